This design comes from an exercise in tuning for small area on the open sky130 flow, not from production work.
Function was checked by simulation only, so behaviour that the tests miss may differ from the original.
Order is by start time. A run may have started before the one above it ended, and the first run may already hold edits.
Not every run is shown, and edits may drop behaviour that the tests do not exercise.
Power figures rest on the tool's default switching activity, not on a simulated workload.

[run.sh]
#!/bin/bash
# synth_recipe.tcl (not shown) runs the flow's synth.tcl, then flattens the netlist and writes it again
# the make line also repeats each setting of config.mk as NAME=value (left out here)
make -C /OpenROAD-flow-scripts/flow DESIGN_CONFIG=/design/flow/config.mk WORK_HOME=/design/flow/orfs CLKGATE_MAP_FILE= SYNTH_SCRIPT=/design/flow/synth_recipe.tcl finish
[config.mk]
export PLATFORM = sky130hd
export DESIGN_NAME = data_mem_cas
export DESIGN_NICKNAME = data_mem_cas
export VERILOG_FILES = /design/flow/design.v
export SDC_FILE = /design/flow/constraint.sdc
export NUM_CORES = 4
export LEC_CHECK = 0
export CAP_MARGIN = 20
export CORE_MARGIN = 2
export CORE_UTILIZATION = 40
export SLEW_MARGIN = 20
[constraint.sdc]
create_clock -name core_clock -period 5.0 [get_ports {clk}]
set_input_delay 1.0000 -clock core_clock [delete_from_list [all_inputs] [get_ports {clk}]]
set_output_delay 1.0000 -clock core_clock [all_outputs]
set_load 0.01 [all_outputs]
[design.v]
module data_mem_cas #(
  parameter int DATA_W         = 32,
  parameter int DEPTH          = 32,
  parameter int ADDR_W         = 5,
  parameter int CLEAR_ON_RESET = 1
) (
  input  logic                  clk,
  input  logic                  rst_n,
  input  logic                  rd_en,
  input  logic [ADDR_W-1:0]     rd_addr,
  output logic [DATA_W-1:0]     rd_data,
  output logic                  rd_valid,
  input  logic                  wr_en,
  input  logic [ADDR_W-1:0]     wr_addr,
  input  logic [DATA_W/8-1:0]   wr_be,
  input  logic [DATA_W-1:0]     wr_data,
  input  logic                  cas_en,
  input  logic [ADDR_W-1:0]     cas_addr,
  output logic                  cas_done,
  output logic                  cas_swapped,
  output logic                  cas_err,
  output logic                  busy
);
  localparam int                NBYTES    = DATA_W / 8;
  localparam logic [ADDR_W:0]   DEPTH_X   = (ADDR_W+1)'(DEPTH);
  localparam logic [ADDR_W:0]   CAS_LIM   = (ADDR_W+1)'(DEPTH - 1);
  localparam logic [ADDR_W-1:0] LAST_ADDR = ADDR_W'(DEPTH - 1);
  typedef enum logic [1:0] {CLEAR, IDLE, CAS_CMP, CAS_WR} state_t;
  state_t              state_reg;
  logic                busy_reg;
  logic [ADDR_W-1:0]   clr_cnt_reg;
  logic [ADDR_W-1:0]   cas_a_reg;
  logic [DATA_W-1:0]   lo_reg;
  logic [DATA_W-1:0]   hi_reg;
  logic [DATA_W-1:0]   rd_data_reg;
  logic                rd_valid_reg;
  logic                cas_done_reg;
  logic                cas_swapped_reg;
  logic                cas_err_reg;
  logic [DATA_W-1:0]   mem [DEPTH];
  logic                idle;
  logic                rd_in_range;
  logic                wr_in_range;
  logic                rd_accept;
  logic                wr_accept;
  logic                cas_legal;
  logic                bypass;
  logic                do_swap;
  logic [ADDR_W-1:0]   cas_b;
  logic [DATA_W-1:0]   rd_word;
  logic [DATA_W-1:0]   rd_merged;
  assign idle        = (state_reg == IDLE);
  assign rd_in_range = ({1'b0, rd_addr} < DEPTH_X);
  assign wr_in_range = ({1'b0, wr_addr} < DEPTH_X);
  assign cas_legal   = ({1'b0, cas_addr} < CAS_LIM);
  assign rd_accept   = idle && rd_en && !cas_en;
  assign wr_accept   = idle && wr_en && !cas_en && wr_in_range;
  assign bypass      = wr_accept && (wr_addr == rd_addr);
  assign cas_b       = cas_a_reg + ADDR_W'(1);
  assign do_swap     = (state_reg == CAS_WR) && (lo_reg > hi_reg);
  assign rd_word     = rd_in_range ? mem[rd_addr] : '0;
  generate
    for (genvar gi = 0; gi < NBYTES; gi++) begin : g_merge
      assign rd_merged[gi*8 +: 8] = (bypass && wr_be[gi]) ? wr_data[gi*8 +: 8]
                                                              : rd_word[gi*8 +: 8];
    end
  endgenerate
  always_ff @(posedge clk) begin
    if (rst_n) begin
      if (state_reg == CLEAR) begin
        mem[clr_cnt_reg] <= '0;
      end else if (do_swap) begin
        mem[cas_a_reg] <= hi_reg;
        mem[cas_b]     <= lo_reg;
      end else if (wr_accept) begin
        for (int b = 0; b < NBYTES; b++) begin
          if (wr_be[b]) begin
            mem[wr_addr][b*8 +: 8] <= wr_data[b*8 +: 8];
          end
        end
      end
    end
  end
  always_ff @(posedge clk or negedge rst_n) begin
    if (!rst_n) begin
      state_reg       <= (CLEAR_ON_RESET != 0) ? CLEAR : IDLE;
      busy_reg        <= (CLEAR_ON_RESET != 0);
      clr_cnt_reg     <= '0;
      cas_a_reg       <= '0;
      lo_reg          <= '0;
      hi_reg          <= '0;
      rd_data_reg     <= '0;
      rd_valid_reg    <= 1'b0;
      cas_done_reg    <= 1'b0;
      cas_swapped_reg <= 1'b0;
      cas_err_reg     <= 1'b0;
    end else begin
      rd_valid_reg    <= 1'b0;
      cas_done_reg    <= 1'b0;
      cas_swapped_reg <= 1'b0;
      cas_err_reg     <= 1'b0;
      case (state_reg)
        CLEAR: begin
          clr_cnt_reg <= clr_cnt_reg + ADDR_W'(1);
          if (clr_cnt_reg == LAST_ADDR) begin
            clr_cnt_reg <= '0;
            state_reg   <= IDLE;
            busy_reg    <= 1'b0;
          end
        end
        IDLE: begin
          if (cas_en) begin
            if (cas_legal) begin
              cas_a_reg <= cas_addr;
              state_reg <= CAS_CMP;
              busy_reg  <= 1'b1;
            end else begin
              cas_done_reg <= 1'b1;
              cas_err_reg  <= 1'b1;
            end
          end
          if (rd_accept) begin
            rd_data_reg  <= rd_merged;
            rd_valid_reg <= 1'b1;
          end
        end
        CAS_CMP: begin
          lo_reg    <= mem[cas_a_reg];
          hi_reg    <= mem[cas_b];
          state_reg <= CAS_WR;
        end
        CAS_WR: begin
          cas_done_reg    <= 1'b1;
          cas_swapped_reg <= (lo_reg > hi_reg);
          state_reg       <= IDLE;
          busy_reg        <= 1'b0;
        end
        default: begin
          state_reg <= IDLE;
          busy_reg  <= 1'b0;
        end
      endcase
    end
  end
  assign rd_data     = rd_data_reg;
  assign rd_valid    = rd_valid_reg;
  assign cas_done    = cas_done_reg;
  assign cas_swapped = cas_swapped_reg;
  assign cas_err     = cas_err_reg;
  assign busy        = busy_reg;
endmodule
==> results of run 1 <==
kinds of logic after synthesis:
logic type | share of synthesized area
flops | 0.4462
buf+inv | 0.03666
compound gates | 0.02205
xor+xnor | 0.001147
simple gates | 0.02167
mux | 0.4649
fa+ha+maj | 0.007316
metal layers:
layer | vias up | global-route usage
met5 | - | 0
met4 | 6 | 0.1228
met3 | 575 | 0.06647
met2 | 2939 | 0.4466
met1 | 26150 | 0.3746
li1 | 19330 | -
placed cells by master, fill, tap and decap left out, types with 25 or more instances in the layout:
master / count
ha_1: 42
a21oi_1: 84
edfxtp_1: 1024
o21ai_0: 87
inv_1: 44
nand2_1: 170
or3_2: 25
nor2_1: 81
o21ai_1: 126
clkbuf_1: 35
dfrtp_1: 107
mux2i_1: 105
mux4_2: 960
mux2i_2: 31
buf_12: 84
mux2_4: 52
clkbuf_16: 147
mux2_2: 989
buf_4: 339
clkdlybuf4s50_1: 86
report_power, final:
group,total (uW),internal [uW],switching (uW),leakage (uW)
Sequential,12400,11600,771,0.0113
Clock,10100,5810,4260,0.00215
Combinational,22300,10100,12200,0.0180
per-stage QoR:
stage                     instance area [um2]  setup WS (ns)  hold slack (ns)
after detailed placement                81240         0.4333           0.4696
after global placement                  81240         0.4065           0.4675
final                                   85690         0.7191           0.3309
after CTS                               85660         0.7577           0.2989
after floorplan                         75250          1.241           0.5066
after global routing                    85680         0.6642           0.3289
worst register-to-register path: cells and delay by family, from the launching register on:
| family | cells | cell delay (ns) |
|---|---|---|
| compound gates | 4 | 0.88 |
| fa+ha+maj | 1 | 0.38 |
| buf+inv | 4 | 1.02 |
| flops | 1 | 0.36 |
| simple gates | 3 | 1.35 |
worst min-delay path by stage:
stage / from / to / slack (ns) / cells past startpoint
2_1_floorplan: clr_cnt_reg[3]$_DFFE_PN0P_ / clr_cnt_reg[3]$_DFFE_PN0P_ / 0.51 / 1
3_3_place_gp: rd_data_reg[5]$_DFFE_PN0P_ / rd_data_reg[5]$_DFFE_PN0P_ / 0.47 / 2
3_5_place_dp: rd_data_reg[8]$_DFFE_PN0P_ / rd_data_reg[8]$_DFFE_PN0P_ / 0.47 / 2
4_1_cts: rst_n / lo_reg[3]$_DFFE_PN0P_ / 0.30 / 2
5_1_grt: rst_n / lo_reg[3]$_DFFE_PN0P_ / 0.33 / 2
6_report: rst_n / hi_reg[3]$_DFFE_PN0P_ / 0.33 / 2
layout make-up:
class / count / area (um2)
diodes: 2 / 5.005
flip-flops and latches: 1137 / 33600
fillers: 16330 / 101700
well taps: 2495 / 3122
clock buffers: 189 / 3895
multi-input cells: 2875 / 39210
inverters: 44 / 165.2
clock inverters: 64 / 525.5
repair buffers: 514 / 5167
==> summary.txt, run 1 <==
Run status
  • Status: timing/DRC/antenna clean

Setup path
  • Crit path cell chain: buf_4, ha_1, nand4_1, nor3_2, o21ai_0, a31oi_1, o21ai_4, buf_12, or4_2, buf_4, o21ai_1, buf_4
  • Critical path arrival: 4.79 ns
  • Worst R2R Setup Slack: 0.72 ns
  • Worst reg-to-reg path cell count: 12
  • Crit Path Max Fanout: 38
  • Worst setup path category: reg -> reg
  • CP Launch Type: flip-flop
  • Slowest stage delay, CP: 0.71 ns
  • RR Endpoint: mem[20][17]$_DFFE_PP_
  • Most used cell, CP: buf_4
  • Worst r2r src: lo_reg[14]$_DFFE_PN0P_
  • Worst Setup SP: lo_reg[14]$_DFFE_PN0P_
  • Element type at the critical path end: flip-flop
  • CP delay by family, top: simple AND/OR/NAND/NOR gates
  • Critical Path Stages: 12
  • Critical path's slowest cell: or4_2
  • Critical path data required time: 5.51 ns
  • Critical Path End: mem[20][17]$_DFFE_PP_
  • CP Buf/Inv Count: 4

CTS
  • Worst-path clk slew: 0.06 ns
  • CTS buffer count: 138
  • Max H-tree Level: 4
  • CTS resizes: 0
  • Clock Latency Late Sink: 0.82 ns
  • Sink Count: 1137
  • CTS Buffer Depth: 3
  • CTS tree: built
  • # hold bufs at CTS: 0
  • Post-CTS setup buffers: 0
  • Root buf cell: clkbuf_16

Logic synthesis
  • Post-synth top area share: 0.4086
  • Most common cell in the netlist: edfxtp_1
  • Yosys reg bits: 1137
  • Synth cell types: 51
  • Sequential share of the synthesized area: 0.4462
  • Syn_area_per_cell: 16.13 um2
  • Area leader, netlist: edfxtp_1
  • Ys async rst share: 0.09938
  • Mapped Area: 75250 um2
  • Primary FF master, synth: edfxtp_1
  • Top post-synthesis cells by count: 1024 x edfxtp_1, 989 x mux2_2, 960 x mux4_2, 373 x clkbuf_1, 213 x o21ai_0
  • Top cells by area, synth: edfxtp_1 41%, mux4_2 29%, mux2_2 15%
  • Number of synthesized flops with an enable pin: 1024
  • Yosys warnings: 1
  • Syn Inst Count: 4664
  • Syn Nets: 4764

Routing
  • Top Layer Used: met5
  • Via density: 6.694
  • Met3 wire len: 27020 um
  • 1st-iter DRT viols: 6931
  • Post-route DRC: 0
  • M1 wire length: 103400 um
  • Met2 routed WL: 128500 um
  • Routed vias: 49000
  • Avg WL per Cell: 37.16 um
  • Routed Antenna Nets: 0
  • Pre-antenna DRT Iters: 5
  • Final wirelength: 272000 um

STA
  • Upper clock frequency limit: 233.6 MHz
  • Final hold vios: 0
  • Measured slew at the worst slew-check pin: 1.074 ns
  • Pins Over Slew Limit: 0
  • Skew final: 0.02883 ns
  • Max_slew headroom: 0.2689
  • Unrepaired setup endpoints after global routing: false
  • TNS Setup: 0 ns
  • Final setup vio count: 0
  • Final Cycle Share: 0.8562
  • Minimum clock period: 4.281 ns

Power and ir drop
  • Overall Power: 44760 uW
  • Pleak: 0.03145 uW
  • VDD IR max: 520.4 uV
  • PD cells: 522.4 nW/um2

GRT
  • Vias in the first global route: 49010
  • Initial antenna violation count: 4
  • Total track usage: 0.2830
  • Global-route wire length before repair: 383500 um
  • Total grt overflow: 0
  • Largest net degree at the start of global routing: 117

Cells and area
  • Area grow syn2layout: 13.87%
  • Top reg by flops: mem
  • Nets: 4810
  • Share of layout cells above drive strength 1: 0.5627
  • Final core occ: 0.4572
  • Final Instance Count excl. Fillers: 7320
  • Max FFs per register: 1024

Placement
  • Routability Congestion: 0.9023
  • Dpl hpwl: 179200 um
  • Cell total after placement: 7064
  • PortBufs: 92

Die
  • Num rows: 159
  • Die Height: 437.7 um
  • Die width: 437.7 um
  • Total die area: 191600 um2
  • Starting density of the core: 0.4015
  • # IOs: 93
  • Core area: 187400 um2

Flow run
  • Max-cap violation count: 0

Hold path
  • Hold/Removal Path Class: in -> async
==> inputs of run 2 (changes only) <==
==> design.v (replaced) <==
module data_mem_cas (
  input  logic        clk,
  input  logic        rst_n,
  input  logic        rd_en,
  input  logic [4:0]  rd_addr,
  output logic [31:0] rd_data,
  output logic        rd_valid,
  input  logic        wr_en,
  input  logic [4:0]  wr_addr,
  input  logic [3:0]  wr_be,
  input  logic [31:0] wr_data,
  input  logic        cas_en,
  input  logic [4:0]  cas_addr,
  output logic        cas_done,
  output logic        cas_swapped,
  output logic        cas_err,
  output logic        busy
);
  localparam logic [1:0] IDLE = 2'b00, CLEAR = 2'b01, CAS1 = 2'b10, CAS2 = 2'b11;
  logic [1:0]  state_reg;
  logic [4:0]  cnt_reg;        
  logic        fin_reg;        
  logic        err_reg;
  logic        rd_valid_reg;
  logic [31:0] rd_data_reg;
  logic        idle, clear, cas1, cas2, cas;
  logic        rd_accept, wr_accept, cas_legal;
  logic [4:0]  x;
  logic [15:0] sel_e, sel_o;
  logic [31:0] mem_e [16];
  logic [31:0] mem_o [16];
  logic [31:0] ev, od, rd_word, rd_merged;
  logic [31:0] bus_e, bus_o;
  logic        gt, swap;
  assign idle      = (state_reg == IDLE);
  assign clear     = (state_reg == CLEAR);
  assign cas1      = (state_reg == CAS1);
  assign cas2      = (state_reg == CAS2);
  assign cas       = cas1 || cas2;
  assign cas_legal = (cas_addr != 5'd31);
  assign rd_accept = idle && rd_en && !cas_en;
  assign wr_accept = idle && wr_en && !cas_en;
  assign x  = cas ? cnt_reg : rd_addr;
  logic [3:0] pl, ph;
  logic [15:0] rd_row;
  always_comb begin
    for (int i = 0; i < 4; i++) begin
      pl[i] = (x[2:1] == 2'(i));
      ph[i] = !clear && (x[4:3] == 2'(i));
    end
    for (int j = 0; j < 16; j++) rd_row[j] = ph[j/4] && pl[j%4];
    for (int j = 0; j < 16; j++) begin
      sel_o[j] = rd_row[j];
      sel_e[j] = x[0] ? ((j != 0) ? rd_row[(j+15) % 16] : 1'b0) : rd_row[j];
    end
  end
  logic [31:0] ge_n [5];
  logic [31:0] go_n [5];
  generate
    for (genvar g = 0; g < 5; g++) begin : g_grp
      for (genvar i = 0; i < 32; i++) begin : g_bit
        aoi222 u_e (.a1(sel_e[3*g]),   .a2(mem_e[3*g][i]),
                    .b1(sel_e[3*g+1]), .b2(mem_e[3*g+1][i]),
                    .c1(sel_e[3*g+2]), .c2(mem_e[3*g+2][i]), .y(ge_n[g][i]));
        aoi222 u_o (.a1(sel_o[3*g]),   .a2(mem_o[3*g][i]),
                    .b1(sel_o[3*g+1]), .b2(mem_o[3*g+1][i]),
                    .c1(sel_o[3*g+2]), .c2(mem_o[3*g+2][i]), .y(go_n[g][i]));
      end
    end
  endgenerate
  generate
    for (genvar i = 0; i < 32; i++) begin : g_comb
      rd_comb u_e (.g0(ge_n[0][i]), .g1(ge_n[1][i]), .g2(ge_n[2][i]), .g3(ge_n[3][i]),
                   .g4(ge_n[4][i]), .s(sel_e[15]), .m(mem_e[15][i]), .y(ev[i]));
      rd_comb u_o (.g0(go_n[0][i]), .g1(go_n[1][i]), .g2(go_n[2][i]), .g3(go_n[3][i]),
                   .g4(go_n[4][i]), .s(sel_o[15]), .m(mem_o[15][i]), .y(od[i]));
    end
  endgenerate
  assign rd_word = x[0] ? od : ev;
  always_comb begin
    for (int b = 0; b < 4; b++)
      rd_merged[b*8 +: 8] = (wr_accept && wr_be[b] && (wr_addr == rd_addr)) ? wr_data[b*8 +: 8]
                                                                            : rd_word[b*8 +: 8];
  end
  logic [7:0] ng_reg, nl_reg;
  logic [3:0] bg, bl;
  logic       w_gt, w_lt;
  always_ff @(posedge clk) begin
    for (int n = 0; n < 8; n++) begin
      ng_reg[n] <= ev[n*4 +: 4] > od[n*4 +: 4];
      nl_reg[n] <= ev[n*4 +: 4] < od[n*4 +: 4];
    end
  end
  always_comb begin
    for (int b = 0; b < 4; b++) begin
      bg[b] = ng_reg[2*b+1] | !nl_reg[2*b+1] & ng_reg[2*b];
      bl[b] = nl_reg[2*b+1] | !ng_reg[2*b+1] & nl_reg[2*b];
    end
  end
  assign w_gt = bg[3] | !bl[3] & (bg[2] | !bl[2] & (bg[1] | !bl[1] & bg[0]));
  assign w_lt = bl[3] | !bg[3] & (bl[2] | !bg[2] & (bl[1] | !bg[1] & bl[0]));
  assign gt   = cnt_reg[0] ? w_lt : w_gt;
  assign swap = cas2 && gt;
  assign bus_e = idle ? wr_data : od;
  assign bus_o = idle ? wr_data : ev;
  logic [31:0] wd;
  always_comb begin
    for (int k = 0; k < 32; k++) wd[k] = wr_accept && (wr_addr == 5'(k));
  end
  generate
    for (genvar j = 0; j < 16; j++) begin : g_row
      logic sw_e, sw_o;
      assign sw_e = clear || (swap && sel_e[j]);
      assign sw_o = clear || (swap && sel_o[j]);
      for (genvar b = 0; b < 4; b++) begin : g_byte
        logic we_e, we_o, wen_e, wen_o;
        logic [7:0] d_e, d_o;
        oai21 u_we_e  (.a1(!wr_be[b]), .a2(!wd[2*j]),   .b1(!sw_e), .y(we_e));
        oai21 u_we_o  (.a1(!wr_be[b]), .a2(!wd[2*j+1]), .b1(!sw_o), .y(we_o));
        inv1  u_wen_e (.a(we_e), .y(wen_e));
        inv1  u_wen_o (.a(we_o), .y(wen_o));
        for (genvar i = 0; i < 8; i++) begin : g_bit
          ao22 u_e (.a1(we_e), .a2(bus_e[b*8+i]), .b1(wen_e), .b2(mem_e[j][b*8+i]), .x(d_e[i]));
          ao22 u_o (.a1(we_o), .a2(bus_o[b*8+i]), .b1(wen_o), .b2(mem_o[j][b*8+i]), .x(d_o[i]));
        end
        always_ff @(posedge clk) begin
          mem_e[j][b*8 +: 8] <= d_e;
          mem_o[j][b*8 +: 8] <= d_o;
        end
      end
    end
  endgenerate
  always_ff @(posedge clk or negedge rst_n) begin
    if (!rst_n) begin
      state_reg    <= CLEAR;
      cnt_reg      <= '0;
      fin_reg      <= 1'b0;
      err_reg      <= 1'b0;
      rd_valid_reg <= 1'b0;
      rd_data_reg  <= '0;
    end else begin
      fin_reg      <= (state_reg == CAS2);
      err_reg      <= idle && cas_en && !cas_legal;
      rd_valid_reg <= rd_accept;
      if (rd_accept) rd_data_reg <= rd_merged;
      case (state_reg)
        CLEAR: begin
          cnt_reg <= cnt_reg + 5'd1;
          if (cnt_reg == 5'd31) state_reg <= IDLE;
        end
        IDLE: begin
          if (cas_en && cas_legal) begin
            cnt_reg   <= cas_addr;
            state_reg <= CAS1;
          end
        end
        CAS1:    state_reg <= CAS2;
        default: state_reg <= IDLE;
      endcase
    end
  end
  assign rd_data     = rd_data_reg;
  assign rd_valid    = rd_valid_reg;
  assign cas_done    = fin_reg || err_reg;
  assign cas_swapped = fin_reg && gt;    
  assign cas_err     = err_reg;
  assign busy        = (state_reg != IDLE);
endmodule
module ao22 (
  input  logic a1, a2, b1, b2,
  output logic x
);
  assign x = (a1 & a2) | (b1 & b2);
endmodule
module aoi222 (
  input  logic a1, a2, b1, b2, c1, c2,
  output logic y
);
  assign y = ~((a1 & a2) | (b1 & b2) | (c1 & c2));
endmodule
module oai21 (
  input  logic a1, a2, b1,
  output logic y
);
  assign y = ~((a1 | a2) & b1);
endmodule
module inv1 (
  input  logic a,
  output logic y
);
  assign y = ~a;
endmodule
module rd_comb (
  input  logic g0, g1, g2, g3, g4, s, m,
  output logic y
);
  assign y = ~(g0 & g1 & g2 & g3 & g4) | (s & m);
endmodule
module cmp32 (
  input  logic [31:0] a,
  input  logic [31:0] b,
  output logic        gt,
  output logic        lt
);
  logic [31:0] g0, l0;
  logic [15:0] g1, l1;
  logic [7:0]  g2, l2;
  logic [3:0]  g3, l3;
  logic [1:0]  g4, l4;
  assign g0 = a & ~b;
  assign l0 = ~a & b;
  always_comb begin
    for (int i = 0; i < 16; i++) begin
      g1[i] = g0[2*i+1] | (~l0[2*i+1] & g0[2*i]);
      l1[i] = l0[2*i+1] | (~g0[2*i+1] & l0[2*i]);
    end
    for (int i = 0; i < 8; i++) begin
      g2[i] = g1[2*i+1] | (~l1[2*i+1] & g1[2*i]);
      l2[i] = l1[2*i+1] | (~g1[2*i+1] & l1[2*i]);
    end
    for (int i = 0; i < 4; i++) begin
      g3[i] = g2[2*i+1] | (~l2[2*i+1] & g2[2*i]);
      l3[i] = l2[2*i+1] | (~g2[2*i+1] & l2[2*i]);
    end
    for (int i = 0; i < 2; i++) begin
      g4[i] = g3[2*i+1] | (~l3[2*i+1] & g3[2*i]);
      l4[i] = l3[2*i+1] | (~g3[2*i+1] & l3[2*i]);
    end
  end
  assign gt = g4[1] | (~l4[1] & g4[0]);
  assign lt = l4[1] | (~g4[1] & l4[0]);
endmodule
--- a/config.mk
+++ b/config.mk
@@ -7,5 +7,13 @@
 export LEC_CHECK = 0
 export CAP_MARGIN = 20
 export CORE_MARGIN = 2
-export CORE_UTILIZATION = 40
+export CORE_UTILIZATION = 65
+export CTS_BUF_LIST = sky130_fd_sc_hd__clkbuf_16
+export CTS_CLUSTER_DIAMETER = 100
+export CTS_CLUSTER_SIZE = 24
+export GPL_TIMING_DRIVEN = 0
+export PLACE_DENSITY = 0.76
+export SETUP_SLACK_MARGIN = 0.3
 export SLEW_MARGIN = 20
+export SYNTH_HIERARCHICAL = 1
+export SYNTH_MINIMUM_KEEP_SIZE = 0
==> run 2 against run 1 <==
  * Final area shrank 48%
  * Combinational power decreased by 22%
  * Global-route usage rose by 10 points
  * Total power decreased by 20%
  * Clock-buffer cell count shrank 136
  * Non-clock buffer count fell by 334
  * Clock skew rose by 0.00090 ns
  * Synthesized cell count fell by 24%
  * Critical path type is now in -> reg
  * Flip-flop and latch count down 55
  * Core utilization grew 27 points
  * Hold slack lost 0.051 ns
==> summary.txt, run 2 <==
Power and ir drop
  • Overall Power: 35800 uW
  • Comb power frac: 0.487
  • VDD IR max: 456.3 uV
  • Register share of total power: 0.385
  • P_sw: 15650 uW
  • Sw frac: 0.4372
  • Clock Power Share: 0.127
  • Pleak: 0.01775 uW
  • Cell internal pwr: 20150 uW
  • PD cells: 805.5 nW/um2

Logic synthesis
  • Top cells by area, synth: dfxtp_1 52%, a22o_1 22%, a222oi_1 8.0%
  • Area leader, netlist: dfxtp_1
  • Post-synth top area share: 0.5198
  • Mapped Area: 40060 um2
  • Yosys reg bits: 1082
  • Syn Inst Count: 3553
  • Most common cell in the netlist: dfxtp_1
  • Top post-synthesis cells by count: 1040 x dfxtp_1, 1026 x a22o_1, 320 x a222oi_1, 257 x nand2_1, 174 x inv_1
  • Number of synthesized flops with an enable pin: 0
  • Ys async rst share: 0.03882
  • Yosys warnings: 13
  • Syn_area_per_cell: 11.27 um2
  • Synth cell types: 60
  • Primary FF master, synth: dfxtp_1
  • Sequential share of the synthesized area: 0.5460
  • Syn Nets: 3643

Cells and area
  • Area grow syn2layout: 10.97%
  • Share of layout cells above drive strength 1: 0.05569
  • Nets: 3832
  • Finished Cell Area: 44450 um2
  • Most common cell after layout, fill and taps aside: dfxtp_1
  • Final Instance Count excl. Fillers: 4545
  • Fillers: 4316
  • Most frequent cells in the layout: 1040 x dfxtp_1, 1026 x a22o_1, 320 x a222oi_1

Routing
  • Via density: 7.555
  • Routed vias: 34340
  • 1st-iter DRT viols: 5609
  • Post-route DRC: 0
  • Pre-antenna DRT Iters: 8
  • Routed Antenna Nets: 0
  • Final wirelength: 127300 um
  • Avg WL per Cell: 28.01 um

GRT
  • Total track usage: 0.3867
  • Initial antenna violation count: 1
  • Global-route wire length before repair: 194200 um
  • Largest net degree at the start of global routing: 34
  • Vias in the first global route: 33080
  • Total grt overflow: 0

Die
  • Total die area: 63630 um2
  • Die Height: 252.2 um
  • # IOs: 93
  • Die width: 252.2 um
  • Core area: 61370 um2
  • Num rows: 91
  • Starting density of the core: 0.6527

CTS
  • Max H-tree Level: 2
  • CTS buffer count: 51
  • Clock Latency Late Sink: 0.64 ns
  • Root buf cell: clkbuf_16
  • Worst-path clk slew: 0.09 ns
  • Sink Count: 1082
  • CTS Buffer Depth: 3
  • CTS tree: built

STA
  • Skew final: 0.02974 ns
  • Final Cycle Share: 0.9271
  • Max_slew headroom: 0.2388
  • Final hold vios: 0
  • Minimum clock period: 4.635 ns
  • Pins Over Slew Limit: 0
  • Measured slew at the worst slew-check pin: 1.142 ns
  • Final WS setup: 0.3647 ns
  • Final setup vio count: 0
  • Unrepaired setup endpoints after global routing: true
  • Upper clock frequency limit: 215.7 MHz

Setup path
  • RR Endpoint: mem_o[13][27]$_DFF_P_
  • Element type at the critical path end: flip-flop
  • Critical path data required time: 5.52 ns
  • Worst reg-to-reg path cell count: 11
  • Worst r2r src: state_reg[1]$_DFFE_PN0P_
  • Worst setup path category: in -> reg
  • Crit Path Max Fanout: 33
  • Critical path arrival: 5.15 ns
  • Worst R2R Setup Slack: 0.61 ns
  • CP Launch Type: primary input
  • Critical Path End: mem_o[13][27]$_DFF_P_
  • Worst Setup SP: rd_addr[0]

Placement
  • Routability Congestion: 1.016
  • Cell total after placement: 4473
  • Dpl hpwl: 92100 um
  • Setup WS pre-CTS: -0.9279 ns
  • Placed Area: 42900 um2
  • PortBufs: 86

Hold path
  • Hold/Removal Path Class: in -> async

Flow run
  • Max-cap violation count: 0

Run status
  • Status: timing/DRC/antenna clean
-- run 2: cell count changes after synthesis, moves of 345 or more --
cell      delta
mux4_2     -960
clkbuf_1   -345
edfxtp_1  -1024
mux2_2     -982
a22o_1    +1026
dfxtp_1   +1040
-- run 2: worst min-delay path by stage --
stage / start / endpoint / slack, ns / depth (start not counted)
after floorplan: mem_e[0][0]$_DFF_P_ / mem_e[0][0]$_DFF_P_ / 0.44 / 1
after global placement: mem_e[0][18]$_DFF_P_ / mem_e[0][18]$_DFF_P_ / 0.45 / 1
after detailed placement: mem_o[15][15]$_DFF_P_ / mem_o[15][15]$_DFF_P_ / 0.45 / 1
after CTS: rst_n / rd_data_reg[26]$_DFFE_PN0P_ / 0.27 / 1
after global routing: rst_n / rd_valid_reg$_DFF_PN0_ / 0.29 / 1
final: rst_n / rd_valid_reg$_DFF_PN0_ / 0.28 / 1
-- run 2: routing by layer --
layer | GRT usage | vias to the layer above | part of all wire
met2 | 0.6118 | 2049 | 0.46
met4 | 0.1677 | 2 | 0.042
met5 | 0 | - | 0.000094
met3 | 0.06818 | 320 | 0.096
met1 | 0.5226 | 16980 | 0.41
li1 | - | 14990 | -
-- run 2: per-module statistics from Yosys (local to each module, per instance) --
module	flops+latches	area, um2	times used
ao22	0	8.758	1024
inv1	0	3.754	128
data_mem_cas	1082	25720	1
rd_comb	0	16.27	64
oai21	0	5.005	128
aoi222	0	10.01	320
-- run 2: cells by family (layout without fill, tap and decap cells) --
logic type / Yosys count / in the layout / synth area share
other cells: 0 / 2 / 0
fa+ha+maj: 34 / 34 / 0.01062
xor+xnor: 7 / 7 / 0.001531
mux: 42 / 42 / 0.01087
buf+inv: 221 / 421 / 0.02124
flops: 1082 / 1082 / 0.5460
simple gates: 505 / 505 / 0.06125
compound gates: 1662 / 1662 / 0.3484
-- run 2: metrics by stage --
step | TNS [ns] | hold slack, ns | util
floorplan | 0 | 0.4383 | -
global placement | -1840.71 | 0.4503 | 0.6831
detailed placement | -443.46 | 0.4525 | 0.6990
CTS | 0 | 0.2666 | 0.7219
global route | 0 | 0.2877 | 0.7242
finish | 0 | 0.2797 | 0.7243
-- run 2: what timing repair did --
item / 4_1_cts / 5_1_grt
hold endpoints to repair: 0 / 0
gates resized for setup: 2 / 11
endpoints found under the setup margin: 577 / 490
hold buffers: 0 / 0
pin swaps: 1 / 1
setup buffers: 1 / 3
-- run 2: cell type report --
class / instances / area, um2 / share of cell area
clock inverter: 11 / 58.81 / 0.001323
tap: 790 / 988.4 / 0.02224
sequential: 1082 / 21870 / 0.4920
buffer: 44 / 188.9 / 0.004250
multi-input combinational: 2250 / 17760 / 0.3995
antenna: 2 / 5.005 / 0.0001126
clock buffer: 53 / 1326 / 0.02984
inverter: 177 / 664.4 / 0.01495
timing repair buffer: 136 / 1589 / 0.03575
-- run 2: worst max-delay path, cell delays in order --
cell and delay, ns:
clkdlybuf4s50_1 0.69, mux2i_4 0.46, clkbuf_4 0.39, mux2_8 0.52
a222oi_1 0.50, and3_1 0.30, nand4_1 0.27, nand2_1 0.15
nand2_1 0.44, a22o_1 0.37
-- run 2: power by group through the flow --
| stage | clock, uW | combinational [uW] | sequential, uW |
|---|---|---|---|
| after global routing | 4890 | 18600 | 14000 |
| after floorplan | 0 | 11100 | 13300 |
| after CTS | 4580 | 16800 | 13700 |
| final | 4560 | 17500 | 13800 |
| after detailed placement | 0 | 16700 | 13800 |
| after global placement | 0 | 15400 | 13600 |
==> inputs of run 3 (changes only) <==
==> flow/run.sh (new file) <==
#!/bin/bash
set -o pipefail
cp standard.sh standard_sh.txt
export BUFFER_PORTS_ARGS="-buffer_cell sky130_fd_sc_hd__buf_1"
bash standard.sh > standard.log 2>&1
==> standard.sh (new file) <==
#!/bin/bash
# synth_recipe.tcl (not shown) runs the flow's synth.tcl, then flattens the netlist and writes it again
# the make line also repeats each setting of config.mk as NAME=value (left out here)
make -C /OpenROAD-flow-scripts/flow DESIGN_CONFIG=/design/flow/config.mk WORK_HOME=/design/flow/orfs CLKGATE_MAP_FILE= SYNTH_SCRIPT=/design/flow/synth_recipe.tcl "${@:-finish}"
removed: run.sh
==> run 3 against run 2 <==
  * Hold slack worse by 0.031 ns
  * Clock skew is 0.00051 ns lower
  * Still clean on timing, DRC and antenna
  * Global-route usage is 0.97 points lower
  * Largest cell class unchanged
  * Core utilization is 0.99 points lower
==> summary.txt, run 3 <==
Run status
  • Status: timing/DRC/antenna clean

Cells and area
  • Final Instance Count excl. Fillers: 4549
  • Final core occ: 0.7144
  • Area grow syn2layout: 9.452%
  • Most common cell after layout, fill and taps aside: dfxtp_1
  • Nets: 3831
  • Share of layout cells above drive strength 1: 0.05382
  • Fillers: 4451
  • Most frequent cells in the layout: 1040 x dfxtp_1, 1026 x a22o_1, 320 x a222oi_1

Placement
  • Setup WS pre-CTS: -0.4896 ns
  • Dpl hpwl: 90660 um
  • Routability Congestion: 1.058
  • PortBufs: 86
  • Cell total after placement: 4473

Logic synthesis
  • Syn Nets: 3643
  • Top post-synthesis cells by count: 1040 x dfxtp_1, 1026 x a22o_1, 320 x a222oi_1, 257 x nand2_1, 174 x inv_1
  • Post-synth top area share: 0.5198
  • Area leader, netlist: dfxtp_1
  • Yosys reg bits: 1082
  • Most common cell in the netlist: dfxtp_1
  • Syn Inst Count: 3553
  • Mapped Area: 40060 um2
  • Ys async rst share: 0.03882
  • Primary FF master, synth: dfxtp_1
  • Yosys warnings: 13
  • Top cells by area, synth: dfxtp_1 52%, a22o_1 22%, a222oi_1 8.0%
  • Sequential share of the synthesized area: 0.5460
  • Number of synthesized flops with an enable pin: 0
  • Syn_area_per_cell: 11.27 um2
  • Synth cell types: 60

Setup path
  • Worst reg-to-reg path cell count: 15
  • CP delay by family, top: compound AO/OA/AOI/OAI gates
  • Crit path cell chain: buf_4, nor2_1, a22oi_2, buf_8, nor2_4, and2_4, a222oi_1, and3_1, nand4_1, ha_1, nor2b_1, o21ai_0, nand2b_1, a21oi_1, a41oi_1
  • Critical Path Stages: 15
  • Worst r2r src: state_reg[1]$_DFFE_PN0P_
  • Critical path data required time: 5.51 ns
  • Element type at the critical path end: flip-flop
  • Worst R2R Setup Slack: 0.43 ns
  • CP Launch Type: flip-flop
  • Slowest stage delay, CP: 0.58 ns
  • Critical path's slowest cell: dfrtp_1
  • Worst setup path category: reg -> reg
  • CP Buf/Inv Count: 2
  • Crit Path Max Fanout: 33
  • Critical path arrival: 5.08 ns
  • RR Endpoint: ng_reg[4]$_DFF_P_

Die
  • Die Height: 252.2 um
  • Num rows: 91
  • # IOs: 93
  • Total die area: 63630 um2
  • Core area: 61370 um2
  • Die width: 252.2 um
  • Starting density of the core: 0.6527

STA
  • Max_slew headroom: 0.08794
  • Final WS setup: 0.4341 ns
  • Final Cycle Share: 0.9132
  • Unrepaired setup endpoints after global routing: false
  • TNS Setup: 0 ns
  • Final setup vio count: 0
  • Minimum clock period: 4.566 ns
  • Measured slew at the worst slew-check pin: 1.358 ns
  • Skew final: 0.02923 ns
  • Upper clock frequency limit: 219.0 MHz
  • Final hold vios: 0
  • Pins Over Slew Limit: 0

CTS
  • Clock Latency Late Sink: 0.65 ns
  • # hold bufs at CTS: 0
  • Sink Count: 1082
  • Root buf cell: clkbuf_16
  • CTS tree: built
  • Worst-path clk slew: 0.10 ns
  • CTS buffer count: 51
  • CTS Buffer Depth: 3
  • Max H-tree Level: 2

Hold path
  • Hold/Removal Path Class: in -> async

Power and ir drop
  • VDD IR max: 417.6 uV
  • PD cells: 808.7 nW/um2
  • Overall Power: 35460 uW
  • Pleak: 0.01752 uW

GRT
  • Largest net degree at the start of global routing: 34
  • Initial antenna violation count: 9
  • Vias in the first global route: 32410
  • Total track usage: 0.3770
  • Total grt overflow: 0
  • Global-route wire length before repair: 189800 um

Routing
  • Routed Antenna Nets: 0
  • Post-route DRC: 0
  • 1st-iter DRT viols: 5586
  • Avg WL per Cell: 27.38 um
  • Pre-antenna DRT Iters: 10
  • Via density: 7.511
  • Final wirelength: 124600 um
  • Routed vias: 34170

Flow run
  • Max-cap violation count: 0
[run 3: cell type report]
class | count | area [um2] | area share
well taps | 790 | 988.4 | 0.02255
clock buffers | 53 | 1326 | 0.03025
plain buffers | 44 | 186.4 | 0.004252
clock inverters | 12 | 65.06 | 0.001484
inverters | 177 | 664.4 | 0.01515
repair buffers | 135 | 1026 | 0.02340
diodes | 6 | 15.01 | 0.0003425
multi-input cells | 2250 | 17700 | 0.4037
flip-flops and latches | 1082 | 21870 | 0.4989
[run 3: stage by stage]
stage	hold WS, ns	cell area [um2]
final	0.2484	43840
after CTS	0.2417	43720
after detailed placement	0.4521	42310
after global routing	0.2666	43830
after global placement	0.4506	41380
after floorplan	0.4383	40070
[run 3: how the worst max path moves through the flow]
stage	start	endpoint
global route	state_reg[1]$_DFFE_PN0P_	ng_reg[4]$_DFF_P_
global placement	rd_addr[4]	mem_o[1][28]$_DFF_P_
detailed placement	rd_addr[4]	ng_reg[2]$_DFF_P_
CTS	cnt_reg[0]$_DFFE_PN0P_	ng_reg[2]$_DFF_P_
finish	state_reg[1]$_DFFE_PN0P_	ng_reg[4]$_DFF_P_
floorplan	rd_addr[1]	mem_o[0][12]$_DFF_P_
[run 3: kinds of logic after synthesis]
logic type / synth area share
flip-flops: 0.5460
buffers and inverters: 0.02124
AO/OA/AOI/OAI: 0.3484
AND/OR/NAND/NOR: 0.06125
multiplexers: 0.01087
XOR/XNOR: 0.001531
adder cells (fa/ha/maj): 0.01062
[run 3: metal layers]
metal | track usage | wire length (um) | vias to the layer above
li1 | - | - | 14980
met1 | 0.5096 | 50250 | 16820
met2 | 0.6018 | 56890 | 2086
met3 | 0.06756 | 12250 | 278
met4 | 0.1503 | 5094 | 8
met5 | 0 | 80 | -
[run 3: repair_timing]
| item | 4_1_cts | 5_1_grt |
|---|---|---|
| pin swaps | 1 | 0 |
| setup buffers | 1 | 0 |
| hold endpoints to repair | 0 | 0 |
| endpoints found under the setup margin | 439 | 46 |
| gates resized for setup | 2 | 4 |
[run 3: worst register-to-register path: cells and delay by family, from the launching register on]
kind	cells	cell delay, ns
buffers and inverters	2	0.51
AO/OA/AOI/OAI	5	1.51
AND/OR/NAND/NOR	7	1.43
flip-flops	1	0.58
adder cells (fa/ha/maj)	1	0.39
[run 3: where the power goes]
| part | total (uW) | switching (uW) | internal, uW |
|---|---|---|---|
| logic | 17200 | 11000 | 6110 |
| registers | 13700 | 1770 | 12000 |
| clock network | 4560 | 2650 | 1910 |
[run 3: per-module statistics from Yosys (local to each module, per instance)]
module	cells inside	cell area, um2	times used
aoi222	1	10.01	320
oai21	1	5.005	128
inv1	1	3.754	128
rd_comb	3	16.27	64
data_mem_cas	1761	25720	1
ao22	1	8.758	1024
==> inputs of run 4 (changes only) <==
--- a/config.mk
+++ b/config.mk
@@ -8,12 +8,12 @@
 export CAP_MARGIN = 20
 export CORE_MARGIN = 2
 export CORE_UTILIZATION = 65
-export CTS_BUF_LIST = sky130_fd_sc_hd__clkbuf_16
-export CTS_CLUSTER_DIAMETER = 100
-export CTS_CLUSTER_SIZE = 24
+export CTS_BUF_LIST = sky130_fd_sc_hd__clkbuf_8
+export CTS_CLUSTER_DIAMETER = 80
+export CTS_CLUSTER_SIZE = 16
 export GPL_TIMING_DRIVEN = 0
 export PLACE_DENSITY = 0.76
-export SETUP_SLACK_MARGIN = 0.3
+export SETUP_SLACK_MARGIN = 0.2
 export SLEW_MARGIN = 20
 export SYNTH_HIERARCHICAL = 1
 export SYNTH_MINIMUM_KEEP_SIZE = 0
==> run 4 against run 3 <==
  * Clock power is 8.8% lower
  * Die area did not move
  * Sequential power about the same
  * Combinational power is essentially flat
  * Cell count increased by 0.42%
  * Core utilization down 0.52 points
  * Fmax fell by 1.2%
  * Clock-buffer cell count increased by 24
  * Wire length increased by 1.5%
  * Critical endpoint is now ng_reg[1]$_DFF_P_
==> summary.txt, run 4 <==
STA
  • Final hold vios: 0
  • Minimum clock period: 4.623 ns
  • Unrepaired setup endpoints after global routing: false
  • Final setup vio count: 0
  • Final Cycle Share: 0.9247
  • Measured slew at the worst slew-check pin: 1.188 ns
  • Pins Over Slew Limit: 0
  • Upper clock frequency limit: 216.3 MHz
  • Max_slew headroom: 0.2080
  • Skew final: 0.04171 ns

Power and ir drop
  • VDD IR max: 439.9 uV
  • Overall Power: 35080 uW
  • Pleak: 0.01741 uW
  • PD cells: 806.1 nW/um2

Setup path
  • CP Buf/Inv Count: 2
  • Crit Path Max Fanout: 33
  • Critical path's slowest cell: dfrtp_1
  • Critical Path End: ng_reg[1]$_DFF_P_
  • Critical path arrival: 5.20 ns
  • Worst setup path category: reg -> reg
  • Slowest stage delay, CP: 0.61 ns
  • RR Endpoint: ng_reg[1]$_DFF_P_
  • CP delay by family, top: compound AO/OA/AOI/OAI gates
  • Worst R2R Setup Slack: 0.38 ns
  • Critical path data required time: 5.58 ns
  • Worst reg-to-reg path cell count: 15
  • Worst Setup SP: state_reg[1]$_DFFE_PN0P_
  • Critical Path Stages: 15
  • CP Launch Type: flip-flop
  • Element type at the critical path end: flip-flop
  • Crit path cell chain: buf_4, nor2_1, a22oi_2, buf_6, nor2_4, and2_4, a222oi_1, and3_1, nand4_1, ha_1, nor2b_1, o21ai_0, nand2b_1, a21oi_1, a41oi_1
  • Worst r2r src: state_reg[1]$_DFFE_PN0P_

Placement
  • Cell total after placement: 4462
  • Dpl hpwl: 92530 um
  • PortBufs: 86
  • Routability Congestion: 1.126
  • Placed Area: 42220 um2

Routing
  • Via density: 7.499
  • 1st-iter DRT viols: 5474
  • Routed Antenna Nets: 0
  • Routed vias: 34250
  • Post-route DRC: 0
  • Pre-antenna DRT Iters: 9
  • Final wirelength: 126400 um
  • Avg WL per Cell: 27.67 um

Logic synthesis
  • Top post-synthesis cells by count: 1040 x dfxtp_1, 1026 x a22o_1, 320 x a222oi_1, 257 x nand2_1, 174 x inv_1
  • Syn Nets: 3643
  • Post-synthesis mux area share: 0.01087
  • Compound-gate portion of the synthesized area: 0.3484
  • Sequential share of the synthesized area: 0.5460
  • Top cells by area, synth: dfxtp_1 52%, a22o_1 22%, a222oi_1 8.0%
  • Syn Inst Count: 3553
  • Synth cell types: 60
  • Yosys warnings: 13
  • Mapped Area: 40060 um2
  • Largest family of logic cells by synthesized area: compound AO/OA/AOI/OAI gates
  • XOR/XNOR Fraction of Synth Area: 0.001531
  • Adder-cell area share of the yosys netlist: 0.01062
  • Number of synthesized flops with an enable pin: 0
  • Simple-gate share of the synthesized area: 0.06125
  • Primary FF master, synth: dfxtp_1
  • Syn_area_per_cell: 11.27 um2
  • Area leader, netlist: dfxtp_1
  • Post-synth top area share: 0.5198
  • Ys async rst share: 0.03882
  • Yosys reg bits: 1082
  • Most common cell in the netlist: dfxtp_1

Die
  • Die Height: 252.2 um
  • Starting density of the core: 0.6527
  • Num rows: 91
  • Total die area: 63630 um2
  • Core area: 61370 um2
  • # IOs: 93
  • Die width: 252.2 um

GRT
  • GR peak layer: met2
  • Met2 usage: 0.6121
  • Global-route wire length before repair: 193100 um
  • GRT met3 Usage: 0.07817
  • Total track usage: 0.3841
  • M1 GR Usage: 0.5079
  • Initial antenna violation count: 10
  • Vias in the first global route: 32990
  • Largest net degree at the start of global routing: 34
  • Total grt overflow: 0

Cells and area
  • Final Instance Count excl. Fillers: 4568
  • Nets: 3848
  • Finished Cell Area: 43520 um2
  • Share of layout cells above drive strength 1: 0.05909
  • Area grow syn2layout: 8.649%
  • Most frequent cells in the layout: 1040 x dfxtp_1, 1026 x a22o_1, 320 x a222oi_1
  • Final core occ: 0.7091
  • Most common cell after layout, fill and taps aside: dfxtp_1

CTS
  • # hold bufs at CTS: 0
  • Worst-path clk slew: 0.10 ns
  • CTS buffer count: 77
  • Sink Count: 1082
  • CTS tree: built
  • Max H-tree Level: 3
  • Clock Latency Late Sink: 0.73 ns
  • Root buf cell: clkbuf_8
  • CTS Buffer Depth: 3

Hold path
  • Hold/Removal Path Class: in -> async

Flow run
  • Max-cap violation count: 0

Run status
  • Status: timing/DRC/antenna clean
run 4: cell count changes in the layout (fill, tap and decap cells not counted), sizes merged:
cell    delta
buf        -8
bufinv     +1
clkbuf    +23
clkinv     -2
diode      -2
inv        +7
run 4: cell families after synthesis:
| family | count (synthesis) |
|---|---|
| AOI/OAI and AO/OA | 1662 |
| xor gates and xnor gates | 7 |
| adders and majority gates | 34 |
| buffers and inverters | 221 |
| DFF | 1082 |
| muxes | 42 |
| and+or+nand+nor | 505 |
run 4: layer usage:
metal  up-vias  share of wire
li1      15020              -
met1     16850           0.40
met2      2019           0.46
met3       359           0.10
met4         8          0.047
met5         -        0.00042
run 4: how the worst min path moves through the flow:
| stage | from | end | slack (ns) |
|---|---|---|---|
| 2_1_floorplan | mem_e[0][0]$_DFF_P_ | mem_e[0][0]$_DFF_P_ | 0.44 |
| 3_3_place_gp | mem_o[2][19]$_DFF_P_ | mem_o[2][19]$_DFF_P_ | 0.45 |
| 3_5_place_dp | mem_e[3][20]$_DFF_P_ | mem_e[3][20]$_DFF_P_ | 0.45 |
| 4_1_cts | rst_n | rd_data_reg[25]$_DFFE_PN0P_ | 0.17 |
| 5_1_grt | rst_n | rd_data_reg[21]$_DFFE_PN0P_ | 0.20 |
| 6_report | rst_n | rd_data_reg[25]$_DFFE_PN0P_ | 0.21 |
run 4: area by class of cell:
cell class                 count  area [um2]
tap                          790       988.4
antenna                        4       10.01
buffer                        44       186.4
timing repair buffer         126       912.1
clock inverter                18       113.9
sequential                  1082       21870
clock buffer                  77        1060
multi-input combinational   2250       17710
fill                        4446       17850
inverter                     177       664.4
run 4: what timing repair did:
action / CTS / global route
gates resized for setup: 2 / 4
pin swaps: 1 / 0
setup buffers: 1 / 3
endpoints found under the setup margin: 310 / 96
run 4: through the flow:
stage                     worst slack (ns)   TNS, ns  hold WS [ns]
after floorplan                     0.2863         0        0.4383
after global placement              -2.432  -1717.77        0.4509
after detailed placement           -0.6547   -170.29        0.4515
after CTS                           0.2181         0        0.1719
after global routing                0.2447         0        0.1981
final                               0.3767         0        0.2085
run 4: power breakdown:
part	total, uW	switching [uW]	internal [uW]
combinational	17200	11100	6060
clock	4160	2690	1470
sequential	13800	1800	12000
run 4: modules after synthesis (local to each module, per instance):
module / flip-flops and latches / area [um2] / times used / cells
ao22: 0 / 8.758 / 1024 / 1
aoi222: 0 / 10.01 / 320 / 1
rd_comb: 0 / 16.27 / 64 / 3
oai21: 0 / 5.005 / 128 / 1
data_mem_cas: 1082 / 25720 / 1 / 1761
inv1: 0 / 3.754 / 128 / 1
run 4: worst reg2reg max path, stage by stage (launching register included):
cell      delay [ns]
dfrtp_1         0.61
buf_4           0.28
nor2_1          0.10
a22oi_2         0.54
buf_6           0.27
nor2_4          0.16
and2_4          0.34
a222oi_1        0.53
and3_1          0.34
nand4_1         0.30
ha_1            0.40
nor2b_1         0.13
o21ai_0         0.15
nand2b_1        0.07
a21oi_1         0.20
a41oi_1         0.07
==> inputs of run 5 (changes only) <==
--- a/design.v
+++ b/design.v
@@ -29,7 +29,7 @@
   logic [15:0] sel_e, sel_o;
   logic [31:0] mem_e [16];
   logic [31:0] mem_o [16];
-  logic [31:0] ev, od, rd_word, rd_merged;
+  logic [31:0] ev, od, rd_next;
   logic [31:0] bus_e, bus_o;
   logic        gt, swap;
   assign idle      = (state_reg == IDLE);
@@ -76,12 +76,26 @@
                    .g4(go_n[4][i]), .s(sel_o[15]), .m(mem_o[15][i]), .y(od[i]));
     end
   endgenerate
-  assign rd_word = x[0] ? od : ev;
-  always_comb begin
-    for (int b = 0; b < 4; b++)
-      rd_merged[b*8 +: 8] = (wr_accept && wr_be[b] && (wr_addr == rd_addr)) ? wr_data[b*8 +: 8]
-                                                                            : rd_word[b*8 +: 8];
-  end
+  logic       rd_byp;
+  logic [3:0] rs_h, rs_w, rs_e, rs_o;
+  assign rd_byp = wr_accept && (wr_addr == rd_addr);
+  always_comb begin
+    for (int b = 0; b < 4; b++) begin
+      rs_h[b] = !rd_accept;
+      rs_w[b] = rd_accept && rd_byp && wr_be[b];
+      rs_e[b] = rd_accept && !(rd_byp && wr_be[b]) && !x[0];
+      rs_o[b] = rd_accept && !(rd_byp && wr_be[b]) && x[0];
+    end
+  end
+  generate
+    for (genvar i = 0; i < 32; i++) begin : g_rd
+      logic t_n, o_n;
+      aoi222 u_t (.a1(rs_h[i/8]), .a2(rd_data_reg[i]), .b1(rs_w[i/8]), .b2(wr_data[i]),
+                  .c1(rs_e[i/8]), .c2(ev[i]), .y(t_n));
+      nand2 u_o (.a(rs_o[i/8]), .b(od[i]), .y(o_n));
+      nand2 u_d (.a(t_n), .b(o_n), .y(rd_next[i]));
+    end
+  endgenerate
   logic [7:0] ng_reg, nl_reg;
   logic [3:0] bg, bl;
   logic       w_gt, w_lt;
@@ -142,7 +156,7 @@
       fin_reg      <= (state_reg == CAS2);
       err_reg      <= idle && cas_en && !cas_legal;
       rd_valid_reg <= rd_accept;
-      if (rd_accept) rd_data_reg <= rd_merged;
+      rd_data_reg  <= rd_next;
       case (state_reg)
         CLEAR: begin
           cnt_reg <= cnt_reg + 5'd1;
@@ -230,3 +244,9 @@
   assign gt = g4[1] | (~l4[1] & g4[0]);
   assign lt = l4[1] | (~g4[1] & l4[0]);
 endmodule
+module nand2 (
+  input  logic a, b,
+  output logic y
+);
+  assign y = ~(a & b);
+endmodule
==> run 5 against run 4 <==
  * Still clean
  * Sequential share of layout area up 0.36 points
  * Global-route usage down 0.45 points
  * Wire length down 2.2%
  * Die area down 0.87%
  * Total power down 0.62%
  * First-iteration DRC count up 1.8%
  * Clock power down 2%
  * Fmax down 0.67%
  * Clock skew down 0.0084 ns
  * Clock-buffer cell count up 1
  * Critical endpoint is now ng_reg[0]$_DFF_P_
  * Largest cell class unchanged
==> summary.txt, run 5 <==
Run status
  • Status: timing/DRC/antenna clean

Routing
  • Routed Antenna Nets: 0
  • Via density: 7.570
  • 1st-iter DRT viols: 5573
  • Post-route DRC: 0
  • Final wirelength: 123700 um
  • Routed vias: 34100
  • Avg WL per Cell: 27.45 um
  • Pre-antenna DRT Iters: 9

Logic synthesis
  • Compound-gate portion of the synthesized area: 0.3535
  • Post-synthesis mux area share: 0.001103
  • Adder-cell area share of the yosys netlist: 0.01072
  • Top cells by area, synth: dfxtp_1 52%, a22o_1 23%, a222oi_1 8.9%
  • Most common cell in the netlist: dfxtp_1
  • Syn Nets: 3576
  • Simple-gate share of the synthesized area: 0.06225
  • Sequential share of the synthesized area: 0.5509
  • Ys async rst share: 0.03882
  • Post-synth top area share: 0.5244
  • Syn Inst Count: 3486
  • Mapped Area: 39700 um2
  • Synth cell types: 63
  • Number of synthesized flops with an enable pin: 0
  • Area leader, netlist: dfxtp_1
  • Yosys warnings: 13
  • Yosys reg bits: 1082
  • Largest family of logic cells by synthesized area: compound AO/OA/AOI/OAI gates
  • Top post-synthesis cells by count: 1040 x dfxtp_1, 1025 x a22o_1, 352 x a222oi_1, 269 x nand2_1, 176 x inv_1
  • XOR/XNOR Fraction of Synth Area: 0.001544
  • Syn_area_per_cell: 11.39 um2
  • Primary FF master, synth: dfxtp_1

STA
  • Fin Hold WS: 0.1889 ns
  • Unrepaired setup endpoints after global routing: false
  • Final setup vio count: 0
  • Skew final: 0.03331 ns
  • Max_slew headroom: 0.2313
  • Measured slew at the worst slew-check pin: 1.144 ns
  • Pins Over Slew Limit: 0
  • Upper clock frequency limit: 214.8 MHz
  • Final hold vios: 0
  • Final Cycle Share: 0.9309
  • Minimum clock period: 4.654 ns

GRT
  • Global-route wire length before repair: 190500 um
  • Initial antenna violation count: 7
  • Largest net degree at the start of global routing: 34
  • Total track usage: 0.3797
  • Vias in the first global route: 33040
  • Total grt overflow: 0

Setup path
  • Critical path data required time: 5.55 ns
  • Critical path arrival: 5.21 ns
  • Worst Setup SP: rd_addr[2]
  • Worst setup path category: in -> reg
  • CP Launch Type: primary input
  • Worst r2r src: state_reg[1]$_DFFE_PN0P_
  • Element type at the critical path end: flip-flop
  • Crit Path Max Fanout: 17
  • Worst reg-to-reg path cell count: 14

CTS
  • CTS buffer count: 77
  • Clock Latency Late Sink: 0.73 ns
  • Max H-tree Level: 3
  • CTS tree: built
  • Root buf cell: clkbuf_8
  • CTS Buffer Depth: 3
  • Sink Count: 1082
  • Worst-path clk slew: 0.10 ns

Placement
  • Routability Congestion: 1.049
  • PortBufs: 91
  • Dpl hpwl: 90000 um

Flow run
  • Max-cap violation count: 0

Power and ir drop
  • PD cells: 806.8 nW/um2
  • VDD IR max: 483.1 uV
  • Overall Power: 34860 uW
  • Pleak: 0.01720 uW

Cells and area
  • Fillers: 4332
  • Area grow syn2layout: 8.853%
  • Most frequent cells in the layout: 1040 x dfxtp_1, 1025 x a22o_1, 352 x a222oi_1
  • Most common cell after layout, fill and taps aside: dfxtp_1
  • Nets: 3789
  • Share of layout cells above drive strength 1: 0.05678

Die
  • Die Height: 251.1 um
  • Core area: 60360 um2
  • Starting density of the core: 0.6577
  • # IOs: 93
  • Total die area: 63070 um2
  • Die width: 251.1 um
  • Num rows: 90

Hold path
  • Hold/Removal Path Class: in -> async
[run 5: changes by cell type in the layout (fill, tap and decap cells not counted), sizes merged, moves of 3 or more]
cell,previous run,this run
o21ai,229,171
a222oi,320,352
mux2i,33,1
nand3,18,5
nand2,257,269
a21oi,19,29
clkbuf,105,97
mux2,9,3
and2,4,9
nor2b,20,17
nor4,0,3
[run 5: timing repair]
item	4_1_cts	5_1_grt
setup buffers	0	3
gates resized for setup	0	1
setup endpoints to repair	0	2
hold buffers	0	0
[run 5: final cells by class]
class | count | area, um2 | area share
timing repair buffer | 134 | 1066 | 0.02467
antenna | 6 | 15.01 | 0.0003474
buffer | 29 | 125.1 | 0.002895
sequential | 1082 | 21870 | 0.5061
clock inverter | 18 | 90.09 | 0.002085
tap | 782 | 978.4 | 0.02264
clock buffer | 78 | 1074 | 0.02484
inverter | 178 | 668.1 | 0.01546
multi-input combinational | 2197 | 17330 | 0.4009
[run 5: path summary, 6_finish.rpt]
kind                       slack, ns                   endpoint
hold / removal                  0.19  rd_data_reg[21]$_DFF_PN0_
max in group asynchronous       4.24   state_reg[0]$_DFFE_PN1P_
min in group core_clock         0.48       mem_e[13][2]$_DFF_P_
setup / recovery                0.35          ng_reg[0]$_DFF_P_
hold reg to reg                 0.48       mem_e[13][2]$_DFF_P_
setup reg to reg                0.45          ng_reg[4]$_DFF_P_
[run 5: power breakdown]
group / total, uW / switching [uW] / internal, uW
Clock: 4090 / 2660 / 1430
Combinational: 16900 / 10900 / 6020
Sequential: 13800 / 1820 / 12000
Total: 34900 / 15400 / 19500
[run 5: Yosys stat by module, one instance, submodules excluded]
module        area [um2]  cells inside  flip-flops and latches
aoi222             10.01             1                       0
nand2              3.754             1                       0
inv1               3.754             1                       0
rd_comb            16.27             3                       0
ao22               8.758             1                       0
data_mem_cas       24810          1598                    1082
oai21              5.005             1                       0
[run 5: routing by layer]
| layer | GRT usage | wire [um] | vias up |
|---|---|---|---|
| met5 | 0 | 15 | - |
| met1 | 0.5034 | 49300 | 16780 |
| met4 | 0.1638 | 5529 | 4 |
| met2 | 0.5983 | 55860 | 2125 |
| met3 | 0.08656 | 12950 | 324 |
| li1 | - | - | 14860 |
[run 5: kinds of logic after synthesis]
group,count (synthesis)
DFF,1082
muxes,4
buffers and inverters,207
xor gates and xnor gates,7
and+or+nand+nor,513
AOI/OAI and AO/OA,1639
adders and majority gates,34
[run 5: stage by stage]
stage / setup slack (ns) / std cells / utilization / instance area, um2 / setup TNS [ns]
floorplan: 0.2507 / 3486 / - / 39700 / 0
global placement: -2.467 / 4359 / 0.6797 / 41020 / -1472.57
detailed placement: -0.3110 / 4396 / 0.6951 / 41960 / -37.52
CTS: 0.3998 / 4492 / 0.7144 / 43120 / 0
global route: 0.2454 / 4502 / 0.7159 / 43210 / 0
finish: 0.3456 / 4504 / 0.7160 / 43210 / 0
[run 5: critical path, cell delays in order]
cell and delay [ns]:
buf_1 0.23, clkbuf_1 0.44, and3b_1 0.26, o31ai_2 0.79, nor2_4 0.30, buf_16 0.25, a222oi_1 0.32, and3_1 0.28
nand4_1 0.25, ha_1 0.38, nor2b_1 0.13, o21ai_0 0.14, nand2b_1 0.07, a21oi_1 0.23, a41oi_1 0.11
==> inputs of run 6 (changes only) <==
--- a/design.v
+++ b/design.v
@@ -96,23 +96,16 @@
       nand2 u_d (.a(t_n), .b(o_n), .y(rd_next[i]));
     end
   endgenerate
-  logic [7:0] ng_reg, nl_reg;
-  logic [3:0] bg, bl;
+  logic [3:0] bg_reg, bl_reg;
   logic       w_gt, w_lt;
   always_ff @(posedge clk) begin
-    for (int n = 0; n < 8; n++) begin
-      ng_reg[n] <= ev[n*4 +: 4] > od[n*4 +: 4];
-      nl_reg[n] <= ev[n*4 +: 4] < od[n*4 +: 4];
-    end
-  end
-  always_comb begin
     for (int b = 0; b < 4; b++) begin
-      bg[b] = ng_reg[2*b+1] | !nl_reg[2*b+1] & ng_reg[2*b];
-      bl[b] = nl_reg[2*b+1] | !ng_reg[2*b+1] & nl_reg[2*b];
-    end
-  end
-  assign w_gt = bg[3] | !bl[3] & (bg[2] | !bl[2] & (bg[1] | !bl[1] & bg[0]));
-  assign w_lt = bl[3] | !bg[3] & (bl[2] | !bg[2] & (bl[1] | !bg[1] & bl[0]));
+      bg_reg[b] <= ev[b*8 +: 8] > od[b*8 +: 8];
+      bl_reg[b] <= ev[b*8 +: 8] < od[b*8 +: 8];
+    end
+  end
+  assign w_gt = bg_reg[3] | !bl_reg[3] & (bg_reg[2] | !bl_reg[2] & (bg_reg[1] | !bl_reg[1] & bg_reg[0]));
+  assign w_lt = bl_reg[3] | !bg_reg[3] & (bl_reg[2] | !bg_reg[2] & (bl_reg[1] | !bg_reg[1] & bl_reg[0]));
   assign gt   = cnt_reg[0] ? w_lt : w_gt;
   assign swap = cas2 && gt;
   assign bus_e = idle ? wr_data : od;
==> run 6 against run 5 <==
  * Register-to-register slack worse by 0.13 ns
  * Global-route usage down 1.2 points
  * Largest power group unchanged
  * Clock power up 1%
  * Critical path type is now reg -> reg
  * Clock-buffer cell count up 1
  * Total power down 4.4%
==> summary.txt, run 6 <==
STA
  • Minimum clock period: 4.679 ns
  • Unrepaired setup endpoints after global routing: false
  • Upper clock frequency limit: 213.7 MHz
  • Max_slew headroom: 0.2585
  • Skew final: 0.03422 ns
  • Measured slew at the worst slew-check pin: 1.112 ns
  • Pins Over Slew Limit: 0
  • Final hold vios: 0
  • Final Cycle Share: 0.9357
  • Final setup vio count: 0
  • TNS Setup: 0 ns

CTS
  • Root buf cell: clkbuf_8
  • Max H-tree Level: 3
  • Clock Latency Late Sink: 0.72 ns
  • CTS tree: built
  • # hold bufs at CTS: 0
  • Worst-path clk slew: 0.11 ns
  • Sink Count: 1074
  • CTS buffer count: 77
  • CTS Buffer Depth: 3
  • Post-CTS setup buffers: 0

Cells and area
  • Fillers: 4353
  • Area grow syn2layout: 8.726%
  • Most common cell after layout, fill and taps aside: dfxtp_1
  • Finished Cell Area: 42900 um2
  • Final core occ: 0.7135
  • Nets: 3767
  • Most frequent cells in the layout: 1032 x dfxtp_1, 1024 x a22o_1, 352 x a222oi_1
  • Reg area: 21710 um2
  • Multi-input logic area: 17360 um2
  • Share of layout cells above drive strength 1: 0.05900

Logic synthesis
  • Synth cell types: 55
  • Top post-synthesis cells by count: 1032 x dfxtp_1, 1024 x a22o_1, 352 x a222oi_1, 267 x nand2_1, 176 x inv_1
  • Primary FF master, synth: dfxtp_1
  • Syn Inst Count: 3468
  • XOR/XNOR Fraction of Synth Area: 0.001554
  • Number of synthesized flops with an enable pin: 0
  • Top cells by area, synth: dfxtp_1 52%, a22o_1 23%, a222oi_1 8.9%
  • Most common cell in the netlist: dfxtp_1
  • Adder-cell area share of the yosys netlist: 0.01078
  • Compound-gate portion of the synthesized area: 0.3535
  • Mapped Area: 39460 um2
  • Post-synthesis mux area share: 0.002156
  • Yosys reg bits: 1074
  • Syn_area_per_cell: 11.38 um2
  • Largest family of logic cells by synthesized area: compound AO/OA/AOI/OAI gates
  • Sequential share of the synthesized area: 0.5502
  • Simple-gate share of the synthesized area: 0.06142
  • Syn Nets: 3558
  • Post-synth top area share: 0.5236
  • Ys async rst share: 0.03911
  • Yosys warnings: 13
  • Area leader, netlist: dfxtp_1

Routing
  • Post-route DRC: 0
  • Routed Antenna Nets: 0
  • Final wirelength: 120400 um
  • Via density: 7.461
  • Pre-antenna DRT Iters: 8
  • 1st-iter DRT viols: 4830
  • Routed vias: 33470
  • Avg WL per Cell: 26.84 um

Placement
  • Placed Area: 41620 um2
  • Dpl hpwl: 88010 um
  • Routability Congestion: 0.9967
  • PortBufs: 90

Setup path
  • Element type at the critical path end: flip-flop
  • RR Endpoint: bg_reg[3]$_DFF_P_
  • Worst setup path category: reg -> reg
  • Worst r2r src: state_reg[1]$_DFFE_PN0P_
  • Worst R2R Setup Slack: 0.32 ns
  • CP Launch Type: flip-flop
  • Critical path arrival: 5.23 ns
  • Critical path data required time: 5.55 ns
  • Crit Path Max Fanout: 17
  • Worst reg-to-reg path cell count: 15

Die
  • Die width: 250.4 um
  • Num rows: 90
  • Die Height: 250.4 um
  • # IOs: 93
  • Starting density of the core: 0.6562
  • Total die area: 62690 um2
  • Core area: 60130 um2

Power and ir drop
  • Pleak: 0.01708 uW
  • VDD IR max: 503.0 uV
  • Sw frac: 0.4324
  • Comb power frac: 0.472
  • PD cells: 776.5 nW/um2
  • P_sw: 14410 uW
  • Register share of total power: 0.404
  • Clock Power Share: 0.124
  • Cell internal pwr: 18910 uW

Run status
  • Status: timing/DRC/antenna clean

GRT
  • Initial antenna violation count: 13
  • Vias in the first global route: 32630
  • Total track usage: 0.3677
  • Total grt overflow: 0
  • Global-route wire length before repair: 185400 um
  • Largest net degree at the start of global routing: 34

Flow run
  • Max-cap violation count: 0

Hold path
  • Hold/Removal Path Class: in -> async
## run 6: cell types whose count changed after synthesis, moves of 8 or more
cell / change
dfxtp_1: -8
a21oi_1: -8
nor2b_1: -11
a41oi_1: -8
nand2b_1: -12
a21o_1: +10
clkbuf_1: -9
o21ai_0: -8
## run 6: final cells by class
type                    count  share of cell area
diodes                      9           0.0005249
plain buffers              31            0.003237
clock buffers              79             0.02534
clock inverters            18            0.002275
inverters                 177             0.01549
multi-input cells        2188              0.4047
flip-flops and latches   1074              0.5061
well taps                 782             0.02281
repair buffers            128             0.01951
## run 6: power by group through the flow
| stage | clock network (uW) | logic, uW | registers [uW] |
|---|---|---|---|
| 5_1_grt | 4470 | 16800 | 13700 |
| 4_1_cts | 4170 | 15200 | 13400 |
| 6_report | 4130 | 15700 | 13500 |
| 3_5_place_dp | 0 | 15200 | 13500 |
| 3_3_place_gp | 0 | 14100 | 13400 |
| 2_1_floorplan | 0 | 10500 | 13000 |
## run 6: metal layers
metal | wire length, um | GRT usage
met2 | 55840 | 0.5917
met4 | 4670 | 0.1475
met5 | 46 | 0
met3 | 11060 | 0.07794
met1 | 48790 | 0.4850
## run 6: per-module statistics from Yosys (local to each module, per instance)
module / copies in the design / cells inside
rd_comb: 64 / 3
inv1: 128 / 1
nand2: 64 / 1
ao22: 1024 / 1
aoi222: 352 / 1
oai21: 128 / 1
data_mem_cas: 1 / 1580
## run 6: metrics by stage
stage / worst slack, ns / hold slack (ns) / power [uW] / instances
2_1_floorplan: 0.3655 / 0.4383 / 23540 / 3468
3_3_place_gp: -2.331 / 0.4504 / 27430 / 4340
3_5_place_dp: -0.3866 / 0.4515 / 28710 / 4376
4_1_cts: 0.2220 / 0.1593 / 32800 / 4473
5_1_grt: 0.2034 / 0.1751 / 34980 / 4485
6_report: 0.3214 / 0.1921 / 33310 / 4486
## run 6: kinds of logic after synthesis
family                   after synthesis
adder cells (fa/ha/maj)               34
flip-flops                          1074
AO/OA/AOI/OAI                       1632
buffers and inverters                208
multiplexers                           8
XOR/XNOR                               7
AND/OR/NAND/NOR                      505
## run 6: worst max-delay path by stage
stage	cells past startpoint	start	to
detailed placement	12	rd_addr[3]	bg_reg[3]$_DFF_P_
global route	15	state_reg[1]$_DFFE_PN0P_	bg_reg[0]$_DFF_P_
finish	15	state_reg[1]$_DFFE_PN0P_	bg_reg[3]$_DFF_P_
CTS	15	state_reg[1]$_DFFE_PN0P_	bg_reg[3]$_DFF_P_
global placement	10	rd_addr[4]	mem_e[15][22]$_DFF_P_
floorplan	10	rd_addr[1]	mem_o[0][0]$_DFF_P_
## run 6: critical path, cell delays in order (launching register included)
cell	delay, ns
dfrtp_1	0.37
buf_4	0.18
buf_2	0.22
and3b_1	0.25
nor2_4	0.61
nor2_4	0.26
buf_16	0.24
a222oi_1	0.38
and3_1	0.32
nand4_1	0.19
inv_1	0.15
ha_1	0.26
a21o_1	0.20
a221o_1	0.35
a221oi_1	0.34
a31oi_1	0.15
## run 6: what timing repair did
action	4_1_cts	5_1_grt
cloned	0	2
pin swaps	0	2
resized for setup	2	5
setup endpoints to repair	3	5
==> inputs of run 7 (changes only) <==
--- a/config.mk
+++ b/config.mk
@@ -7,12 +7,12 @@
 export LEC_CHECK = 0
 export CAP_MARGIN = 20
 export CORE_MARGIN = 2
-export CORE_UTILIZATION = 65
+export CORE_UTILIZATION = 75
 export CTS_BUF_LIST = sky130_fd_sc_hd__clkbuf_8
 export CTS_CLUSTER_DIAMETER = 80
 export CTS_CLUSTER_SIZE = 16
 export GPL_TIMING_DRIVEN = 0
-export PLACE_DENSITY = 0.76
+export PLACE_DENSITY = 0.86
 export SETUP_SLACK_MARGIN = 0.2
 export SLEW_MARGIN = 20
 export SYNTH_HIERARCHICAL = 1
==> run 7 against run 6 <==
  * Core utilization grew 11 points
  * Flip-flop and latch count is the same
  * Largest cell class unchanged
  * Largest power group unchanged
  * First-iteration DRC count grew 34%
  * Still clean on timing, DRC and antenna
  * Clock skew is essentially flat
==> summary.txt, run 7 <==
Setup path
  • RR Endpoint: bg_reg[2]$_DFF_P_
  • CP Launch Type: flip-flop
  • Worst r2r src: state_reg[1]$_DFFE_PN0P_
  • Critical path's slowest cell: a31oi_2
  • Element type at the critical path end: flip-flop
  • Slowest stage delay, CP: 0.62 ns
  • Critical path arrival: 5.22 ns
  • Worst setup path category: reg -> reg
  • Worst R2R Setup Slack: 0.38 ns
  • Most used cell, CP: buf_4
  • Crit path cell chain: buf_4, buf_2, buf_4, a31oi_2, nor2_4, buf_8, a222oi_1, and3_1, nand4_1, inv_1, ha_1, a21o_1, a221o_1, a221oi_2, a31oi_1
  • Critical path data required time: 5.59 ns
  • Crit Path Max Fanout: 17
  • Worst reg-to-reg path cell count: 15

Die
  • Starting density of the core: 0.7554
  • Total die area: 54460 um2
  • Die Height: 233.4 um
  • Die width: 233.4 um
  • Core area: 52240 um2
  • # IOs: 93
  • Num rows: 84

Logic synthesis
  • Primary FF master, synth: dfxtp_1
  • Ys async rst share: 0.03911
  • Top post-synthesis cells by count: 1032 x dfxtp_1, 1024 x a22o_1, 352 x a222oi_1, 267 x nand2_1, 176 x inv_1
  • Syn Nets: 3558
  • Yosys reg bits: 1074
  • Yosys warnings: 13
  • Post-synth top area share: 0.5236
  • Synth cell types: 55
  • Syn Inst Count: 3468
  • Area leader, netlist: dfxtp_1
  • Mapped Area: 39460 um2
  • Most common cell in the netlist: dfxtp_1
  • Number of synthesized flops with an enable pin: 0
  • Top cells by area, synth: dfxtp_1 52%, a22o_1 23%, a222oi_1 8.9%
  • Sequential share of the synthesized area: 0.5502
  • Syn_area_per_cell: 11.38 um2

Routing
  • Avg WL per Cell: 28.27 um
  • Final wirelength: 124400 um
  • Routed Antenna Nets: 0
  • Post-route DRC: 0
  • 1st-iter DRT viols: 6468
  • Routed vias: 35080
  • Via density: 7.969
  • Pre-antenna DRT Iters: 11

STA
  • Max_slew headroom: 0.1666
  • Final Cycle Share: 0.9249
  • Upper clock frequency limit: 216.3 MHz
  • Final WS setup: 0.3757 ns
  • Fin Hold WS: 0.1869 ns
  • Unrepaired setup endpoints after global routing: false
  • Skew final: 0.03439 ns
  • Final hold vios: 0
  • Final setup vio count: 0
  • Pins Over Slew Limit: 0
  • Minimum clock period: 4.624 ns
  • Measured slew at the worst slew-check pin: 1.241 ns

GRT
  • Total track usage: 0.4376
  • Vias in the first global route: 33020
  • Initial antenna violation count: 16
  • Total grt overflow: 0
  • Global-route wire length before repair: 188000 um
  • Largest net degree at the start of global routing: 34

Power and ir drop
  • VDD IR max: 620.5 uV
  • Pleak: 0.01709 uW
  • Sw frac: 0.4397
  • Comb power frac: 0.476
  • Overall Power: 33760 uW
  • Clock Power Share: 0.123
  • Cell internal pwr: 18920 uW
  • Register share of total power: 0.401
  • PD cells: 788.6 nW/um2
  • P_sw: 14840 uW

Flow run
  • Max-cap violation count: 0

Cells and area
  • Finished Cell Area: 42810 um2
  • Most common cell after layout, fill and taps aside: dfxtp_1
  • Nets: 3770
  • Share of layout cells above drive strength 1: 0.05976
  • Fillers: 3071
  • Area grow syn2layout: 8.492%
  • Most frequent cells in the layout: 1032 x dfxtp_1, 1024 x a22o_1, 352 x a222oi_1

Placement
  • Routability Congestion: 1.016
  • Dpl hpwl: 87890 um
  • Setup WS pre-CTS: -0.3559 ns
  • PortBufs: 90
  • Placed Area: 41520 um2

CTS
  • Post-CTS setup buffers: 0
  • Clock Latency Late Sink: 0.74 ns
  • # hold bufs at CTS: 0
  • Root buf cell: clkbuf_8
  • Sink Count: 1074
  • CTS Buffer Depth: 3
  • Max H-tree Level: 3
  • CTS buffer count: 77
  • CTS tree: built
  • Worst-path clk slew: 0.11 ns

Hold path
  • Hold/Removal Path Class: in -> async

Run status
  • Status: timing/DRC/antenna clean
[run 7: changes by cell type in the layout (fill, tap and decap cells not counted), sizes merged]
cell    before  now
diode        9   16
nor2        57   55
clkinv       2    3
inv        191  190
buf        149  154
[run 7: layout make-up]
type	instances	area [um2]	share of cell area
flip-flops and latches	1074	21710	0.5072
clock buffers	79	1087	0.02540
multi-input cells	2186	17350	0.4053
diodes	16	40.04	0.0009353
plain buffers	31	138.9	0.003244
repair buffers	133	858.3	0.02005
clock inverters	18	97.59	0.002280
inverters	177	664.4	0.01552
well taps	688	860.8	0.02011
[run 7: worst max path at each step]
stage	start	to	slack (ns)	cells after the start
floorplan	rd_addr[1]	mem_o[0][0]$_DFF_P_	0.37	10
global placement	rd_addr[4]	mem_e[5][19]$_DFF_P_	-2.02	10
detailed placement	rd_addr[3]	bg_reg[2]$_DFF_P_	-0.36	14
CTS	state_reg[1]$_DFFE_PN0P_	bg_reg[2]$_DFF_P_	0.25	16
global route	state_reg[1]$_DFFE_PN0P_	bg_reg[2]$_DFF_P_	0.31	16
finish	state_reg[1]$_DFFE_PN0P_	bg_reg[2]$_DFF_P_	0.38	15
[run 7: what timing repair did]
item / CTS / global route
setup endpoints to repair: 2 / 4
pin swaps: 0 / 0
resized for setup: 3 / 5
[run 7: worst max-delay path, delay by kind of cell (launching register included)]
family	cells	cell delay [ns]
compound gates	6	2.07
buf+inv	5	1.04
simple gates	3	0.74
flops	1	0.37
fa+ha+maj	1	0.25
[run 7: power groups by stage]
stage	sequential, uW	clock, uW	combinational, uW
2_1_floorplan	13000	0	10500
3_3_place_gp	13300	0	13900
3_5_place_dp	13600	0	15200
4_1_cts	13400	4110	15400
5_1_grt	13800	4430	16900
6_report	13500	4140	16100
[run 7: cells by family (layout without fill, tap and decap cells)]
group	Yosys count	count (layout)	synth area share
AO/OA/AOI/OAI	1632	1632	0.3535
XOR/XNOR	7	7	0.001554
AND/OR/NAND/NOR	505	505	0.06142
multiplexers	8	8	0.002156
flip-flops	1074	1074	0.5502
other	0	16	0
buffers and inverters	208	438	0.02036
adder cells (fa/ha/maj)	34	34	0.01078
[run 7: per-layer routing]
layer  vias to the layer above  share of wire  routed length, um  track usage
met5                         -        0.00068                 84            0
met4                        12          0.055               6883       0.2081
met3                       491           0.11              14030      0.09937
met2                      2659           0.46              57040       0.7058
met1                     17060           0.37              46400       0.5590
li1                      14850              -                  -            -
[run 7: metrics by stage]
step / setup TNS, ns / std cells / util
global route: 0 / 4391 / 0.8190
finish: 0 / 4402 / 0.8196
CTS: 0 / 4384 / 0.8178
detailed placement: -0.5557 / 4287 / 0.7948
floorplan: 0 / 3468 / -
global placement: -1344.91 / 4246 / 0.7787
[run 7: per-module statistics from Yosys, one instance, submodules excluded]
module	cells inside	flops+latches
data_mem_cas	1580	1074
rd_comb	3	0
aoi222	1	0
ao22	1	0
oai21	1	0
inv1	1	0
nand2	1	0
==> inputs of run 8 (changes only) <==
--- a/config.mk
+++ b/config.mk
@@ -7,13 +7,13 @@
 export LEC_CHECK = 0
 export CAP_MARGIN = 20
 export CORE_MARGIN = 2
-export CORE_UTILIZATION = 75
+export CORE_UTILIZATION = 65
 export CTS_BUF_LIST = sky130_fd_sc_hd__clkbuf_8
 export CTS_CLUSTER_DIAMETER = 80
 export CTS_CLUSTER_SIZE = 16
 export GPL_TIMING_DRIVEN = 0
-export PLACE_DENSITY = 0.86
-export SETUP_SLACK_MARGIN = 0.2
-export SLEW_MARGIN = 20
+export PLACE_DENSITY = 0.76
+export SETUP_SLACK_MARGIN = 0.1
+export SLEW_MARGIN = 10
 export SYNTH_HIERARCHICAL = 1
 export SYNTH_MINIMUM_KEEP_SIZE = 0
==> run 8 against run 7 <==
  * Wire length decreased by 3.6%
  * Register-to-register slack worse by 0.03 ns
  * Clock-buffer cell count stayed put
  * Final area increased by 0.48%
  * Largest cell class unchanged
  * Critical endpoint is now bg_reg[3]$_DFF_P_
==> summary.txt, run 8 <==
Cells and area
  • Multi-input logic area: 17200 um2
  • Fillers: 4327
  • Nets: 3791
  • Finished Cell Area: 43010 um2
  • Final Instance Count excl. Fillers: 4514
  • Share of layout cells above drive strength 1: 0.05996
  • Most frequent cells in the layout: 1032 x dfxtp_1, 1024 x a22o_1, 352 x a222oi_1
  • Area grow syn2layout: 9.009%
  • Reg area: 21710 um2
  • Most common cell after layout, fill and taps aside: dfxtp_1

Placement
  • Routability Congestion: 0.9967
  • PortBufs: 90
  • Placed Area: 41650 um2
  • Dpl hpwl: 87920 um
  • Setup WS pre-CTS: -0.4391 ns
  • Cell total after placement: 4398

Setup path
  • Crit path cell chain: buf_1, nor4b_1, nor2_4, nor2_4, a222oi_1, and3_1, nand4_1, inv_1, ha_1, a21o_1, a221o_1, a221oi_1, a31oi_1
  • CP Launch Type: primary input
  • Critical path arrival: 5.32 ns
  • Slowest stage delay, CP: 0.78 ns
  • Crit Path Max Fanout: 33
  • CP Buf/Inv Count: 2
  • Worst R2R Setup Slack: 0.35 ns
  • Element type at the critical path end: flip-flop
  • Worst setup path category: in -> reg
  • Most used cell, CP: nor2_4
  • CP delay by family, top: simple AND/OR/NAND/NOR gates
  • Critical path data required time: 5.57 ns
  • Critical path's slowest cell: nor2_4

STA
  • Final hold vios: 0
  • Measured slew at the worst slew-check pin: 1.220 ns
  • Final Cycle Share: 0.9492
  • Final setup vio count: 0
  • Max_slew headroom: 0.1867
  • Skew final: 0.03511 ns
  • Pins Over Slew Limit: 0
  • Unrepaired setup endpoints after global routing: false
  • Upper clock frequency limit: 210.7 MHz
  • TNS Setup: 0 ns
  • Minimum clock period: 4.746 ns
  • Final WS setup: 0.2539 ns

CTS
  • Sink Count: 1074
  • Post-CTS setup buffers: 0
  • Root buf cell: clkbuf_8
  • Clock Latency Late Sink: 0.72 ns
  • Worst-path clk slew: 0.10 ns
  • CTS tree: built
  • CTS Buffer Depth: 3
  • CTS buffer count: 77
  • Max H-tree Level: 3
  • # hold bufs at CTS: 0

Logic synthesis
  • Ys async rst share: 0.03911
  • Synth cell types: 55
  • Area leader, netlist: dfxtp_1
  • Syn Inst Count: 3468
  • Yosys warnings: 13
  • Top cells by area, synth: dfxtp_1 52%, a22o_1 23%, a222oi_1 8.9%
  • Top post-synthesis cells by count: 1032 x dfxtp_1, 1024 x a22o_1, 352 x a222oi_1, 267 x nand2_1, 176 x inv_1
  • Syn_area_per_cell: 11.38 um2
  • Syn Nets: 3558
  • Number of synthesized flops with an enable pin: 0
  • Sequential share of the synthesized area: 0.5502
  • Post-synth top area share: 0.5236
  • Most common cell in the netlist: dfxtp_1
  • Primary FF master, synth: dfxtp_1
  • Yosys reg bits: 1074
  • Mapped Area: 39460 um2

GRT
  • Vias in the first global route: 32460
  • Largest net degree at the start of global routing: 34
  • Global-route wire length before repair: 185200 um
  • Initial antenna violation count: 14
  • Total grt overflow: 0
  • Total track usage: 0.3678

Routing
  • Avg WL per Cell: 26.58 um
  • Met2 routed WL: 55650 um
  • 1st-iter DRT viols: 4974
  • M1 wire length: 48440 um
  • Final wirelength: 120000 um
  • Via density: 7.429
  • Pre-antenna DRT Iters: 9
  • Routed Antenna Nets: 0
  • Post-route DRC: 0
  • Top Layer Used: met5
  • Routed vias: 33530
  • Met3 wire len: 11350 um

Die
  • Die width: 250.4 um
  • Die Height: 250.4 um
  • Starting density of the core: 0.6562
  • # IOs: 93
  • Num rows: 90
  • Core area: 60130 um2
  • Total die area: 62690 um2

Power and ir drop
  • Pleak: 0.01721 uW
  • Overall Power: 33260 uW
  • VDD IR max: 464.0 uV
  • PD cells: 773.3 nW/um2

Run status
  • Status: timing/DRC/antenna clean

Flow run
  • Max-cap violation count: 0

Hold path
  • Hold/Removal Path Class: in -> async
[run 8: cell counts after synthesis]
Identical to the previous run, type by type.
[run 8: cells by family (layout without fill, tap and decap cells)]
| kind of cell | after synthesis | after routing | share of synthesized area |
|---|---|---|---|
| AO/OA/AOI/OAI | 1632 | 1632 | 0.3535 |
| XOR/XNOR | 7 | 7 | 0.001554 |
| adder cells (fa/ha/maj) | 34 | 34 | 0.01078 |
| buffers and inverters | 208 | 459 | 0.02036 |
| flip-flops | 1074 | 1074 | 0.5502 |
| multiplexers | 8 | 8 | 0.002156 |
| other | 0 | 13 | 0 |
| AND/OR/NAND/NOR | 505 | 505 | 0.06142 |
[run 8: Yosys stat by module, one instance, submodules excluded]
module	cells	copies in the design	flip-flops and latches	area [um2]
aoi222	1	352	0	10.01
data_mem_cas	1580	1	1074	24560
ao22	1	1024	0	8.758
oai21	1	128	0	5.005
rd_comb	3	64	0	16.27
nand2	1	64	0	3.754
inv1	1	128	0	3.754
[run 8: timing repair]
action / in CTS / in global routing
resized for setup: 0 / 5
hold endpoints to repair: 0 / 0
endpoints found under the setup margin: 0 / 6
[run 8: report_power, final]
part	internal, uW	total (uW)	switching [uW]
sequential	11800	13500	1700
combinational	5740	15700	9930
clock	1450	4120	2670
[run 8: worst paths after layout]
kind                       depth (start not counted)                      from                        end
max reg2reg                                       13  state_reg[1]$_DFFE_PN0P_          bg_reg[3]$_DFF_P_
min reg2reg                                        1      mem_o[4][24]$_DFF_P_       mem_o[4][24]$_DFF_P_
min                                                1                     rst_n  rd_data_reg[30]$_DFF_PN0_
min in group core_clock                            1      mem_o[4][24]$_DFF_P_       mem_o[4][24]$_DFF_P_
max                                               13                rd_addr[4]          bg_reg[3]$_DFF_P_
max in group asynchronous                          2                     rst_n   state_reg[0]$_DFFE_PN1P_
[run 8: layer usage]
| metal | global-route usage | vias up |
|---|---|---|
| met4 | 0.1490 | 8 |
| met1 | 0.4865 | 16580 |
| met3 | 0.07804 | 241 |
| li1 | - | 14860 |
| met5 | 0 | - |
| met2 | 0.5896 | 1851 |
[run 8: per-stage QoR]
step	hold WS, ns	util
3_5_place_dp	0.4515	0.6927
4_1_cts	0.1184	0.7124
6_report	0.1580	0.7153
3_3_place_gp	0.4504	0.6784
5_1_grt	0.1332	0.7151
2_1_floorplan	0.4383	-
[run 8: layout make-up]
| cell class | instances | area share |
|---|---|---|
| repair buffers | 154 | 0.02574 |
| clock buffers | 79 | 0.02528 |
| clock inverters | 18 | 0.002269 |
| well taps | 782 | 0.02275 |
| flip-flops and latches | 1074 | 0.5048 |
| diodes | 13 | 0.0007563 |
| multi-input cells | 2186 | 0.3998 |
| inverters | 177 | 0.01545 |
| plain buffers | 31 | 0.003229 |
==> inputs of run 9 (changes only) <==
==> run.sh (new file) <==
#!/bin/bash
# synth_recipe.tcl (not shown) runs the flow's synth.tcl, then flattens the netlist and writes it again
# the make line also repeats each setting of config.mk as NAME=value (left out here)
make -C /OpenROAD-flow-scripts/flow DESIGN_CONFIG=/design/flow/config.mk WORK_HOME=/design/flow/orfs CLKGATE_MAP_FILE= SYNTH_SCRIPT=/design/flow/synth_recipe.tcl finish
--- a/config.mk
+++ b/config.mk
@@ -13,7 +13,7 @@
 export CTS_CLUSTER_SIZE = 16
 export GPL_TIMING_DRIVEN = 0
 export PLACE_DENSITY = 0.76
-export SETUP_SLACK_MARGIN = 0.1
-export SLEW_MARGIN = 10
+export SETUP_SLACK_MARGIN = 0.2
+export SLEW_MARGIN = 20
 export SYNTH_HIERARCHICAL = 1
 export SYNTH_MINIMUM_KEEP_SIZE = 0
removed: flow/run.sh
removed: standard.sh
==> run 9 against run 8 <==
  * Register-to-register slack better by 0.08 ns
  * Via count rose by 0.95%
  * Clock power is essentially flat
  * Flip-flop and latch count unchanged
  * Critical path type unchanged
  * Hold slack improved by 0.018 ns
  * Largest power group unchanged
  * Still clean
  * Die area is the same
  * Critical path depth rose by 1
  * Setup slack improved by 0.045 ns
  * Non-clock buffer count decreased by 13
  * Sequential power hardly changed
  * Largest cell class unchanged
  * First-iteration DRC count up 5.3%
==> summary.txt, run 9 <==
Power and ir drop
  • Pleak: 0.01740 uW
  • Overall Power: 33520 uW
  • VDD IR max: 422.1 uV
  • PD cells: 768.6 nW/um2

GRT
  • GRT met3 Usage: 0.06495
  • GR peak layer: met2
  • Total track usage: 0.3697
  • Initial antenna violation count: 3
  • Met2 usage: 0.5990
  • Vias in the first global route: 32590
  • Total grt overflow: 0
  • Global-route wire length before repair: 185800 um
  • M1 GR Usage: 0.4931
  • Largest net degree at the start of global routing: 34

CTS
  • CTS Buffer Depth: 3
  • Root buf cell: clkbuf_8
  • CTS tree: built
  • Sink Count: 1074
  • # hold bufs at CTS: 0
  • CTS buffer count: 77
  • Worst-path clk slew: 0.11 ns
  • Max H-tree Level: 3
  • Clock Latency Late Sink: 0.73 ns

Logic synthesis
  • Number of synthesized flops with an enable pin: 0
  • Mapped Area: 39460 um2
  • Syn Nets: 3558
  • Top post-synthesis cells by count: 1032 x dfxtp_1, 1024 x a22o_1, 352 x a222oi_1, 267 x nand2_1, 176 x inv_1
  • Syn_area_per_cell: 11.38 um2
  • Area leader, netlist: dfxtp_1
  • Synth cell types: 55
  • Yosys reg bits: 1074
  • Syn Inst Count: 3468
  • Ys async rst share: 0.03911
  • Primary FF master, synth: dfxtp_1
  • Post-synth top area share: 0.5236
  • Top cells by area, synth: dfxtp_1 52%, a22o_1 23%, a222oi_1 8.9%
  • Most common cell in the netlist: dfxtp_1
  • Yosys warnings: 13
  • Sequential share of the synthesized area: 0.5502

Setup path
  • Slowest stage delay, CP: 0.66 ns
  • Crit path cell chain: clkdlybuf4s50_1, mux2_2, o221ai_1, o31ai_4, buf_6, buf_6, a222oi_1, and3_1, nand4_1, ha_1, and3_1, a221o_1, a221oi_1, a31oi_1
  • Critical path's slowest cell: clkdlybuf4s50_1
  • Critical path arrival: 5.27 ns
  • CP Launch Type: primary input
  • Crit Path Max Fanout: 17
  • CP delay by family, top: compound AO/OA/AOI/OAI gates
  • Element type at the critical path end: flip-flop
  • Critical path data required time: 5.57 ns
  • CP Buf/Inv Count: 3
  • Worst setup path category: in -> reg

STA
  • Max_slew headroom: 0.05246
  • Unrepaired setup endpoints after global routing: false
  • Measured slew at the worst slew-check pin: 1.410 ns
  • Final Cycle Share: 0.9402
  • Minimum clock period: 4.701 ns
  • Skew final: 0.04200 ns
  • Final setup vio count: 0
  • Upper clock frequency limit: 212.7 MHz
  • Final hold vios: 0
  • Pins Over Slew Limit: 0

Cells and area
  • Area grow syn2layout: 10.53%
  • Final core occ: 0.7253
  • Fillers: 4208
  • Most common cell after layout, fill and taps aside: dfxtp_1
  • Nets: 3783
  • Most frequent cells in the layout: 1032 x dfxtp_1, 1024 x a22o_1, 352 x a222oi_1
  • Share of layout cells above drive strength 1: 0.06388

Routing
  • 1st-iter DRT viols: 5237
  • Routed Antenna Nets: 0
  • Post-route DRC: 0
  • Via density: 7.531
  • Routed vias: 33850
  • Pre-antenna DRT Iters: 10
  • Final wirelength: 122200 um
  • Avg WL per Cell: 27.18 um

Placement
  • Dpl hpwl: 88440 um
  • Routability Congestion: 0.9881
  • PortBufs: 90

Hold path
  • Hold/Removal Path Class: in -> async

Die
  • Die Height: 250.4 um
  • Die width: 250.4 um
  • Total die area: 62690 um2
  • Starting density of the core: 0.6562
  • # IOs: 93
  • Core area: 60130 um2
  • Num rows: 90

Flow run
  • Max-cap violation count: 0

Run status
  • Status: timing/DRC/antenna clean
run 9: changes by cell type in the layout (fill, tap and decap cells not counted), sizes merged, moves of 2 or more:
cell           delta
diode            -10
clkdlybuf4s50    +88
clkinv            +3
inv               -2
buf             -101
nor2              +5
run 9: final cells by class:
class | instances | area [um2] | share of cell area
Clock inverter | 18 | 98.84 | 0.002266
Buffer | 31 | 138.9 | 0.003184
Timing Repair Buffer | 141 | 1539 | 0.03529
Clock buffer | 78 | 1074 | 0.02461
Tap cell | 782 | 978.4 | 0.02243
Inverter | 177 | 664.4 | 0.01523
Sequential cell | 1074 | 21710 | 0.4978
Multi-Input combinational cell | 2191 | 17400 | 0.3990
Antenna cell | 3 | 7.507 | 0.0001721
run 9: repair_timing:
action                                  CTS  global route
pin swaps                                 0             7
gates cloned                              0             5
setup buffers                             0            12
gates resized for setup                   1             8
endpoints found under the setup margin    4             6
run 9: final timing paths:
check / startpoint / endpoint / slack (ns) / cells past startpoint
max: rd_addr[0] / bg_reg[3]$_DFF_P_ / 0.30 / 14
min: rst_n / rd_data_reg[28]$_DFF_PN0_ / 0.18 / 1
max reg2reg: state_reg[1]$_DFFE_PN0P_ / bg_reg[0]$_DFF_P_ / 0.43 / 15
min reg2reg: mem_o[2][20]$_DFF_P_ / mem_o[2][20]$_DFF_P_ / 0.48 / 1
max in group asynchronous: rst_n / state_reg[0]$_DFFE_PN1P_ / 4.25 / 2
min in group core_clock: mem_o[2][20]$_DFF_P_ / mem_o[2][20]$_DFF_P_ / 0.48 / 1
run 9: layer usage:
layer | part of all wire | vias up
met3 | 0.094 | 308
met2 | 0.46 | 2012
met4 | 0.044 | 2
met5 | 0.000065 | -
li1 | - | 14860
met1 | 0.40 | 16670
run 9: stage by stage:
stage,instances,hold WS (ns),setup slack [ns],TNS [ns],area [um2]
floorplan,3468,0.4383,0.3655,0,39480
global placement,4340,0.4503,-2.568,-1917.10,41360
detailed placement,4377,0.4519,-0.7197,-45.50,42220
CTS,4473,0.1513,0.2198,0,43390
global route,4494,0.1590,0.1579,0,43610
finish,4495,0.1764,0.2990,0,43610
run 9: cell families (layout without fill, tap and decap cells):
group,Yosys count,in the layout,share of synthesized area
XOR/XNOR,7,7,0.001554
AO/OA/AOI/OAI,1632,1632,0.3535
other,0,3,0
multiplexers,8,8,0.002156
flip-flops,1074,1074,0.5502
adder cells (fa/ha/maj),34,34,0.01078
AND/OR/NAND/NOR,505,510,0.06142
buffers and inverters,208,445,0.02036
run 9: per-module statistics from Yosys, one instance, submodules excluded:
module,flops+latches,area [um2]
data_mem_cas,1074,24560
rd_comb,0,16.27
aoi222,0,10.01
ao22,0,8.758
oai21,0,5.005
inv1,0,3.754
nand2,0,3.754
run 9: where the power goes:
part	internal (uW)	total (uW)	leakage (uW)	switching, uW
clock network	1440	4100	0.000651	2660
registers	11800	13500	0.00911	1710
logic	5830	15900	0.00764	10100
==> inputs of run 10 (changes only) <==
--- a/design.v
+++ b/design.v
@@ -114,11 +114,13 @@
   always_comb begin
     for (int k = 0; k < 32; k++) wd[k] = wr_accept && (wr_addr == 5'(k));
   end
+  logic clr_we;
+  assign clr_we = clear && rst_n;
   generate
     for (genvar j = 0; j < 16; j++) begin : g_row
       logic sw_e, sw_o;
-      assign sw_e = clear || (swap && sel_e[j]);
-      assign sw_o = clear || (swap && sel_o[j]);
+      assign sw_e = clr_we || (swap && sel_e[j]);
+      assign sw_o = clr_we || (swap && sel_o[j]);
       for (genvar b = 0; b < 4; b++) begin : g_byte
         logic we_e, we_o, wen_e, wen_o;
         logic [7:0] d_e, d_o;
==> flow/run.sh (new file) <==
#!/bin/bash
set -o pipefail
cp standard.sh standard_sh.txt
export BUFFER_PORTS_ARGS="-buffer_cell sky130_fd_sc_hd__buf_1"
bash standard.sh > standard.log 2>&1
==> standard.sh (new file) <==
#!/bin/bash
# synth_recipe.tcl (not shown) runs the flow's synth.tcl, then flattens the netlist and writes it again
# the make line also repeats each setting of config.mk as NAME=value (left out here)
make -C /OpenROAD-flow-scripts/flow DESIGN_CONFIG=/design/flow/config.mk WORK_HOME=/design/flow/orfs CLKGATE_MAP_FILE= SYNTH_SCRIPT=/design/flow/synth_recipe.tcl "${@:-finish}"
removed: run.sh
==> run 10 against run 9 <==
  * Cell count fell by 0.27%
  * Setup slack gained 0.10 ns
  * Fmax up 2.2%
  * Flip-flop and latch count stayed put
  * Critical endpoint unchanged
  * Core utilization decreased by 1.1 points
  * Via count decreased by 0.49%
  * Clock-buffer cell count rose by 1
  * Still clean
==> summary.txt, run 10 <==
Logic synthesis
  • Post-synth top area share: 0.5238
  • Syn_area_per_cell: 11.38 um2
  • Yosys warnings: 13
  • Mapped Area: 39440 um2
  • Top cells by area, synth: dfxtp_1 52%, a22o_1 23%, a222oi_1 8.9%
  • Syn Inst Count: 3467
  • Primary FF master, synth: dfxtp_1
  • Sequential share of the synthesized area: 0.5505
  • Synth cell types: 55
  • Ys async rst share: 0.03911
  • Area leader, netlist: dfxtp_1
  • Syn Nets: 3557
  • Yosys reg bits: 1074
  • Number of synthesized flops with an enable pin: 0
  • Most common cell in the netlist: dfxtp_1
  • Top post-synthesis cells by count: 1032 x dfxtp_1, 1025 x a22o_1, 352 x a222oi_1, 269 x nand2_1, 175 x inv_1

Placement
  • Dpl hpwl: 88730 um
  • PortBufs: 90
  • Routability Congestion: 0.9814
  • Placed Area: 41670 um2

Cells and area
  • Final core occ: 0.7144
  • Most frequent cells in the layout: 1032 x dfxtp_1, 1025 x a22o_1, 352 x a222oi_1
  • Fillers: 4308
  • Most common cell after layout, fill and taps aside: dfxtp_1
  • Area grow syn2layout: 8.904%
  • Finished Cell Area: 42960 um2
  • Nets: 3762
  • Share of layout cells above drive strength 1: 0.05881

Routing
  • Routed vias: 33690
  • Post-route DRC: 0
  • Via density: 7.514
  • Avg WL per Cell: 27.08 um
  • 1st-iter DRT viols: 5480
  • Routed Antenna Nets: 0
  • Final wirelength: 121400 um
  • Pre-antenna DRT Iters: 10

STA
  • Max_slew headroom: 0.1837
  • Minimum clock period: 4.601 ns
  • Upper clock frequency limit: 217.3 MHz
  • Unrepaired setup endpoints after global routing: false
  • TNS Setup: 0 ns
  • Final hold vios: 0
  • Pins Over Slew Limit: 0
  • Measured slew at the worst slew-check pin: 1.215 ns
  • Skew final: 0.02595 ns
  • Final setup vio count: 0
  • Final Cycle Share: 0.9203

Setup path
  • Worst setup path category: in -> reg
  • Critical Path End: bg_reg[3]$_DFF_P_
  • CP Launch Type: primary input
  • Worst Setup SP: rd_addr[2]
  • Critical path data required time: 5.59 ns
  • Worst r2r src: state_reg[1]$_DFFE_PN0P_
  • Worst R2R Setup Slack: 0.42 ns
  • Worst reg-to-reg path cell count: 13
  • RR Endpoint: bg_reg[3]$_DFF_P_
  • Critical path arrival: 5.19 ns
  • Crit Path Max Fanout: 17
  • Element type at the critical path end: flip-flop

Die
  • Core area: 60130 um2
  • # IOs: 93
  • Die Height: 250.3 um
  • Starting density of the core: 0.6560
  • Num rows: 90
  • Die width: 250.3 um
  • Total die area: 62670 um2

GRT
  • Global-route wire length before repair: 187300 um
  • Vias in the first global route: 32520
  • Total grt overflow: 0
  • Largest net degree at the start of global routing: 34
  • Total track usage: 0.3739
  • Initial antenna violation count: 10

CTS
  • CTS resizes: 0
  • Clock Latency Late Sink: 0.72 ns
  • Sink Count: 1074
  • CTS buffer count: 77
  • Worst-path clk slew: 0.11 ns
  • CTS Buffer Depth: 3
  • CTS tree: built
  • Max H-tree Level: 3
  • Root buf cell: clkbuf_8
  • # hold bufs at CTS: 0
  • Post-CTS setup buffers: 0

Power and ir drop
  • Pleak: 0.01709 uW
  • Overall Power: 34180 uW
  • PD cells: 795.8 nW/um2
  • VDD IR max: 413.9 uV

Hold path
  • Hold/Removal Path Class: in -> async

Flow run
  • Max-cap violation count: 0

Run status
  • Status: timing/DRC/antenna clean
run 10: cell count changes in the layout (fill, tap and decap cells not counted), sizes merged, moves of 3 or more:
cell | previous run | this run
a21oi | 19 | 16
buf | 73 | 141
clkdlybuf4s50 | 88 | 0
diode | 3 | 11
clkinv | 3 | 6
clkbuf | 88 | 95
inv | 191 | 186
nor2 | 60 | 57
run 10: Yosys stat by module, one instance, submodules excluded:
| module | flops+latches | cells inside |
|---|---|---|
| oai21 | 0 | 1 |
| rd_comb | 0 | 3 |
| nand2 | 0 | 1 |
| inv1 | 0 | 1 |
| ao22 | 0 | 1 |
| aoi222 | 0 | 1 |
| data_mem_cas | 1074 | 1579 |
run 10: logic make-up (layout without fill, tap and decap cells):
| group | count (synthesis) | after routing | synth area share |
|---|---|---|---|
| simple gates | 507 | 507 | 0.06141 |
| xor+xnor | 7 | 7 | 0.001554 |
| other cells | 0 | 11 | 0 |
| compound gates | 1630 | 1630 | 0.3536 |
| fa+ha+maj | 34 | 34 | 0.01079 |
| buf+inv | 207 | 430 | 0.02008 |
| flops | 1074 | 1074 | 0.5505 |
| mux | 8 | 8 | 0.002157 |
run 10: worst min-delay path by stage:
stage | from | to | slack [ns]
after floorplan | mem_e[0][0]$_DFF_P_ | mem_e[0][0]$_DFF_P_ | 0.44
after global placement | mem_o[9][29]$_DFF_P_ | mem_o[9][29]$_DFF_P_ | 0.45
after detailed placement | mem_o[6][7]$_DFF_P_ | mem_o[6][7]$_DFF_P_ | 0.45
after CTS | rst_n | rd_data_reg[5]$_DFF_PN0_ | 0.16
after global routing | rst_n | rd_data_reg[5]$_DFF_PN0_ | 0.17
final | rst_n | rd_data_reg[5]$_DFF_PN0_ | 0.19
run 10: through the flow:
| stage | setup WS [ns] | hold WS (ns) | instances |
|---|---|---|---|
| detailed placement | -0.2970 | 0.4527 | 4372 |
| global route | 0.2214 | 0.1715 | 4477 |
| global placement | -2.169 | 0.4506 | 4339 |
| floorplan | 0.3593 | 0.4383 | 3467 |
| finish | 0.3986 | 0.1917 | 4483 |
| CTS | 0.2023 | 0.1606 | 4469 |
run 10: layer usage:
metal	vias to the layer above	track usage	wire (um)
met1	16630	0.4997	48480
met2	1932	0.5970	56190
met4	10	0.1516	4763
met5	-	0	56
met3	286	0.07503	11920
li1	14830	-	-
run 10: report_power, final:
| group | internal (uW) | switching [uW] |
|---|---|---|
| Clock | 1450 | 2680 |
| Sequential | 13100 | 2580 |
| Combinational | 5610 | 8810 |
run 10: layout make-up:
cell class              instances  area [um2]  share of cell area
clock buffers                  79        1087             0.02531
clock inverters                18       95.09            0.002214
plain buffers                  31       131.4            0.003058
well taps                     782       978.4             0.02278
multi-input cells            2186       17350              0.4039
diodes                         11       27.53           0.0006408
inverters                     176       660.6             0.01538
repair buffers                126       912.1             0.02123
flip-flops and latches       1074       21710              0.5054
run 10: worst max-delay path, cell delays in order:
cell and delay [ns]:
clkbuf_1 0.38, nor3_1 0.18, nor2_2 0.71, nor3_4 0.27
buf_8 0.24, a222oi_1 0.43, and3_1 0.34, nand4_1 0.26
ha_1 0.39, a21o_1 0.18, a221o_1 0.33, a221oi_1 0.33
a31oi_1 0.13

[what the ideal ports hide]
In the flow no input, the clock included, has a driving cell. The finished layouts below were timed again as built, in two steps.
Step 1 (the two cells are an assumption about what drives the block):
set clk [get_ports {clk}]
set_driving_cell -lib_cell sky130_fd_sc_hd__clkbuf_16 $clk
set_driving_cell -lib_cell sky130_fd_sc_hd__buf_2 [delete_from_list [all_inputs] $clk]
Step 2 times the ports against the registers' clock, not the clock port: input delays grow and output delays shrink by t, the midpoint of the rising clock arrivals with the driver on.
Three values: ideal ports, drivers, drivers and shift; two values: the first two.
run | t (ns) | setup slack, ns | worst hold slack (ns) | worst setup path after step 2
run 1 | 0.891 | 0.719 / 0.719 / 0.355 | 0.331 / 0.404 / 0.477 | input to register
run 2 | 0.696 | 0.365 / 0.409 / -0.287 | 0.280 / 0.234 / 0.473 | input to register
run 3 | 0.707 | 0.434 / 0.434 / -0.102 | 0.248 / 0.205 / 0.477 | input to register
run 4 | 0.761 | 0.377 / 0.377 / -0.207 | 0.209 / 0.178 / 0.478 | input to register
run 5 | 0.775 | 0.346 / 0.380 / -0.395 | 0.189 / 0.154 / 0.477 | input to register
run 6 | 0.776 | 0.321 / 0.321 / -0.407 | 0.192 / 0.147 / 0.477 | input to register
run 7 | 0.785 | 0.376 / 0.376 / -0.351 | 0.187 / 0.153 / 0.480 | input to register
run 8 | 0.776 | 0.254 / 0.243 / -0.534 | 0.158 / 0.111 / 0.478 | input to register
run 9 | 0.772 | 0.299 / 0.334 / -0.439 | 0.176 / 0.132 / 0.477 | input to register
run 10 | 0.776 | 0.399 / 0.366 / -0.410 | 0.192 / 0.152 / 0.476 | input to register
With both steps, setup timing fails in 9 of these runs, where it was met with ideal ports. For run 10, which loses most, drivers alone change the setup slack by -0.033 ns; drivers and shift together by -0.809 ns.
